This design comes from an exercise in tuning for small area on the open sky130 flow, not from production work. Function was checked by simulation only, so behaviour that the tests miss may differ from the original. The runs stand in the order in which they began. Some may have run side by side, so a run need not build on the results above it, and the first need not be the original design. Not every run is shown, and edits may drop behaviour that the tests do not exercise.

$ cat design/flow/design.v
package sha_pkg;
    localparam int WORD_W  = 32;
    localparam int BLOCK_BYTES = 64;
    localparam int ROUNDS  = 64;
    localparam int COUNT_W = 64;
    localparam logic [7:0] PAD_BYTE = 8'h80;
    localparam logic [5:0] LEN_POS  = 6'd56;
    typedef logic [WORD_W-1:0] word_t;
    typedef enum logic [2:0] {
        ST_COLLECT,
        ST_PAD,
        ST_ROUND,
        ST_FOLD,
        ST_EMIT
    } state_t;
    typedef struct packed {
        logic take_byte;
        logic write_pad;
        logic start_block;
        logic round_step;
        logic fold;
        logic restart;
        logic emit;
    } cmd_t;
    typedef struct packed {
        logic block_full;
        logic pad_done;
        logic rounds_done;
        logic final_block;
    } status_t;
    function automatic word_t init_h(input logic [2:0] i);
        case (i)
            3'd0: init_h = 32'h6a09e667;
            3'd1: init_h = 32'hbb67ae85;
            3'd2: init_h = 32'h3c6ef372;
            3'd3: init_h = 32'ha54ff53a;
            3'd4: init_h = 32'h510e527f;
            3'd5: init_h = 32'h9b05688c;
            3'd6: init_h = 32'h1f83d9ab;
            3'd7: init_h = 32'h5be0cd19;
        endcase
    endfunction
    function automatic word_t round_k(input logic [5:0] i);
        case (i)
            6'd0: round_k = 32'h428a2f98;
            6'd1: round_k = 32'h71374491;
            6'd2: round_k = 32'hb5c0fbcf;
            6'd3: round_k = 32'he9b5dba5;
            6'd4: round_k = 32'h3956c25b;
            6'd5: round_k = 32'h59f111f1;
            6'd6: round_k = 32'h923f82a4;
            6'd7: round_k = 32'hab1c5ed5;
            6'd8: round_k = 32'hd807aa98;
            6'd9: round_k = 32'h12835b01;
            6'd10: round_k = 32'h243185be;
            6'd11: round_k = 32'h550c7dc3;
            6'd12: round_k = 32'h72be5d74;
            6'd13: round_k = 32'h80deb1fe;
            6'd14: round_k = 32'h9bdc06a7;
            6'd15: round_k = 32'hc19bf174;
            6'd16: round_k = 32'he49b69c1;
            6'd17: round_k = 32'hefbe4786;
            6'd18: round_k = 32'h0fc19dc6;
            6'd19: round_k = 32'h240ca1cc;
            6'd20: round_k = 32'h2de92c6f;
            6'd21: round_k = 32'h4a7484aa;
            6'd22: round_k = 32'h5cb0a9dc;
            6'd23: round_k = 32'h76f988da;
            6'd24: round_k = 32'h983e5152;
            6'd25: round_k = 32'ha831c66d;
            6'd26: round_k = 32'hb00327c8;
            6'd27: round_k = 32'hbf597fc7;
            6'd28: round_k = 32'hc6e00bf3;
            6'd29: round_k = 32'hd5a79147;
            6'd30: round_k = 32'h06ca6351;
            6'd31: round_k = 32'h14292967;
            6'd32: round_k = 32'h27b70a85;
            6'd33: round_k = 32'h2e1b2138;
            6'd34: round_k = 32'h4d2c6dfc;
            6'd35: round_k = 32'h53380d13;
            6'd36: round_k = 32'h650a7354;
            6'd37: round_k = 32'h766a0abb;
            6'd38: round_k = 32'h81c2c92e;
            6'd39: round_k = 32'h92722c85;
            6'd40: round_k = 32'ha2bfe8a1;
            6'd41: round_k = 32'ha81a664b;
            6'd42: round_k = 32'hc24b8b70;
            6'd43: round_k = 32'hc76c51a3;
            6'd44: round_k = 32'hd192e819;
            6'd45: round_k = 32'hd6990624;
            6'd46: round_k = 32'hf40e3585;
            6'd47: round_k = 32'h106aa070;
            6'd48: round_k = 32'h19a4c116;
            6'd49: round_k = 32'h1e376c08;
            6'd50: round_k = 32'h2748774c;
            6'd51: round_k = 32'h34b0bcb5;
            6'd52: round_k = 32'h391c0cb3;
            6'd53: round_k = 32'h4ed8aa4a;
            6'd54: round_k = 32'h5b9cca4f;
            6'd55: round_k = 32'h682e6ff3;
            6'd56: round_k = 32'h748f82ee;
            6'd57: round_k = 32'h78a5636f;
            6'd58: round_k = 32'h84c87814;
            6'd59: round_k = 32'h8cc70208;
            6'd60: round_k = 32'h90befffa;
            6'd61: round_k = 32'ha4506ceb;
            6'd62: round_k = 32'hbef9a3f7;
            6'd63: round_k = 32'hc67178f2;
        endcase
    endfunction
    function automatic word_t sig0(input word_t x);
        sig0 = ((x >> 7) | (x << 25)) ^ ((x >> 18) | (x << 14)) ^ (x >> 3);
    endfunction
    function automatic word_t sig1(input word_t x);
        sig1 = ((x >> 17) | (x << 15)) ^ ((x >> 19) | (x << 13)) ^ (x >> 10);
    endfunction
    function automatic word_t bsig0(input word_t x);
        bsig0 = ((x >> 2) | (x << 30)) ^ ((x >> 13) | (x << 19)) ^ ((x >> 22) | (x << 10));
    endfunction
    function automatic word_t bsig1(input word_t x);
        bsig1 = ((x >> 6) | (x << 26)) ^ ((x >> 11) | (x << 21)) ^ ((x >> 25) | (x << 7));
    endfunction
endpackage
module sha_ctrl (
    input  logic    clk,
    input  logic    rst_n,
    input  logic    in_valid,
    input  logic    in_has_byte,
    input  logic    in_last,
    output logic    in_ready,
    output logic    out_valid,
    input  logic    out_ready,
    input  sha_pkg::status_t status,
    output sha_pkg::cmd_t    cmd
);
    sha_pkg::state_t state_reg, state_next;
    logic   closing_reg, closing_next;
    logic accept;
    assign accept = in_valid && in_ready;
    always_comb
    begin
        state_next   = state_reg;
        closing_next = closing_reg;
        unique case (state_reg)
            sha_pkg::ST_COLLECT:
            begin
                if (accept)
                begin
                    closing_next = in_last;
                    if (in_has_byte && status.block_full)
                        state_next = sha_pkg::ST_ROUND;
                    else if (in_last)
                        state_next = sha_pkg::ST_PAD;
                end
            end
            sha_pkg::ST_PAD:
            begin
                if (status.pad_done)
                    state_next = sha_pkg::ST_ROUND;
            end
            sha_pkg::ST_ROUND:
            begin
                if (status.rounds_done)
                    state_next = sha_pkg::ST_FOLD;
            end
            sha_pkg::ST_FOLD:
            begin
                if (!closing_reg)
                    state_next = sha_pkg::ST_COLLECT;
                else if (status.final_block)
                    state_next = sha_pkg::ST_EMIT;
                else
                    state_next = sha_pkg::ST_PAD;
            end
            sha_pkg::ST_EMIT:
            begin
                if (out_ready)
                begin
                    state_next   = sha_pkg::ST_COLLECT;
                    closing_next = 1'b0;
                end
            end
            default: state_next = sha_pkg::ST_COLLECT;
        endcase
    end
    always_comb
    begin
        cmd       = '0;
        in_ready  = 1'b0;
        out_valid = 1'b0;
        unique case (state_reg)
            sha_pkg::ST_COLLECT:
            begin
                in_ready      = 1'b1;
                cmd.take_byte = accept && in_has_byte;
                cmd.start_block = accept && in_has_byte && status.block_full;
            end
            sha_pkg::ST_PAD:
            begin
                cmd.write_pad   = 1'b1;
                cmd.start_block = status.pad_done;
            end
            sha_pkg::ST_ROUND: cmd.round_step = 1'b1;
            sha_pkg::ST_FOLD:  cmd.fold = 1'b1;
            sha_pkg::ST_EMIT:
            begin
                out_valid   = 1'b1;
                cmd.emit    = 1'b1;
                cmd.restart = out_ready;
            end
            default: cmd = '0;
        endcase
    end
    always_ff @(posedge clk or negedge rst_n)
    begin
        if (!rst_n)
        begin
            state_reg   <= sha_pkg::ST_COLLECT;
            closing_reg <= 1'b0;
        end
        else
        begin
            state_reg   <= state_next;
            closing_reg <= closing_next;
        end
    end
endmodule
module sha_datapath (
    input  logic        clk,
    input  logic        rst_n,
    input  logic [7:0]  data_byte,
    input  sha_pkg::cmd_t        cmd,
    output sha_pkg::status_t     status,
    output logic [63:0] digest_bits_255_192,
    output logic [63:0] digest_bits_191_128,
    output logic [63:0] digest_bits_127_64,
    output logic [63:0] digest_bits_63_0
);
    sha_pkg::word_t w_reg [16];
    sha_pkg::word_t h_reg [8];
    sha_pkg::word_t v_reg [8];
    logic [sha_pkg::COUNT_W-1:0] count_reg;
    logic [5:0] pad_pos_reg;
    logic [6:0] round_reg;
    logic       final_reg;
    logic pad_first_reg;
    logic fits;
    logic [5:0]  wr_pos;
    logic [7:0]  wr_byte;
    logic        wr_en;
    logic [63:0] bit_len;
    assign bit_len = {count_reg[sha_pkg::COUNT_W-4:0], 3'b000};
    always_comb
    begin
        wr_en   = 1'b0;
        wr_pos  = count_reg[5:0];
        wr_byte = data_byte;
        if (cmd.take_byte)
            wr_en = 1'b1;
        else if (cmd.write_pad)
        begin
            wr_en  = 1'b1;
            wr_pos = pad_first_reg ? count_reg[5:0] : pad_pos_reg;
            if (pad_first_reg)
                wr_byte = sha_pkg::PAD_BYTE;
            else if (pad_pos_reg >= sha_pkg::LEN_POS && final_reg)
                wr_byte = bit_len[6'(63 - 8 * (pad_pos_reg - sha_pkg::LEN_POS)) -: 8];
            else
                wr_byte = 8'h00;
        end
    end
    assign fits = (count_reg[5:0] < sha_pkg::LEN_POS);
    assign status.block_full  = (count_reg[5:0] == 6'd63);
    assign status.pad_done    = cmd.write_pad && (wr_pos == 6'd63);
    assign status.rounds_done = (round_reg == 7'(sha_pkg::ROUNDS - 1));
    assign status.final_block = final_reg && !pad_first_reg;
    sha_pkg::word_t s0w, s1w, t1, t2, wnew, wcur;
    assign wcur = w_reg[0];
    assign s0w  = sha_pkg::sig0(w_reg[1]);
    assign s1w  = sha_pkg::sig1(w_reg[14]);
    assign wnew = s1w + w_reg[9] + s0w + w_reg[0];
    assign t1 = v_reg[7] + sha_pkg::bsig1(v_reg[4]) + ((v_reg[4] & v_reg[5]) ^ (~v_reg[4] & v_reg[6]))
              + sha_pkg::round_k(round_reg[5:0]) + wcur;
    assign t2 = sha_pkg::bsig0(v_reg[0])
              + ((v_reg[0] & v_reg[1]) ^ (v_reg[0] & v_reg[2]) ^ (v_reg[1] & v_reg[2]));
    always_ff @(posedge clk)
    begin
        if (wr_en)
        begin
            for (int i = 0; i < 16; i++)
                for (int j = 0; j < 4; j++)
                    if (wr_pos == 6'(4 * i + j))
                        w_reg[i][31 - 8 * j -: 8] <= wr_byte;
        end
        else if (cmd.round_step)
        begin
            for (int i = 0; i < 15; i++)
                w_reg[i] <= w_reg[i+1];
            w_reg[15] <= wnew;
        end
        if (cmd.start_block)
            for (int i = 0; i < 8; i++)
                v_reg[i] <= h_reg[i];
        else if (cmd.round_step)
        begin
            v_reg[7] <= v_reg[6]; v_reg[6] <= v_reg[5]; v_reg[5] <= v_reg[4];
            v_reg[4] <= v_reg[3] + t1;
            v_reg[3] <= v_reg[2]; v_reg[2] <= v_reg[1]; v_reg[1] <= v_reg[0];
            v_reg[0] <= t1 + t2;
        end
    end
    always_ff @(posedge clk or negedge rst_n)
    begin
        if (!rst_n)
        begin
            for (int i = 0; i < 8; i++)
                h_reg[i] <= sha_pkg::init_h(3'(i));
            count_reg     <= '0;
            pad_pos_reg   <= '0;
            round_reg     <= '0;
            final_reg     <= 1'b0;
            pad_first_reg <= 1'b1;
        end
        else
        begin
            if (cmd.take_byte)
                count_reg <= count_reg + 1'b1;
            if (cmd.write_pad)
            begin
                if (pad_first_reg)
                begin
                    pad_first_reg <= 1'b0;
                    pad_pos_reg   <= count_reg[5:0] + 1'b1;
                    if (count_reg[5:0] == 6'd63)
                        final_reg <= 1'b0;
                    else
                        final_reg <= fits;
                end
                else
                    pad_pos_reg <= pad_pos_reg + 1'b1;
            end
            if (cmd.round_step)
                round_reg <= round_reg + 1'b1;
            else
                round_reg <= '0;
            if (cmd.fold)
            begin
                for (int i = 0; i < 8; i++)
                    h_reg[i] <= h_reg[i] + v_reg[i];
                pad_pos_reg <= '0;
                final_reg   <= 1'b1;
            end
            if (cmd.restart)
            begin
                for (int i = 0; i < 8; i++)
                h_reg[i] <= sha_pkg::init_h(3'(i));
                count_reg     <= '0;
                pad_pos_reg   <= '0;
                final_reg     <= 1'b0;
                pad_first_reg <= 1'b1;
            end
        end
    end
    assign digest_bits_255_192 = {h_reg[0], h_reg[1]};
    assign digest_bits_191_128 = {h_reg[2], h_reg[3]};
    assign digest_bits_127_64  = {h_reg[4], h_reg[5]};
    assign digest_bits_63_0    = {h_reg[6], h_reg[7]};
endmodule
module sha256_message_digest_unit (
    input  logic        clk,
    input  logic        rst_n,
    input  logic        in_valid,
    input  logic [7:0]  in_data_byte,
    input  logic        in_has_byte,
    input  logic        in_last,
    output logic        in_ready,
    output logic        out_valid,
    input  logic        out_ready,
    output logic [63:0] digest_bits_255_192,
    output logic [63:0] digest_bits_191_128,
    output logic [63:0] digest_bits_127_64,
    output logic [63:0] digest_bits_63_0
);
    sha_pkg::cmd_t    cmd;
    sha_pkg::status_t status;
    sha_ctrl u_ctrl (.clk(clk), .rst_n(rst_n), .in_valid(in_valid), .in_has_byte(in_has_byte),
        .in_last(in_last), .in_ready(in_ready), .out_valid(out_valid), .out_ready(out_ready),
        .status(status), .cmd(cmd));
    sha_datapath u_dp (.clk(clk), .rst_n(rst_n), .data_byte(in_data_byte), .cmd(cmd), .status(status),
        .digest_bits_255_192(digest_bits_255_192), .digest_bits_191_128(digest_bits_191_128),
        .digest_bits_127_64(digest_bits_127_64), .digest_bits_63_0(digest_bits_63_0));
endmodule
$ cat design/flow/run.sh
#!/bin/bash
# synth_recipe.tcl (not shown) runs the flow's synth.tcl, then flattens the netlist and writes it again
# the make line also repeats each setting of config.mk as NAME=value (left out here)
make -C /OpenROAD-flow-scripts/flow DESIGN_CONFIG=/design/flow/config.mk WORK_HOME=/design/flow/orfs CLKGATE_MAP_FILE= SYNTH_SCRIPT=/design/flow/synth_recipe.tcl finish
$ cat design/flow/config.mk
export PLATFORM = sky130hd
export DESIGN_NAME = sha256_message_digest_unit
export DESIGN_NICKNAME = sha256_message_digest_unit
export VERILOG_FILES = /design/flow/design.v
export SDC_FILE = /design/flow/constraint.sdc
export NUM_CORES = 4
export LEC_CHECK = 0
export CAP_MARGIN = 20
export CORE_MARGIN = 2
export CORE_UTILIZATION = 40
export SLEW_MARGIN = 20
$ cat design/flow/constraint.sdc
create_clock -name core_clock -period 20.0 [get_ports {clk}]
set_input_delay 4.0000 -clock core_clock [delete_from_list [all_inputs] [get_ports {clk}]]
set_output_delay 4.0000 -clock core_clock [all_outputs]
set_load 0.01 [all_outputs]
==> reports/results.ini, run 1 <==
[status]
status=timing/DRC/antenna clean

[routing]
num_vias=55901
wl_mm=255.3
drt-initial-drc-count=5444
vias_per_cell=5.832
drt-pass1-iter-count=6
drc=0
wl_per_cell_um=26.63
final_antenna_net_count=0

[cts]
clock_sinks=1104
post-cts-setup-buffers=0
cts_max_path_buffers=3
tritoncts=done
post_cts_resized=0
cts_hold_buffers=0
path_clk_slew_ns=0.06
clock_latency_ns=0.83
cts_root_buffer=clkbuf_16
numCtsBuffers=132
h-tree-depth=4

[floorplan]
fp.dieH_um=430.9
die_w_um=430.9
fp-row-count=156
initial_utilization=0.4029
boundaryPins=272
fp.coreArea_um2=180900
die_area_um2=185700

[critical_path]
crit_path_top_delay_cell=dfrtp_1
crit_family=compound AO/OA/AOI/OAI gates
cp_max_fo=19
start_kind=register
timing.critical_path.buf_inv=5
critical_path_arrival_ns=10.85
cp-end-kind=register
cpPeakStageDelay_ns=0.86
crit_type=register to register
worstPathRequired_ns=20.53

[global_routing]
grt_pass1_wl_mm=374.0
grt_pass1_vias=54618
grt-ovfl-total=0
grt_max_degree=139
grtUsageTotal=0.2697
antenna_found_initial=3

[logic_synthesis]
netlist_instances=6977
synth-main-ff-cell=edfxtp_1
synth_nets=7579
ys_ff_latch=1104
ys_warn_count=5
synth_edf_count=768
syn-cell-area_um2=72910
async_reset_ff_frac=0.3043
syn_area_per_cell_um2=10.45
yosysUniqueCellTypes=87
seq_area_frac_synth=0.4340

[sta]
rsz0062_at_grt=no
finalHoldViolCount=0
finalSetupViolations=0
timing.slew.headroom=0.2254
max_freq_mhz=96.88
worst_slack_ns=9.677
finalCritPeriodShare=0.5161
period_needed_ns=10.32
drv_slew=0
fin_skew_ns=0.05728
fin_setup_tns_ns=0
worst_pin_slew_ns=1.152

[placed_design]
dpl-instance-area_um2=78020
gp_congestion=1.013
port_buffers=271
hpwl_mm=187.1
dpl_worst_slack_ns=9.853
dp_cells=9335

[final_layout]
fillerInstances=16960
largest_register_ffs=512
final_cell_mix=edfxtp_1, a21o_1, o21ai_0, a21oi_1, nand2_1
design_area_um2=82440
layout_commonest_cell=edfxtp_1
fin_cells=9585
multi_input_area_um2=38220
regArea_um2=31650
syn_to_final_growth_pct=13.08
fin_nets=7705
drive_gt1_frac=0.09996

[min_path]
holdCritPathClass=register to register

[job]
maxCapViolCount=0

worst reg2reg max path, delay by kind of cell, from the launching register on:
family,cells,cell delay (ns)
buffers and inverters,5,1.05
flip-flops,1,0.86
adder cells (fa/ha/maj),7,3.17
AO/OA/AOI/OAI,15,3.62
XOR/XNOR,2,0.38
AND/OR/NAND/NOR,6,0.97
synth_stat cells, types with 12 or more instances:
| cell | count | area, µm² |
|---|---|---|
| maj3_1 | 23 | 230.2 |
| o31ai_1 | 40 | 300.3 |
| o21bai_1 | 46 | 345.3 |
| nand2_1 | 453 | 1700 |
| a311oi_1 | 18 | 157.7 |
| buf_2 | 25 | 125.1 |
| a21boi_0 | 18 | 135.1 |
| nand2b_1 | 59 | 369.1 |
| nand4_1 | 28 | 175.2 |
| mux2_2 | 208 | 2342 |
| and4_1 | 12 | 105.1 |
| nor3b_1 | 12 | 90.09 |
| and2_1 | 12 | 75.07 |
| dfrtp_1 | 199 | 4980 |
| buf_1 | 53 | 198.9 |
| a21o_1 | 683 | 5127 |
| nor3_1 | 113 | 565.5 |
| mux4_2 | 25 | 563.0 |
| a31oi_1 | 53 | 331.6 |
| nand3b_1 | 15 | 112.6 |
| o21ai_0 | 533 | 2668 |
| a22o_1 | 13 | 113.9 |
| o211ai_1 | 44 | 330.3 |
| and3_1 | 40 | 250.2 |
| o21a_1 | 61 | 457.9 |
| ha_1 | 393 | 4917 |
| fa_1 | 195 | 3904 |
| edfxtp_1 | 768 | 23060 |
| xor2_1 | 264 | 2312 |
| or3_1 | 40 | 250.2 |
| mux2i_1 | 38 | 380.4 |
| inv_1 | 439 | 1648 |
| dfstp_2 | 137 | 3600 |
| a221oi_1 | 12 | 105.1 |
| nor2b_1 | 50 | 312.8 |
| xnor2_1 | 357 | 3127 |
| clkbuf_1 | 309 | 1160 |
| a211o_1 | 15 | 131.4 |
| nor4_1 | 13 | 81.33 |
| o22ai_1 | 13 | 81.33 |
| nor2_1 | 343 | 1287 |
| a211oi_1 | 37 | 277.8 |
| a21oi_1 | 468 | 2342 |
| nand3_1 | 154 | 770.7 |
stage by stage:
stage          utilization  hold WS [ns]
2_1_floorplan            -        0.4872
3_3_place_gp        0.4311        0.4951
3_5_place_dp        0.4312        0.4946
4_1_cts             0.4552        0.4994
5_1_grt             0.4556        0.5100
6_report            0.4556        0.5032
metal layers:
layer  global-route usage  wire (µm)  vias to the layer above
met5                    0         20                        -
met4               0.1286      13500                        2
met3              0.03366      14330                      447
met2               0.4353     119000                     1955
met1               0.3601     108400                    28140
li1                     -          -                    25357
layout make-up:
class,count,share of cell area
tap,2370,0.03597
clock buffer,171,0.04257
clock inverter,73,0.01009
timing repair buffer,381,0.04369
sequential,1104,0.3839
multi-input combinational,5042,0.4636
antenna,2,0.00006071
inverter,442,0.02012
cell families (layout without fill, tap and decap cells):
| family | Yosys count | count (layout) | share of synthesized area |
|---|---|---|---|
| buffers and inverters | 831 | 1067 | 0.04333 |
| xor gates and xnor gates | 621 | 621 | 0.07460 |
| DFF | 1104 | 1104 | 0.4340 |
| muxes | 271 | 271 | 0.04507 |
| other | 0 | 2 | 0 |
| adders and majority gates | 611 | 611 | 0.1241 |
| and+or+nand+nor | 1377 | 1377 | 0.08835 |
| AOI/OAI and AO/OA | 2162 | 2162 | 0.1905 |
final timing paths:
path / from / end / slack (ns) / depth (start not counted)
setup / recovery: u_dp.round_reg[0] / u_dp.v_reg[0][25] / 9.68 / 35
min in group asynchronous: rst_n / u_dp.h_reg[1][3] / 3.18 / 1
setup reg to reg: u_dp.round_reg[0] / u_dp.v_reg[0][25] / 9.68 / 35
max in group asynchronous: rst_n / u_dp.round_reg[3] / 14.74 / 3
hold / removal: u_dp.w_reg[10][19] / u_dp.w_reg[9][19] / 0.50 / 1
hold reg to reg: u_dp.w_reg[10][19] / u_dp.w_reg[9][19] / 0.50 / 1
Power of run 1 is not shown: the default activity estimate is doubtful for this run.
==> run 2: changes to the inputs <==
==> design/flow/design.v (replaced) <==
package sha_pkg;
    function automatic logic [31:0] round_k(input logic [5:0] r);
        case (r)
            6'd0: round_k = 32'h428a2f98;
            6'd1: round_k = 32'h71374491;
            6'd2: round_k = 32'hb5c0fbcf;
            6'd3: round_k = 32'he9b5dba5;
            6'd4: round_k = 32'h3956c25b;
            6'd5: round_k = 32'h59f111f1;
            6'd6: round_k = 32'h923f82a4;
            6'd7: round_k = 32'hab1c5ed5;
            6'd8: round_k = 32'hd807aa98;
            6'd9: round_k = 32'h12835b01;
            6'd10: round_k = 32'h243185be;
            6'd11: round_k = 32'h550c7dc3;
            6'd12: round_k = 32'h72be5d74;
            6'd13: round_k = 32'h80deb1fe;
            6'd14: round_k = 32'h9bdc06a7;
            6'd15: round_k = 32'hc19bf174;
            6'd16: round_k = 32'he49b69c1;
            6'd17: round_k = 32'hefbe4786;
            6'd18: round_k = 32'h0fc19dc6;
            6'd19: round_k = 32'h240ca1cc;
            6'd20: round_k = 32'h2de92c6f;
            6'd21: round_k = 32'h4a7484aa;
            6'd22: round_k = 32'h5cb0a9dc;
            6'd23: round_k = 32'h76f988da;
            6'd24: round_k = 32'h983e5152;
            6'd25: round_k = 32'ha831c66d;
            6'd26: round_k = 32'hb00327c8;
            6'd27: round_k = 32'hbf597fc7;
            6'd28: round_k = 32'hc6e00bf3;
            6'd29: round_k = 32'hd5a79147;
            6'd30: round_k = 32'h06ca6351;
            6'd31: round_k = 32'h14292967;
            6'd32: round_k = 32'h27b70a85;
            6'd33: round_k = 32'h2e1b2138;
            6'd34: round_k = 32'h4d2c6dfc;
            6'd35: round_k = 32'h53380d13;
            6'd36: round_k = 32'h650a7354;
            6'd37: round_k = 32'h766a0abb;
            6'd38: round_k = 32'h81c2c92e;
            6'd39: round_k = 32'h92722c85;
            6'd40: round_k = 32'ha2bfe8a1;
            6'd41: round_k = 32'ha81a664b;
            6'd42: round_k = 32'hc24b8b70;
            6'd43: round_k = 32'hc76c51a3;
            6'd44: round_k = 32'hd192e819;
            6'd45: round_k = 32'hd6990624;
            6'd46: round_k = 32'hf40e3585;
            6'd47: round_k = 32'h106aa070;
            6'd48: round_k = 32'h19a4c116;
            6'd49: round_k = 32'h1e376c08;
            6'd50: round_k = 32'h2748774c;
            6'd51: round_k = 32'h34b0bcb5;
            6'd52: round_k = 32'h391c0cb3;
            6'd53: round_k = 32'h4ed8aa4a;
            6'd54: round_k = 32'h5b9cca4f;
            6'd55: round_k = 32'h682e6ff3;
            6'd56: round_k = 32'h748f82ee;
            6'd57: round_k = 32'h78a5636f;
            6'd58: round_k = 32'h84c87814;
            6'd59: round_k = 32'h8cc70208;
            6'd60: round_k = 32'h90befffa;
            6'd61: round_k = 32'ha4506ceb;
            6'd62: round_k = 32'hbef9a3f7;
            6'd63: round_k = 32'hc67178f2;
        endcase
    endfunction
    function automatic logic [31:0] init_h(input logic [2:0] i);
        case (i)
            3'd0: init_h = 32'h6a09e667;
            3'd1: init_h = 32'hbb67ae85;
            3'd2: init_h = 32'h3c6ef372;
            3'd3: init_h = 32'ha54ff53a;
            3'd4: init_h = 32'h510e527f;
            3'd5: init_h = 32'h9b05688c;
            3'd6: init_h = 32'h1f83d9ab;
            3'd7: init_h = 32'h5be0cd19;
        endcase
    endfunction
endpackage
module sha256_message_digest_unit (
    input  logic        clk,
    input  logic        rst_n,
    input  logic        in_valid,
    input  logic [7:0]  in_data_byte,
    input  logic        in_has_byte,
    input  logic        in_last,
    output logic        in_ready,
    output logic        out_valid,
    input  logic        out_ready,
    output logic [63:0] digest_bits_255_192,
    output logic [63:0] digest_bits_191_128,
    output logic [63:0] digest_bits_127_64,
    output logic [63:0] digest_bits_63_0
);
    localparam logic [2:0] S_COLLECT = 3'd0;
    localparam logic [2:0] S_PAD     = 3'd1;
    localparam logic [2:0] S_ROUND   = 3'd2;
    localparam logic [2:0] S_FOLD    = 3'd3;
    localparam logic [2:0] S_EMIT    = 3'd4;
    logic [2:0] state;
    logic [8:0] ph;          
    logic [1:0] rr;          
    logic [5:0] bpos;        
    logic       armed;       
    logic       absorbed;    
    logic       closing;     
    logic       second;      
    logic       final_blk;   
    logic       padblk;      
    logic       ipend;       
    logic       irun;        
    logic [511:0] w;
    logic [255:0] v;
    logic [255:0] h;
    logic [63:0]  c;
    logic         ccar;
    logic [6:0]   cv;        
    logic [2:0]   cw;        
    logic         cf;        
    logic [4:0] bi;
    logic [5:0] slot;
    logic [2:0] nb;
    logic [1:0] lane;
    assign bi   = ph[4:0];
    assign slot = ph[8:3];
    assign nb   = ph[2:0];
    assign lane = ph[4:3];
    logic collect, round, fold, emit, cz;
    assign collect = (state == S_COLLECT);
    assign round   = (state == S_ROUND);
    assign fold    = (state == S_FOLD);
    assign emit    = (state == S_EMIT);
    assign cz      = (bi != 5'd0);
    logic byte_cond, byte_go, byte_done, close_req, pad_entry, entry_final, noop_take;
    logic [5:0] pad_slot;
    assign byte_cond   = collect && in_valid && in_has_byte && !absorbed && !second && (slot == bpos);
    assign byte_go     = byte_cond && ((nb == 3'd0) || armed);
    assign byte_done   = byte_go && (nb == 3'd7);
    assign close_req   = in_valid && in_last && (absorbed || !in_has_byte);
    assign pad_slot    = second ? 6'd0 : bpos;
    assign pad_entry   = collect && close_req && (slot == pad_slot) && (nb == 3'd0);
    assign entry_final = second || (bpos < 6'd56);
    assign noop_take   = collect && in_valid && !in_has_byte && !in_last;
    assign in_ready    = noop_take || (byte_done && !in_last) || (pad_entry && entry_final);
    assign out_valid   = emit;
    logic pad_now, ins_en, ins_bit, pad_bit, len_bit, tapc;
    always_comb
    begin
        unique case (lane)
            2'd0: tapc = c[56];
            2'd1: tapc = c[40];
            2'd2: tapc = c[24];
            default: tapc = c[8];
        endcase
        if (slot == 6'd63)
            len_bit = (nb >= 3'd3) ? bpos[3'(nb - 3'd3)] : 1'b0;
        else if (slot == 6'd62 && nb == 3'd0)
            len_bit = bpos[5];
        else
            len_bit = tapc;
        if (!second && slot == bpos)
            pad_bit = (nb == 3'd7);
        else if (final_blk && slot >= 6'd56)
            pad_bit = len_bit;
        else
            pad_bit = 1'b0;
    end
    assign pad_now = (state == S_PAD) || pad_entry;
    assign ins_en  = byte_go || pad_now;
    assign ins_bit = pad_now ? pad_bit : in_data_byte[nb];
    logic s0w, s1w, sw1, sw2, wnew;
    logic [2:0] cwn;
    assign s0w = (bi < 5'd25 ? w[472] : w[504]) ^ (bi < 5'd14 ? w[461] : w[493])
               ^ (bi < 5'd29 && w[476]);
    assign s1w = (bi < 5'd15 ? w[46] : w[78]) ^ (bi < 5'd13 ? w[44] : w[76])
               ^ (bi < 5'd22 && w[53]);
    assign {cwn[0], sw1}  = w[511] + s0w + (cz && cw[0]);
    assign {cwn[1], sw2}  = sw1 + w[223] + (cz && cw[1]);
    assign {cwn[2], wnew} = sw2 + s1w + (cz && cw[2]);
    logic bs0, bs1, ch, mj, kb, x1, x2, x3, t1, t2, anew, enew;
    logic [6:0] cvn;
    logic [31:0] kw;
    assign kw  = sha_pkg::round_k({rr, ph[8:5]});
    assign kb  = kw[bi];
    assign bs0 = (bi < 5'd30 ? v[29] : v[61]) ^ (bi < 5'd19 ? v[18] : v[50])
               ^ (bi < 5'd10 ? v[9] : v[41]);
    assign bs1 = (bi < 5'd26 ? v[153] : v[185]) ^ (bi < 5'd21 ? v[148] : v[180])
               ^ (bi < 5'd7 ? v[134] : v[166]);
    assign ch  = (v[159] & v[191]) ^ (~v[159] & v[223]);
    assign mj  = (v[31] & v[63]) | (v[31] & v[95]) | (v[63] & v[95]);
    assign {cvn[0], x1}   = v[255] + bs1 + (cz && cv[0]);
    assign {cvn[1], x2}   = x1 + ch + (cz && cv[1]);
    assign {cvn[2], x3}   = x2 + kb + (cz && cv[2]);
    assign {cvn[3], t1}   = x3 + w[511] + (cz && cv[3]);
    assign {cvn[4], t2}   = bs0 + mj + (cz && cv[4]);
    assign {cvn[5], anew} = t1 + t2 + (cz && cv[5]);
    assign {cvn[6], enew} = v[127] + t1 + (cz && cv[6]);
    logic fsum, cfn, hin, iv;
    logic [31:0] ivw;
    assign ivw = sha_pkg::init_h(3'd7 - ph[7:5]);
    assign iv  = ivw[bi];
    assign {cfn, fsum} = h[255] + v[255] + (cz && cf);
    assign hin = irun ? iv : (fold ? fsum : h[255]);
    logic inc_win, cin;
    assign inc_win = round && (rr == 2'd0) && (ph[8:6] == 3'd0) && !padblk;
    assign cin     = inc_win && ((ph[5:0] == 6'd9) || ((ph[5:0] > 6'd9) && ccar));
    always_ff @(posedge clk)
    begin
        w <= {w[510:0], round ? wnew : w[511]};
        if (ins_en && lane == 2'd0) w[488] <= ins_bit;
        if (ins_en && lane == 2'd1) w[504] <= ins_bit;
        if (ins_en && lane == 2'd2) w[8]   <= ins_bit;
        if (ins_en && lane == 2'd3) w[24]  <= ins_bit;
        cw <= cwn;
        v <= {v[254:0], round ? anew : hin};
        if (round) v[128] <= enew;
        cv <= cvn;
        if (!emit)
            h <= {h[254:0], hin};
        cf <= cfn;
        c    <= {(irun ? 1'b0 : c[0] ^ cin), c[63:1]};
        ccar <= c[0] && cin;
    end
    always_ff @(posedge clk or negedge rst_n)
    begin
        if (!rst_n)
        begin
            state     <= S_COLLECT;
            ph        <= '0;
            rr        <= '0;
            bpos      <= '0;
            armed     <= 1'b0;
            absorbed  <= 1'b0;
            closing   <= 1'b0;
            second    <= 1'b0;
            final_blk <= 1'b0;
            padblk    <= 1'b0;
            ipend     <= 1'b1;
            irun      <= 1'b0;
        end
        else
        begin
            ph    <= ph + 1'b1;
            armed <= byte_go;
            if (ph[7:0] == 8'hff)
            begin
                irun  <= ipend;
                ipend <= 1'b0;
            end
            unique case (state)
                S_COLLECT:
                begin
                    if (byte_done)
                    begin
                        bpos <= bpos + 1'b1;
                        if (in_last)
                            absorbed <= 1'b1;
                        if (bpos == 6'd63)
                        begin
                            state  <= S_ROUND;
                            padblk <= 1'b0;
                        end
                    end
                    else if (pad_entry)
                    begin
                        state     <= S_PAD;
                        closing   <= 1'b1;
                        final_blk <= entry_final;
                        if (entry_final)
                            absorbed <= 1'b0;
                    end
                end
                S_PAD:
                begin
                    if (ph == 9'd511)
                    begin
                        state  <= S_ROUND;
                        padblk <= 1'b1;
                    end
                end
                S_ROUND:
                begin
                    if (ph == 9'd511)
                    begin
                        rr <= rr + 1'b1;
                        if (rr == 2'd3)
                            state <= S_FOLD;
                    end
                end
                S_FOLD:
                begin
                    if (ph[7:0] == 8'hff)
                    begin
                        if (!closing)
                            state <= S_COLLECT;
                        else if (final_blk)
                            state <= S_EMIT;
                        else
                        begin
                            state  <= S_COLLECT;
                            second <= 1'b1;
                        end
                    end
                end
                S_EMIT:
                begin
                    if (out_ready)
                    begin
                        state     <= S_COLLECT;
                        ipend     <= 1'b1;
                        bpos      <= '0;
                        closing   <= 1'b0;
                        second    <= 1'b0;
                        final_blk <= 1'b0;
                    end
                end
                default: state <= S_COLLECT;
            endcase
        end
    end
    always_comb
    begin
        for (int x = 0; x < 64; x++)
        begin
            digest_bits_255_192[x] = h[63 - x];
            digest_bits_191_128[x] = h[127 - x];
            digest_bits_127_64[x]  = h[191 - x];
            digest_bits_63_0[x]    = h[255 - x];
        end
    end
endmodule
==> run 2 against run 1 <==
Effect of this change:
- maximum frequency is 2.7% lower
- cell area is 53% lower
- clock-buffer cell count is 19 lower
- routed wire length is 72% lower
- cell count is 64% lower
==> reports/results.ini, run 2 <==
[sta]
finalCritPeriodShare=0.5303  ; +0.01417
rsz0062_at_grt=no
timing.slew.headroom=0.2900  ; +0.06457
drv_slew=0  ; unchanged
fin_skew_ns=0.04488  ; -0.01240 ns
worst_pin_slew_ns=1.065  ; -0.08701 ns
period_needed_ns=10.61  ; +0.2834 ns
max_freq_mhz=94.29  ; -2.7%
fin_setup_tns_ns=0  ; unchanged
finalSetupViolations=0  ; unchanged
finalHoldViolCount=0  ; unchanged

[logic_synthesis]
syn_area_per_cell_um2=15.44  ; +48%
ys_ff_latch=1128  ; +2.2%
synthTopCellsByCount=dfxtp_1, edfxtp_1, nand2_1, o21ai_0, nor2_1
synthTopCellsByArea=dfxtp_1, edfxtp_1, dfrtp_1
synth_nets=2059  ; -73%
ys_warn_count=1  ; -4
synth_edf_count=256  ; -67%
synth_top_area_frac=0.5454  ; +0.2291
yosysUniqueCellTypes=82  ; -5.7%
yosysMostFrequentCell=dfxtp_1
synth-main-ff-cell=dfxtp_1
synth.largest_area_cell=dfxtp_1
netlist_instances=2006  ; -71%
seq_area_frac_synth=0.8162  ; +0.3822
async_reset_ff_frac=0.02482  ; -0.2795
syn-cell-area_um2=30980  ; -58%

[critical_path]
worstPathRequired_ns=16.00  ; -4.53 ns
cp-end-kind=primary output
cp_max_fo=11  ; -8
crit_path_top_delay_cell=clkdlybuf4s50_1
cpPeakStageDelay_ns=0.61  ; -0.25 ns
start_kind=input pin
critical_path_arrival_ns=6.61  ; -4.24 ns
crit_type=input pin to primary output
cpMostUsedCell=clkdlybuf4s50_1
cp_cell_sequence=clkdlybuf4s50_1 > nor4b_2 > o211ai_1 > or2_2 > nor4_4 > a21oi_1 > o21ai_0 > clkdlybuf4s50_1
r2r_slack_ns=14.14  ; +4.46 ns

[job]
maxCapViolCount=0  ; unchanged

[floorplan]
fp-row-count=102  ; -35%
initial_utilization=0.4019  ; -0.001044
die_area_um2=79690  ; -57%
fp.coreArea_um2=77080  ; -57%
fp.dieH_um=282.3  ; -34%
boundaryPins=272  ; unchanged
die_w_um=282.3  ; -34%

[final_layout]
syn_to_final_growth_pct=24.20
num_antenna_cells=0  ; -2
final_cell_mix=dfxtp_1, clkdlybuf4s50_1, edfxtp_1, clkbuf_16, nand2_1
fin_nets=2371  ; -69%
layout_commonest_cell=dfxtp_1
fillerInstances=6499  ; -62%
drive_gt1_frac=0.09967  ; -0.0002906
largest_register_ffs=512  ; unchanged

[global_routing]
grtUsageTotal=0.1730  ; -0.09668
grt_pass1_wl_mm=104.3  ; -72%
grt_max_degree=174  ; +25%
antenna_found_initial=0  ; -3
grt-ovfl-total=0  ; unchanged
grt_pass1_vias=16423  ; -70%

[routing]
drc=0  ; unchanged
final_antenna_net_count=0  ; unchanged
drt-pass1-iter-count=5  ; -1
drt-initial-drc-count=1652  ; -70%
vias_per_cell=4.908  ; -16%
wl_mm=70.34  ; -72%
num_vias=16922  ; -70%
wl_per_cell_um=20.40  ; -23%

[cts]
post-cts-setup-buffers=0  ; unchanged
cts_root_buffer=clkbuf_16
clock_sinks=1128  ; +2.2%
clock_latency_ns=0.66  ; -0.17 ns
cts_max_path_buffers=3  ; unchanged
tritoncts=done
post_cts_resized=0  ; unchanged
cts_hold_buffers=0  ; unchanged
numCtsBuffers=103  ; -22%
h-tree-depth=3  ; -1
path_clk_slew_ns=0.06  ; about the same

[placed_design]
port_buffers=271  ; unchanged
gp_congestion=0.9332  ; -7.9%
hpwl_mm=44.98  ; -76%

[status]
status=timing/DRC/antenna clean

[min_path]
holdCritPathClass=register to register

==> run 2: cell count changes after synthesis, sizes merged, moves of 255 or more <==
cell / change
dfxtp: +844
clkbuf: -272
a21oi: -411
a21o: -679
xor2: -255
nor2: -284
nand2: -378
ha: -365
edfxtp: -512
o21ai: -468
inv: -409
xnor2: -346
==> run 2: critical path: cells and delay by family <==
family | cells | cell delay, ns
AOI/OAI and AO/OA | 3 | 0.41
buffers and inverters | 2 | 1.06
and+or+nand+nor | 3 | 1.12
==> run 2: kinds of logic after synthesis <==
logic type / synth area share
AO/OA/AOI/OAI: 0.06926
XOR/XNOR: 0.005654
adder cells (fa/ha/maj): 0.01874
buffers and inverters: 0.01733
flip-flops: 0.8162
multiplexers: 0.01292
AND/OR/NAND/NOR: 0.05990
==> run 2: area by class of cell <==
cell class	count	area, µm²	area share
clock inverter	43	504.2	0.01311
sequential	1128	25290	0.6574
multi-input combinational	754	5170	0.1344
tap	1040	1301	0.03382
timing repair buffer	298	2948	0.07662
inverter	33	126.4	0.003284
clock buffer	152	3133	0.08143
==> run 2: worst paths after layout <==
check / cells after the start / from / end
max in group asynchronous: 2 / rst_n / rr[0]
min: 0 / v[93] / v[94]
min in group asynchronous: 2 / rst_n / irun
max reg2reg: 14 / ph[7] / v[0]
min reg2reg: 0 / v[93] / v[94]
max: 8 / in_valid / in_ready
==> run 2: metal layers <==
layer  vias to the layer above  global-route usage  wire [µm]
li1                       7686                   -          -
met1                      8302              0.2397      31420
met2                       750              0.2554      30170
met3                       184             0.04221       5695
met4                         0             0.08154       3054
met5                         -                   0          0
==> run 2: metrics by stage <==
stage	hold slack, ns	instance area, µm²	util	cells	setup slack [ns]
floorplan	0.3096	30980	-	2006	9.220
global placement	0.3097	34810	0.4516	3252	9.365
detailed placement	0.3121	34810	0.4516	3252	9.407
CTS	0.2839	38450	0.4988	3447	9.399
global route	0.3038	38480	0.4991	3448	9.228
finish	0.2853	38480	0.4991	3448	9.394
Power of run 2 is not shown: the default activity estimate is doubtful for this run.
==> run 3: changes to the inputs <==
--- a/design/flow/config.mk
+++ b/design/flow/config.mk
@@ -9,3 +9,4 @@
 export CORE_MARGIN = 2
-export CORE_UTILIZATION = 40
+export CORE_UTILIZATION = 60
+export CTS_BUF_LIST = sky130_fd_sc_hd__clkbuf_4
 export SLEW_MARGIN = 20
==> run 3 against run 2 <==
Effect of this change:
- routed wire length up 8.5%
- synthesized cell count unchanged
- sequential share of layout area up 1.5 points
- critical path type unchanged
- highest routed layer is now met5
- critical path depth did not move
- still clean
==> reports/results.ini, run 3 <==
[logic_synthesis]
synthTopCellsByCount=dfxtp_1, edfxtp_1, nand2_1, o21ai_0, nor2_1
synth.largest_area_cell=dfxtp_1
yosysMostFrequentCell=dfxtp_1
ys_ff_latch=1128  ; unchanged
netlist_instances=2006  ; unchanged
synth_top_area_frac=0.5454  ; unchanged
seq_area_frac_synth=0.8162  ; unchanged
synthMuxAreaShare=0.01292  ; unchanged
synth_edf_count=256  ; unchanged
synth-compound-area-share=0.06926  ; unchanged
yosys.area_share.simple=0.05989  ; unchanged
syn-cell-area_um2=30980  ; unchanged
async_reset_ff_frac=0.02482  ; unchanged
synth_xor_area_frac=0.005654  ; unchanged
synth_fa_ha_area_frac=0.01874  ; unchanged
synth_comb_area_leader=compound AO/OA/AOI/OAI gates
synth_nets=2059  ; unchanged
syn_area_per_cell_um2=15.44  ; unchanged
yosysUniqueCellTypes=82  ; unchanged
synthTopCellsByArea=dfxtp_1, edfxtp_1, dfrtp_1
ys_warn_count=1  ; unchanged
synth-main-ff-cell=dfxtp_1

[cts]
clock_sinks=1128  ; unchanged
path_clk_slew_ns=0.07  ; about the same
tritoncts=done
cts_hold_buffers=0  ; unchanged
cts_max_path_buffers=4  ; +1
h-tree-depth=5  ; +2
post-cts-setup-buffers=0  ; unchanged
post_cts_resized=0  ; unchanged
numCtsBuffers=276  ; +170%
clock_latency_ns=1.05  ; +0.39 ns
cts_root_buffer=clkbuf_4

[critical_path]
crit_type=input pin to primary output
start_kind=input pin
cp-end-kind=primary output
startpoint=in_valid
cp_max_fo=11  ; unchanged
critical_path_arrival_ns=6.66  ; +0.05 ns
worstPathRequired_ns=16.00  ; about the same
timing.rr.start=ph[7]

[sta]
fin_skew_ns=0.07262  ; +0.02774 ns
max_freq_mhz=93.80  ; -0.51%
drv_slew=0  ; unchanged
finalCritPeriodShare=0.5330  ; +0.002722
fin_setup_tns_ns=0  ; unchanged
period_needed_ns=10.66  ; +0.05445 ns
rsz0062_at_grt=no
timing.slew.headroom=0.2851  ; -0.004888
finalHoldViolCount=0  ; unchanged
worst_pin_slew_ns=1.067  ; +0.001521 ns
finalSetupViolations=0  ; unchanged

[routing]
vias_per_cell=5.403  ; +10%
final_antenna_net_count=0  ; unchanged
wl_per_cell_um=22.82  ; +12%
drt-pass1-iter-count=8  ; +3
num_vias=18074  ; +6.8%
drt-initial-drc-count=1632  ; -1.2%
wl_mm=76.34  ; +8.5%
drc=0  ; unchanged

[floorplan]
die_area_um2=53470  ; -33%
fp-row-count=83  ; -19%
fp.coreArea_um2=51200  ; -34%
fp.dieH_um=231.2  ; -18%
die_w_um=231.2  ; -18%
boundaryPins=272  ; unchanged
initial_utilization=0.6051  ; +0.2032

[placed_design]
port_buffers=271  ; unchanged
hpwl_mm=45.97  ; +2.2%
gp_congestion=0.9605  ; +2.9%

[final_layout]
layout_commonest_cell=dfxtp_1
fin_nets=2541  ; +7.2%
fin_util=0.7350  ; +0.2358
fillerInstances=2988  ; -54%
drive_gt1_frac=0.1802  ; +0.08051
largest_register_ffs=512  ; unchanged
final_cell_mix=dfxtp_1, clkbuf_4, clkdlybuf4s50_1, edfxtp_1, nand2_1
syn_to_final_growth_pct=21.46

[global_routing]
grt-ovfl-total=0  ; unchanged
grtUsageTotal=0.2901  ; +0.1171
global_route.usage.met1=0.3740  ; +0.1343
grt-busiest-layer=met2
grt_pass1_vias=18852  ; +15%
grt_util_met2=0.4451  ; +0.1897
grt_pass1_wl_mm=115.0  ; +10%
grt_max_degree=181  ; +4.0%
grt_use_met3=0.08489  ; +0.04268
antenna_found_initial=2  ; +2

[min_path]
holdCritPathClass=register to register
hold_path.startpoint=w[389]

[job]
maxCapViolCount=0  ; unchanged

[status]
status=timing/DRC/antenna clean

[run 3: cell types whose count changed in the layout (fill, tap and decap cells not counted), sizes merged]
cell,previous run,this run
buf,27,24
diode,0,1
clkbuf,152,402
clkinv,33,49
bufinv,6,2
inv,37,34
[run 3: critical path, stage by stage]
cell and delay [ns]:
clkdlybuf4s50_1 0.46, nor4b_2 0.38, o211ai_1 0.19, or2_2 0.34
nor4_4 0.48, a21oi_1 0.07, o21ai_0 0.16, clkdlybuf4s50_1 0.58
[run 3: area by class of cell]
cell class | instances | area, µm² | area share
diodes | 1 | 2.502 | 0.00006650
repair buffers | 295 | 2905 | 0.07721
inverters | 33 | 126.4 | 0.003358
multi-input cells | 754 | 5170 | 0.1374
clock inverters | 52 | 261.5 | 0.006950
well taps | 680 | 850.8 | 0.02261
clock buffers | 402 | 3018 | 0.08020
flip-flops and latches | 1128 | 25290 | 0.6722
[run 3: cell families (layout without fill, tap and decap cells)]
logic type      count (synthesis)  in the layout
flops                        1128           1128
simple gates                  348            348
compound gates                312            312
buf+inv                       124            782
fa+ha+maj                      40             40
mux                            34             34
xor+xnor                       20             20
other cells                     0              1
[run 3: path summary, 6_finish.rpt]
check                            to  cells after the start  slack [ns]
max reg2reg                  v[128]                     15       13.67
max                        in_ready                      8        9.34
min reg2reg                  w[390]                      0        0.28
min                          w[390]                      0        0.28
min in group asynchronous     ph[1]                      2        3.36
max in group asynchronous     rr[0]                      2       16.27
[run 3: per-stage QoR]
stage                     hold WS (ns)  area (µm²)  cells  worst slack, ns
after floorplan                 0.3096       30980   2006            9.220
after global placement          0.3098       34350   2890            9.383
after detailed placement        0.3121       34350   2890            9.381
after CTS                       0.2633       37620   3344            9.373
after global routing            0.2748       37630   3345            9.183
final                           0.2756       37630   3345            9.340
[run 3: routing by layer]
layer  wire (µm)  part of all wire  up-vias
met3        6288             0.082      227
li1            -                 -     8172
met2       35440              0.46      907
met1       31440              0.41     8766
met4        3160             0.041        2
met5          13           0.00017        -
Power of run 3 is not shown: the default activity estimate is doubtful for this run.
==> run 4: changes to the inputs <==
--- a/design/flow/config.mk
+++ b/design/flow/config.mk
@@ -10,3 +10,4 @@
 export CORE_UTILIZATION = 60
-export CTS_BUF_LIST = sky130_fd_sc_hd__clkbuf_4
+export CTS_BUF_LIST = sky130_fd_sc_hd__clkbuf_8
+export CTS_CLUSTER_SIZE = 30
 export SLEW_MARGIN = 20
==> run 4 against run 3 <==
Effect of this change:
- die area unchanged
- non-clock buffer count stayed put
- critical path depth stayed put
- clock-buffer cell count fell by 220
- clock skew down 0.019 ns
- largest cell class unchanged
- highest routed layer unchanged
==> reports/results.ini, run 4 <==
[sta]
max_freq_mhz=93.59  ; -0.23%
finalSetupViolations=0  ; unchanged
finalHoldViolCount=0  ; unchanged
rsz0062_at_grt=no
drv_slew=0  ; unchanged
fin_skew_ns=0.05334  ; -0.01928 ns
worst_pin_slew_ns=1.035  ; -0.03114 ns
period_needed_ns=10.68  ; +0.02452 ns
finalCritPeriodShare=0.5342  ; +0.001226
fin_setup_tns_ns=0  ; unchanged
timing.slew.headroom=0.3060  ; +0.02087

[placed_design]
port_buffers=271  ; unchanged
hpwl_mm=45.97  ; unchanged
gp_congestion=0.9605  ; unchanged

[cts]
cts_root_buffer=clkbuf_8
cts_hold_buffers=0  ; unchanged
clock_latency_ns=0.82  ; -0.23 ns
post_cts_resized=0  ; unchanged
post-cts-setup-buffers=0  ; unchanged
tritoncts=done
cts_max_path_buffers=3  ; -1
numCtsBuffers=158  ; -43%
path_clk_slew_ns=0.06  ; about the same
h-tree-depth=4  ; -1
clock_sinks=1128  ; unchanged

[logic_synthesis]
synthTopCellsByCount=dfxtp_1, edfxtp_1, nand2_1, o21ai_0, nor2_1
seq_area_frac_synth=0.8162  ; unchanged
syn_area_per_cell_um2=15.44  ; unchanged
synth.largest_area_cell=dfxtp_1
synth_top_area_frac=0.5454  ; unchanged
synthTopCellsByArea=dfxtp_1, edfxtp_1, dfrtp_1
ys_warn_count=1  ; unchanged
yosysUniqueCellTypes=82  ; unchanged
synth-main-ff-cell=dfxtp_1
synth_nets=2059  ; unchanged
ys_ff_latch=1128  ; unchanged
netlist_instances=2006  ; unchanged
async_reset_ff_frac=0.02482  ; unchanged
synth_edf_count=256  ; unchanged
syn-cell-area_um2=30980  ; unchanged
yosysMostFrequentCell=dfxtp_1

[final_layout]
fillerInstances=2931  ; -1.9%
final_cell_mix=dfxtp_1, clkdlybuf4s50_1, edfxtp_1, clkbuf_8, inv_1
regArea_um2=25290  ; unchanged
syn_to_final_growth_pct=20.61
largest_register_ffs=512  ; unchanged
drive_gt1_frac=0.1088  ; -0.07134
multi_input_area_um2=5170  ; unchanged
layout_commonest_cell=dfxtp_1
fin_nets=2423  ; -4.6%

[global_routing]
grt_use_met3=0.08108  ; -0.003814
grt_max_degree=181  ; unchanged
global_route.usage.met1=0.3777  ; +0.003631
grt_pass1_vias=17784  ; -5.7%
grt-busiest-layer=met2
grt_pass1_wl_mm=113.9  ; -0.98%
grtUsageTotal=0.2889  ; -0.001185
grt-ovfl-total=0  ; unchanged
grt_util_met2=0.4538  ; +0.008701
antenna_found_initial=4  ; +2

[floorplan]
boundaryPins=272  ; unchanged
fp.coreArea_um2=51200  ; unchanged
fp.dieH_um=231.2  ; unchanged
fp-row-count=83  ; unchanged
initial_utilization=0.6051  ; unchanged
die_w_um=231.2  ; unchanged
die_area_um2=53470  ; unchanged

[routing]
wl_per_cell_um=24.07  ; +5.5%
final_antenna_net_count=0  ; unchanged
wl_mm=76.35  ; about the same
vias_per_cell=5.485  ; +1.5%
drt-initial-drc-count=1701  ; +4.2%
drt-pass1-iter-count=7  ; -1
num_vias=17399  ; -3.7%
drc=0  ; unchanged

[critical_path]
crit_type=input pin to primary output
cp-end-kind=primary output
worstPathRequired_ns=16.00  ; about the same
start_kind=input pin
cp_max_fo=11  ; unchanged
critical_path_arrival_ns=6.68  ; +0.02 ns

[job]
maxCapViolCount=0  ; unchanged

[min_path]
holdCritPathClass=register to register

[status]
status=timing/DRC/antenna clean

[run 4: cell counts after synthesis]
No cell type changed its count.
[run 4: routing by layer]
metal,up-vias,part of all wire
li1,7835,-
met1,8498,0.41
met2,888,0.47
met3,176,0.084
met4,2,0.035
met5,-,0.00017
[run 4: cell type report]
class	count	share of cell area
Antenna cell	2	0.0001339
Multi-Input combinational cell	754	0.1384
Tap cell	680	0.02277
Timing Repair Buffer	295	0.07775
Sequential cell	1128	0.6769
Clock inverter	98	0.01363
Clock buffer	182	0.06704
Inverter	33	0.003382
[run 4: path summary, 6_finish.rpt]
kind	startpoint	to	slack (ns)	depth (start not counted)
hold / removal	v[175]	v[176]	0.29	0
max in group asynchronous	rst_n	ipend	16.05	2
min in group asynchronous	rst_n	irun	3.59	2
setup reg to reg	ph[7]	v[128]	13.73	15
hold reg to reg	v[175]	v[176]	0.29	0
setup / recovery	in_valid	in_ready	9.32	8
[run 4: per-stage QoR]
step           utilization  hold slack, ns  setup WS (ns)  instance area, µm²  std cells
2_1_floorplan            -          0.3096          9.220               30980       2006
6_report            0.7298          0.2937          9.315               37370       3172
3_3_place_gp        0.6708          0.3098          9.383               34350       2890
3_5_place_dp        0.6708          0.3121          9.381               34350       2890
4_1_cts             0.7297          0.2999          9.370               37360       3170
5_1_grt             0.7298          0.3055          9.194               37370       3172
[run 4: kinds of logic after synthesis]
| kind of cell | after synthesis | share of synthesized area |
|---|---|---|
| flip-flops | 1128 | 0.8162 |
| AND/OR/NAND/NOR | 348 | 0.05990 |
| AO/OA/AOI/OAI | 312 | 0.06926 |
| buffers and inverters | 124 | 0.01733 |
| adder cells (fa/ha/maj) | 40 | 0.01874 |
| multiplexers | 34 | 0.01292 |
| XOR/XNOR | 20 | 0.005654 |
[run 4: critical path: stages]
cell             delay (ns)
clkdlybuf4s50_1        0.46
nor4b_2                0.39
o211ai_1               0.20
or2_2                  0.34
nor4_4                 0.48
a21oi_1                0.08
o21ai_0                0.16
clkdlybuf4s50_1        0.58
Power of run 4 is not shown: the default activity estimate is doubtful for this run.
==> run 5: changes to the inputs <==
==> design/flow/flow/run.sh (new file) <==
#!/bin/bash
# The standard layout, with the clock tree built without dummy loads and smaller port buffers
set -euo pipefail
bash standard.sh finish \
  'CTS_ARGS=-sink_clustering_enable -repair_clock_nets -dont_use_dummy_load -buf_list sky130_fd_sc_hd__clkbuf_8' \
  'BUFFER_PORTS_ARGS=-buffer_cell sky130_fd_sc_hd__buf_1' > make_finish.log 2>&1
==> design/flow/standard.sh (new file) <==
#!/bin/bash
# synth_recipe.tcl (not shown) runs the flow's synth.tcl, then flattens the netlist and writes it again
# the make line also repeats each setting of config.mk as NAME=value (left out here)
make -C /OpenROAD-flow-scripts/flow DESIGN_CONFIG=/design/flow/config.mk WORK_HOME=/design/flow/orfs CLKGATE_MAP_FILE= SYNTH_SCRIPT=/design/flow/synth_recipe.tcl "${@:-finish}"
--- a/design/flow/config.mk
+++ b/design/flow/config.mk
@@ -10,4 +10,2 @@
 export CORE_UTILIZATION = 60
-export CTS_BUF_LIST = sky130_fd_sc_hd__clkbuf_8
-export CTS_CLUSTER_SIZE = 30
 export SLEW_MARGIN = 20
removed: design/flow/run.sh
==> run 5 against run 4 <==
Effect of this change:
- largest cell class unchanged
- utilization shrank 5.0 points
- sequential share of layout area grew 5.0 points
- highest routed layer is now met4
- clock-buffer cell count shrank 25
==> reports/results.ini, run 5 <==
[status]
status=timing/DRC/antenna clean

[logic_synthesis]
ys_ff_latch=1128  ; unchanged
synth_comb_area_leader=compound AO/OA/AOI/OAI gates
synthTopCellsByCount=dfxtp_1, edfxtp_1, nand2_1, o21ai_0, nor2_1
synth_xor_area_frac=0.005654  ; unchanged
seq_area_frac_synth=0.8162  ; unchanged
synthTopCellsByArea=dfxtp_1, edfxtp_1, dfrtp_1
synth_top_area_frac=0.5454  ; unchanged
yosysUniqueCellTypes=82  ; unchanged
synth.largest_area_cell=dfxtp_1
syn_area_per_cell_um2=15.44  ; unchanged
synth-main-ff-cell=dfxtp_1
synth_nets=2059  ; unchanged
netlist_instances=2006  ; unchanged
syn-cell-area_um2=30980  ; unchanged
synth_fa_ha_area_frac=0.01874  ; unchanged
synth-compound-area-share=0.06926  ; unchanged
synthMuxAreaShare=0.01292  ; unchanged
synth_edf_count=256  ; unchanged
yosys.area_share.simple=0.05989  ; unchanged
ys_warn_count=1  ; unchanged
async_reset_ff_frac=0.02482  ; unchanged
yosysMostFrequentCell=dfxtp_1

[critical_path]
crit_path_top_delay_cell=nor4_4
cp-end-kind=primary output
worstPathRequired_ns=16.00  ; about the same
cpMostUsedCell=buf_1
cp_max_fo=11  ; unchanged
start_kind=input pin
crit_family=simple AND/OR/NAND/NOR gates
critical_path_arrival_ns=5.98  ; -0.70 ns
crit_type=input pin to primary output
timing.critical_path.buf_inv=2  ; unchanged
cp_cell_sequence=buf_1 > nor4b_2 > o211ai_1 > or2_2 > nor4_4 > a21oi_1 > o21ai_0 > buf_1
cpPeakStageDelay_ns=0.49  ; -0.09 ns

[sta]
finalSetupViolations=0  ; unchanged
max_freq_mhz=100.2  ; +7.1%
worst_pin_slew_ns=1.115  ; +0.08002 ns
finalHoldViolCount=0  ; unchanged
drv_slew=0  ; unchanged
timing.slew.headroom=0.2564  ; -0.04958
fin_setup_tns_ns=0  ; unchanged
fin_skew_ns=0.07745  ; +0.02411 ns
fin_hold_ws_ns=0.2656  ; -0.02814 ns
rsz0062_at_grt=no
finalCritPeriodShare=0.4988  ; -0.03545
period_needed_ns=9.976  ; -0.7090 ns

[floorplan]
fp.coreArea_um2=51200  ; unchanged
die_w_um=231.2  ; unchanged
die_area_um2=53470  ; unchanged
boundaryPins=272  ; unchanged
initial_utilization=0.6051  ; unchanged
fp.dieH_um=231.2  ; unchanged
fp-row-count=83  ; unchanged

[cts]
cts_max_path_buffers=3  ; unchanged
post-cts-setup-buffers=0  ; unchanged
cts_root_buffer=clkbuf_8
tritoncts=done
cts_hold_buffers=0  ; unchanged
path_clk_slew_ns=0.06  ; about the same
h-tree-depth=4  ; unchanged
clock_latency_ns=0.78  ; -0.04 ns
post_cts_resized=0  ; unchanged
numCtsBuffers=157  ; -0.63%
clock_sinks=1128  ; unchanged

[routing]
drt-initial-drc-count=1628  ; -4.3%
wl_per_cell_um=23.04  ; -4.3%
vias_per_cell=5.586  ; +1.8%
wl_mm=70.17  ; -8.1%
num_vias=17010  ; -2.2%
drt-pass1-iter-count=6  ; -1
final_antenna_net_count=0  ; unchanged
drc=0  ; unchanged

[final_layout]
largest_register_ffs=512  ; unchanged
design_area_um2=34790  ; -6.9%
drive_gt1_frac=0.09179  ; -0.01704
fin_nets=2419  ; -0.17%
layout_commonest_cell=dfxtp_1
syn_to_final_growth_pct=12.30
final_cell_mix=dfxtp_1, buf_1, edfxtp_1, clkbuf_8, nand2_1

[placed_design]
port_buffers=271  ; unchanged
hpwl_mm=43.65  ; -5.0%
gp_congestion=0.9715  ; +1.1%
dpl-instance-area_um2=32630  ; -5.0%

[global_routing]
grtUsageTotal=0.2662  ; -0.02276
grt_max_degree=202  ; +12%
grt_pass1_wl_mm=105.9  ; -7.0%
grt_pass1_vias=17176  ; -3.4%
antenna_found_initial=1  ; -3
grt-ovfl-total=0  ; unchanged

[job]
maxCapViolCount=0  ; unchanged

[min_path]
holdCritPathClass=register to register

[run 5: cell types whose count changed in the layout (fill, tap and decap cells not counted), sizes merged]
cell	before	now
buf	24	292
bufinv	1	0
clkbuf	182	157
clkdlybuf4s50	271	0
clkinv	21	3
clkinvlp	2	0
diode	2	1
inv	107	30
[run 5: logic make-up after synthesis]
logic type,after synthesis
AO/OA/AOI/OAI,312
multiplexers,34
flip-flops,1128
buffers and inverters,124
XOR/XNOR,20
AND/OR/NAND/NOR,348
adder cells (fa/ha/maj),40
[run 5: worst paths after layout]
| check | from | endpoint | slack [ns] | depth (start not counted) |
|---|---|---|---|---|
| max | in_valid | in_ready | 10.02 | 8 |
| min | w[437] | w[438] | 0.27 | 0 |
| max reg2reg | ph[7] | v[0] | 13.69 | 13 |
| min reg2reg | w[437] | w[438] | 0.27 | 0 |
| max in group asynchronous | rst_n | ph[7] | 16.41 | 2 |
| min in group asynchronous | rst_n | irun | 3.27 | 2 |
[run 5: per-layer routing]
layer | wire length [µm] | vias up | part of all wire | global-route usage
met1 | 30070 | 8318 | 0.43 | 0.3630
li1 | - | 7695 | - | -
met2 | 31720 | 825 | 0.45 | 0.4008
met4 | 2738 | 0 | 0.039 | 0.1317
met3 | 5639 | 172 | 0.080 | 0.06656
met5 | 0 | - | 0 | 0
[run 5: final cells by class]
| cell class | instances | area, µm² |
|---|---|---|
| sequential | 1128 | 25290 |
| fill | 3389 | 16410 |
| multi-input combinational | 754 | 5170 |
| clock buffer | 157 | 2161 |
| timing repair buffer | 292 | 1187 |
| tap | 680 | 850.8 |
| inverter | 33 | 126.4 |
| antenna | 1 | 2.502 |
[run 5: through the flow]
stage,setup WS [ns],util,std cells
after global routing,9.827,0.6795,3045
after detailed placement,10.02,0.6373,2887
after global placement,10.08,0.6373,2887
after CTS,9.998,0.6795,3044
after floorplan,9.220,-,2006
final,10.02,0.6795,3045
Power of run 5 is not shown: the default activity estimate is doubtful for this run.
==> run 6: changes to the inputs <==
==> design/flow/flow/run.sh (replaced) <==
#!/bin/bash
# The standard layout, with the clock tree built without dummy loads and smaller port buffers
set -euo pipefail
bash standard.sh finish \
  'CTS_ARGS=-sink_clustering_enable -repair_clock_nets -dont_use_dummy_load -buf_list sky130_fd_sc_hd__clkbuf_4 -sink_clustering_size 10 -sink_clustering_max_diameter 50' \
  'BUFFER_PORTS_ARGS=-buffer_cell sky130_fd_sc_hd__buf_1' > make_finish.log 2>&1
--- a/design/flow/config.mk
+++ b/design/flow/config.mk
@@ -7,2 +7,3 @@
 export LEC_CHECK = 0
+export ABC_AREA = 1
 export CAP_MARGIN = 20
==> run 6 against run 5 <==
Effect of this change:
- still clean on timing, DRC and antenna
- global-route usage fell by 1.1 points
- die area fell by 1.1%
- routed wire length fell by 5.6%
- critical path depth rose by 2
- clock-buffer cell count fell by 25
- utilization fell by 1.7 points
- flip-flop and latch count did not move
- cell area fell by 4.2%
- critical path type unchanged
- largest cell class unchanged
- highest routed layer is now met5
==> reports/results.ini, run 6 <==
[critical_path]
rr_worst_depth=20  ; +7
critical_path_arrival_ns=5.21  ; -0.77 ns
start_kind=input pin
startpoint=in_valid
worstPathRequired_ns=16.00  ; about the same
cp_max_fo=4  ; -7
timing.rr.start=ph[6]
crit_type=input pin to primary output
cp-end-kind=primary output

[global_routing]
grt_pass1_vias=16883  ; -1.7%
antenna_found_initial=3  ; +2
grt-ovfl-total=0  ; unchanged
grt_max_degree=88  ; -56%
grt_pass1_wl_mm=100.7  ; -5.0%
grtUsageTotal=0.2547  ; -0.01149

[min_path]
hold-path-cell-count=0  ; unchanged
holdCritPathClass=register to register
hold_path.startpoint=w[465]

[final_layout]
final_cell_mix=dfxtp_1, nand2_1, buf_1, edfxtp_1, nand3_1
drive_gt1_frac=0.07400  ; -0.01779
syn_to_final_growth_pct=8.851
layout_commonest_cell=dfxtp_1
fin_nets=2636  ; +9.0%
largest_register_ffs=512  ; unchanged

[floorplan]
die_w_um=229.9  ; -0.57%
fp-row-count=82  ; -1.2%
die_area_um2=52860  ; -1.1%
fp.coreArea_um2=50270  ; -1.8%
boundaryPins=272  ; unchanged
fp.dieH_um=229.9  ; -0.57%
initial_utilization=0.6091  ; +0.003961

[logic_synthesis]
synth-main-ff-cell=dfxtp_1
ys_ff_latch=1128  ; unchanged
syn_area_per_cell_um2=13.82  ; -11%
synth_nets=2269  ; +10%
yosysUniqueCellTypes=51  ; -38%
yosysMostFrequentCell=dfxtp_1
async_reset_ff_frac=0.02482  ; unchanged
netlist_instances=2216  ; +10%
synthTopCellsByCount=dfxtp_1, nand2_1, edfxtp_1, nand3_1, nor2_1
synth_edf_count=256  ; unchanged
seq_area_frac_synth=0.8258  ; +0.009605
ys_warn_count=1  ; unchanged
synth.largest_area_cell=dfxtp_1
synthTopCellsByArea=dfxtp_1, edfxtp_1, nand2_1
syn-cell-area_um2=30620  ; -1.2%
synth_top_area_frac=0.5518  ; +0.006419

[cts]
h-tree-depth=4  ; unchanged
numCtsBuffers=132  ; -16%
clock_sinks=1128  ; unchanged
cts_hold_buffers=0  ; unchanged
post_cts_resized=0  ; unchanged
cts_root_buffer=clkbuf_4
clock_latency_ns=0.96  ; +0.18 ns
post-cts-setup-buffers=0  ; unchanged
path_clk_slew_ns=0.09  ; +0.03 ns
tritoncts=done
cts_max_path_buffers=3  ; unchanged

[sta]
finalHoldViolCount=0  ; unchanged
period_needed_ns=9.208  ; -0.7684 ns
drv_slew=0  ; unchanged
fin_skew_ns=0.1166  ; +0.03916 ns
finalCritPeriodShare=0.4604  ; -0.03842
worst_pin_slew_ns=1.047  ; -0.06863 ns
timing.slew.headroom=0.3021  ; +0.04575
max_freq_mhz=108.6  ; +8.3%
fin_setup_tns_ns=0  ; unchanged
finalSetupViolations=0  ; unchanged
rsz0062_at_grt=no

[placed_design]
port_buffers=271  ; unchanged
hpwl_mm=44.79  ; +2.6%
gp_congestion=0.9920  ; +2.1%

[routing]
num_vias=17116  ; +0.62%
drt-initial-drc-count=1467  ; -9.9%
final_antenna_net_count=0  ; unchanged
vias_per_cell=5.250  ; -6.0%
wl_per_cell_um=20.31  ; -12%
wl_mm=66.23  ; -5.6%
drt-pass1-iter-count=5  ; -1
drc=0  ; unchanged

[status]
status=timing/DRC/antenna clean

[job]
maxCapViolCount=0  ; unchanged

[run 6: changes by cell type after synthesis, moves of 16 or more]
cell      before  now
a31oi_1       21    3
nor3_1        35    4
nand2_1       75  419
nand3_1       27  187
nand2b_1      27    0
and2_1        18    0
clkbuf_1      38    8
o21ai_0       65   31
inv_1         27   77
nor2_1        58  101
nor2b_1       38    0
inv_2          2   18
[run 6: cell families after synthesis]
logic type               after synthesis  synth area share
flip-flops                          1128            0.8258
multiplexers                          10          0.003310
buffers and inverters                146           0.02027
adder cells (fa/ha/maj)               39           0.01863
AND/OR/NAND/NOR                      756            0.1053
XOR/XNOR                              16          0.004577
AO/OA/AOI/OAI                        121           0.02211
[run 6: cell type report]
type / instances / area (µm²)
diodes: 7 / 17.52
multi-input cells: 942 / 4721
inverters: 96 / 362.8
clock buffers: 132 / 991.0
repair buffers: 283 / 1109
well taps: 672 / 840.8
flip-flops and latches: 1128 / 25290
fillers: 3593 / 16940
[run 6: metrics by stage]
step | worst slack (ns) | hold WS, ns | utilization | instance area, µm² | cells
after floorplan | 9.111 | 0.3096 | - | 30620 | 2216
after CTS | 10.81 | 0.2171 | 0.6626 | 33310 | 3253
after global routing | 10.63 | 0.2069 | 0.6630 | 33330 | 3260
final | 10.79 | 0.2146 | 0.6630 | 33330 | 3260
after detailed placement | 10.82 | 0.3121 | 0.6429 | 32320 | 3121
after global placement | 10.84 | 0.3097 | 0.6429 | 32320 | 3121
[run 6: metal layers]
metal / share of wire / track usage
met1: 0.44 / 0.3620
met2: 0.44 / 0.3745
met3: 0.086 / 0.05754
met4: 0.036 / 0.1218
met5: 0.00017 / 0
[run 6: worst paths after layout]
| kind | endpoint | slack, ns |
|---|---|---|
| max | in_ready | 10.79 |
| min | w[466] | 0.21 |
| max reg2reg | v[128] | 14.53 |
| min reg2reg | w[466] | 0.21 |
| max in group asynchronous | ph[8] | 16.25 |
| min in group asynchronous | rr[1] | 3.15 |
[run 6: worst max-delay path: stages]
cell and delay [ns]:
buf_1 0.09, inv_1 0.04, nor2_1 0.13, inv_1 0.08, nor3_2 0.23, inv_1 0.12
nor2_4 0.16, o21ai_0 0.09, nand2_1 0.07, buf_1 0.19
Power of run 6 is not shown: the default activity estimate is doubtful for this run.
==> run 7: changes to the inputs <==
==> design/flow/flow/run.sh (replaced) <==
#!/bin/bash
# The standard layout, with the clock tree built without dummy loads and smaller port buffers
set -euo pipefail
bash standard.sh finish \
  'CTS_ARGS=-sink_clustering_enable -repair_clock_nets -dont_use_dummy_load -buf_list sky130_fd_sc_hd__clkbuf_8 -sink_clustering_size 16 -sink_clustering_max_diameter 60' \
  'BUFFER_PORTS_ARGS=-buffer_cell sky130_fd_sc_hd__buf_1' > make_finish.log 2>&1
--- a/design/flow/config.mk
+++ b/design/flow/config.mk
@@ -10,3 +10,3 @@
 export CORE_MARGIN = 2
-export CORE_UTILIZATION = 60
+export CORE_UTILIZATION = 70
 export SLEW_MARGIN = 20
==> run 7 against run 6 <==
Effect of this change:
- routed wire length rose by 13%
- synthesized cell count unchanged
- still clean on timing, DRC and antenna
- register-to-register slack got worse by 0.67 ns
- largest cell class unchanged
==> reports/results.ini, run 7 <==
[sta]
fin_setup_tns_ns=0  ; unchanged
rsz0062_at_grt=no
fin_skew_ns=0.08188  ; -0.03473 ns
timing.slew.headroom=0.2981  ; -0.004056
max_freq_mhz=108.6  ; about the same
drv_slew=0  ; unchanged
period_needed_ns=9.205  ; -0.002500 ns
fin_hold_ws_ns=0.2871  ; +0.07243 ns
finalSetupViolations=0  ; unchanged
finalCritPeriodShare=0.4603  ; about the same
finalHoldViolCount=0  ; unchanged
worst_pin_slew_ns=1.053  ; +0.006084 ns

[routing]
drt-pass1-iter-count=6  ; +1
num_vias=17482  ; +2.1%
drc=0  ; unchanged
drt-initial-drc-count=1900  ; +30%
wl_mm=74.69  ; +13%
wl_per_cell_um=23.99  ; +18%
final_antenna_net_count=0  ; unchanged
vias_per_cell=5.616  ; +7.0%

[logic_synthesis]
async_reset_ff_frac=0.02482  ; unchanged
synthTopCellsByArea=dfxtp_1, edfxtp_1, nand2_1
seq_area_frac_synth=0.8258  ; unchanged
yosysUniqueCellTypes=51  ; unchanged
synth_nets=2269  ; unchanged
yosysMostFrequentCell=dfxtp_1
ys_ff_latch=1128  ; unchanged
synth.largest_area_cell=dfxtp_1
synth_top_area_frac=0.5518  ; unchanged
synth_edf_count=256  ; unchanged
netlist_instances=2216  ; unchanged
ys_warn_count=1  ; unchanged
synthTopCellsByCount=dfxtp_1, nand2_1, edfxtp_1, nand3_1, nor2_1
syn_area_per_cell_um2=13.82  ; unchanged
synth-main-ff-cell=dfxtp_1
syn-cell-area_um2=30620  ; unchanged

[global_routing]
grt_pass1_wl_mm=109.0  ; +8.2%
antenna_found_initial=3  ; unchanged
grt-ovfl-total=0  ; unchanged
grt_max_degree=193  ; +120%
grtUsageTotal=0.3304  ; +0.07568
grt_pass1_vias=17264  ; +2.3%

[final_layout]
layout_commonest_cell=dfxtp_1
largest_register_ffs=512  ; unchanged
fin_util=0.7718  ; +0.1088
final_cell_mix=dfxtp_1, nand2_1, buf_1, edfxtp_1, nand3_1
syn_to_final_growth_pct=8.814  ; about the same
fin_nets=2582  ; -2.0%
drive_gt1_frac=0.05382  ; -0.02018
fin_cells=3113  ; -4.5%

[cts]
clock_sinks=1128  ; unchanged
clock_latency_ns=0.70  ; -0.26 ns
numCtsBuffers=81  ; -39%
path_clk_slew_ns=0.09  ; about the same
h-tree-depth=3  ; -1
cts_max_path_buffers=3  ; unchanged
cts_hold_buffers=0  ; unchanged
post-cts-setup-buffers=0  ; unchanged
post_cts_resized=0  ; unchanged
cts_root_buffer=clkbuf_8
tritoncts=done

[critical_path]
crit_type=input pin to primary output
startpoint=in_valid
cp-end-kind=primary output
critical_path_arrival_ns=5.21  ; about the same
start_kind=input pin
timing.rr.start=ph[7]
worstPathRequired_ns=16.00  ; about the same
cp_max_fo=5  ; +1

[floorplan]
die_area_um2=45430  ; -14%
initial_utilization=0.7093  ; +0.1002
fp-row-count=76  ; -7.3%
die_w_um=213.1  ; -7.3%
boundaryPins=272  ; unchanged
fp.coreArea_um2=43170  ; -14%
fp.dieH_um=213.1  ; -7.3%

[placed_design]
port_buffers=271  ; unchanged
hpwl_mm=47.57  ; +6.2%
gp_congestion=1.011  ; +1.9%
dp_cells=3031  ; -2.9%

[job]
maxCapViolCount=0  ; unchanged

[status]
status=timing/DRC/antenna clean

[min_path]
holdCritPathClass=register to register
hold_path.startpoint=w[206]

## run 7: cell counts after synthesis
No cell type changed its count.
## run 7: routing by layer
metal | part of all wire | global-route usage
met1 | 0.38 | 0.4264
met2 | 0.46 | 0.5172
met3 | 0.097 | 0.08237
met4 | 0.060 | 0.1844
met5 | 0.00017 | 0
## run 7: logic make-up after synthesis
group,after synthesis,synth area share
AO/OA/AOI/OAI,121,0.02211
XOR/XNOR,16,0.004577
adder cells (fa/ha/maj),39,0.01863
buffers and inverters,146,0.02027
flip-flops,1128,0.8258
multiplexers,10,0.003310
AND/OR/NAND/NOR,756,0.1053
## run 7: cell type report
class	count	area, µm²
inverters	96	362.8
diodes	1	2.502
multi-input cells	942	4721
clock buffers	81	1115
well taps	585	732.0
fillers	2298	9853
repair buffers	280	1097
flip-flops and latches	1128	25290
## run 7: path summary, 6_finish.rpt
check / end / slack, ns / cells after the start
setup reg to reg: v[128] / 13.86 / 21
min in group asynchronous: ph[6] / 3.30 / 2
hold / removal: w[207] / 0.29 / 0
max in group asynchronous: absorbed / 16.33 / 2
setup / recovery: in_ready / 10.79 / 9
hold reg to reg: w[207] / 0.29 / 0
## run 7: critical path, cell delays in order
cell and delay (ns):
buf_1 0.07, inv_1 0.03, nor2_1 0.17, o2111ai_1 0.15, nor2_1 0.19, nand3_2 0.15
a21o_1 0.22, nand2_1 0.08, buf_1 0.15
## run 7: metrics by stage
step	area (µm²)	setup WS [ns]
5_1_grt	33320	10.66
4_1_cts	33320	10.84
2_1_floorplan	30620	9.111
6_report	33320	10.79
3_3_place_gp	32200	10.89
3_5_place_dp	32200	10.85
Power of run 7 is not shown: the default activity estimate is doubtful for this run.
==> run 8: changes to the inputs <==
==> design/flow/flow/run.sh (replaced) <==
#!/bin/bash
# The standard layout (standard.sh) with three changes:
#  - synthesis maps logic with a stronger ABC area script (flow/own_synth.tcl)
#  - the clock tree uses clkbuf_4 leaf clusters and no dummy loads
#  - the port buffers are buf_1
# make's full output goes to make_finish.log; ORFS keeps each step's log under orfs/logs
set -euo pipefail
here=$(pwd)
export FLOW_SYNTH_TCL="$here/synth_recipe.tcl"
export OWN_ABC_SCRIPT="$here/flow/abc_area_strong.script"
bash standard.sh finish \
  "SYNTH_SCRIPT=$here/flow/own_synth.tcl" \
  "FLOW_SYNTH_TCL=$FLOW_SYNTH_TCL" \
  "OWN_ABC_SCRIPT=$OWN_ABC_SCRIPT" \
  'CTS_ARGS=-sink_clustering_enable -repair_clock_nets -dont_use_dummy_load -buf_list sky130_fd_sc_hd__clkbuf_4 -sink_clustering_size 10 -sink_clustering_max_diameter 50' \
  'BUFFER_PORTS_ARGS=-buffer_cell sky130_fd_sc_hd__buf_1' > make_finish.log 2>&1
==> design/flow/flow/abc_area_strong.script (new file) <==
strash
dch -f
map -a
mfs2
map -a
==> design/flow/flow/own_synth.tcl (new file) <==
# The standard synthesis (synth_recipe.tcl), with ABC's mapping script replaced by a
# stronger area script; registers are mapped before ABC runs, so they are the standard ones
proc abc {args} {
  set i [lsearch -exact $args -script]
  if { $i >= 0 } {
    set args [lreplace $args [expr { $i + 1 }] [expr { $i + 1 }] $::env(OWN_ABC_SCRIPT)]
  }
  puts "own synthesis: abc $args"
  yosys abc {*}$args
}
source $::env(FLOW_SYNTH_TCL)
--- a/design/flow/config.mk
+++ b/design/flow/config.mk
@@ -10,3 +10,3 @@
 export CORE_MARGIN = 2
-export CORE_UTILIZATION = 70
+export CORE_UTILIZATION = 60
 export SLEW_MARGIN = 20
==> run 8 against run 7 <==
Effect of this change:
- critical endpoint unchanged
- synthesized cell count shrank 11%
- clock-buffer cell count grew 51
- first-iteration DRC count is 26% lower
- synthesized area decreased by 2.5%
- utilization decreased by 10 points
- non-clock buffer count up 15
==> reports/results.ini, run 8 <==
[logic_synthesis]
syn_area_per_cell_um2=15.19  ; +9.9%
yosysUniqueCellTypes=43  ; -16%
ys_warn_count=1  ; unchanged
synthTopCellsByCount=dfxtp_1, edfxtp_1, nor2_1, clkinv_1, nand2_1
synthTopCellsByArea=dfxtp_1, edfxtp_1, dfrtp_1
async_reset_ff_frac=0.02482  ; unchanged
synth_top_area_frac=0.5661  ; +0.01430
synth_edf_count=256  ; unchanged
netlist_instances=1965  ; -11%
synth-main-ff-cell=dfxtp_1
ys_ff_latch=1128  ; unchanged
synth.largest_area_cell=dfxtp_1
synth_nets=2018  ; -11%
syn-cell-area_um2=29850  ; -2.5%
yosysMostFrequentCell=dfxtp_1
seq_area_frac_synth=0.8472  ; +0.02139

[min_path]
holdCritPathClass=register to register
hold_path.startpoint=w[15]
hold-path-cell-count=0  ; unchanged
min_to=w[16]

[final_layout]
syn_to_final_growth_pct=10.22
fin_nets=2447  ; -5.2%
final_cell_mix=dfxtp_1, buf_1, edfxtp_1, nor2_1, clkinv_1
layout_commonest_cell=dfxtp_1
largest_register_ffs=512  ; unchanged
design_area_um2=32900  ; -1.3%
drive_gt1_frac=0.06982  ; +0.01600

[critical_path]
worst_r2r_endpoint=v[128]
worstPathRequired_ns=16.00  ; about the same
cpPeakStageDelay_ns=0.45  ; +0.23 ns
timing.critical_path.buf_inv=4  ; +1
cp_max_fo=4  ; -1
cp-end-kind=primary output
crit_family=simple AND/OR/NAND/NOR gates
cp_cell_sequence=buf_1 > clkinv_1 > nor4_1 > nand4_1 > nor2_1 > clkinv_1 > nand2_1 > buf_1
crit_path_top_delay_cell=nor4_1
r2r_slack_ns=13.29  ; -0.57 ns
rr_worst_depth=18  ; -14%
crit_type=input pin to primary output
timing.rr.start=ph[5]
critical_path_arrival_ns=5.56  ; +0.35 ns
start_kind=input pin

[sta]
worst_slack_ns=10.44  ; -0.3565 ns
fin_skew_ns=0.1054  ; +0.02353 ns
finalHoldViolCount=0  ; unchanged
worst_pin_slew_ns=1.197  ; +0.1437 ns
timing.slew.headroom=0.1816  ; -0.1164
period_needed_ns=9.562  ; +0.3565 ns
fin_setup_tns_ns=0  ; unchanged
finalCritPeriodShare=0.4781  ; +0.01783
rsz0062_at_grt=no
drv_slew=0  ; unchanged
finalSetupViolations=0  ; unchanged
max_freq_mhz=104.6  ; -3.7%

[job]
maxCapViolCount=0  ; unchanged

[placed_design]
port_buffers=271  ; unchanged
gp_congestion=0.9899  ; -2.1%
hpwl_mm=44.30  ; -6.9%
dpl-instance-area_um2=31890  ; -0.95%
dpl_worst_slack_ns=10.61  ; -0.2405 ns

[global_routing]
grt-ovfl-total=0  ; unchanged
antenna_found_initial=2  ; -1
grt_pass1_vias=16142  ; -6.5%
grt_max_degree=156  ; -19%
grt_pass1_wl_mm=96.68  ; -11%
grtUsageTotal=0.2577  ; -0.07267

[cts]
path_clk_slew_ns=0.10  ; about the same
cts_root_buffer=clkbuf_4
h-tree-depth=4  ; +1
post-cts-setup-buffers=0  ; unchanged
clock_sinks=1128  ; unchanged
cts_hold_buffers=0  ; unchanged
post_cts_resized=0  ; unchanged
cts_max_path_buffers=3  ; unchanged
numCtsBuffers=132  ; +63%
clock_latency_ns=0.96  ; +0.26 ns
tritoncts=done

[routing]
wl_per_cell_um=21.37  ; -11%
num_vias=16412  ; -6.1%
drc=0  ; unchanged
final_antenna_net_count=0  ; unchanged
wl_mm=65.41  ; -12%
drt-initial-drc-count=1413  ; -26%
drt-pass1-iter-count=6  ; unchanged
vias_per_cell=5.363  ; -4.5%

[floorplan]
fp.dieH_um=227.0  ; +6.5%
die_w_um=227.0  ; +6.5%
fp-row-count=81  ; +6.6%
initial_utilization=0.6085  ; -0.1008
die_area_um2=51540  ; +13%
fp.coreArea_um2=49050  ; +14%
boundaryPins=272  ; unchanged

[status]
status=timing/DRC/antenna clean

-- run 8: changes by cell type after synthesis, moves of 10 or more --
cell and delta:
nand2_1 -306, nor2_1 +41, a21oi_1 +46, nor3_1 +13, clkinv_1 +135, o21ai_0 +65
o21ai_1 -14, buf_2 -25, a31oi_1 +11, inv_2 -18, o211ai_1 +16, a32oi_1 +10
inv_1 -77, nand3_1 -153
-- run 8: final cells by class --
cell class | count | area [µm²]
antenna | 4 | 10.01
fill | 3408 | 16160
tap | 664 | 830.8
sequential | 1128 | 25290
clock buffer | 132 | 991.0
timing repair buffer | 295 | 1210
inverter | 135 | 514.2
multi-input combinational | 702 | 4054
-- run 8: metrics by stage --
step / utilization / hold WS, ns / std cells
3_5_place_dp: 0.6502 / 0.3121 / 2924
2_1_floorplan: - / 0.3096 / 1965
6_report: 0.6706 / 0.2562 / 3060
4_1_cts: 0.6704 / 0.2749 / 3056
3_3_place_gp: 0.6502 / 0.3096 / 2924
5_1_grt: 0.6706 / 0.2701 / 3060
-- run 8: kinds of logic after synthesis --
| logic type | count (synthesis) | share of synthesized area |
|---|---|---|
| DFF | 1128 | 0.8472 |
| and+or+nand+nor | 329 | 0.04561 |
| AOI/OAI and AO/OA | 308 | 0.06301 |
| buffers and inverters | 135 | 0.01698 |
| adders and majority gates | 39 | 0.01912 |
| xor gates and xnor gates | 16 | 0.004695 |
| muxes | 10 | 0.003396 |
-- run 8: how the worst max path moves through the flow --
stage / start / endpoint / slack [ns] / cells past startpoint
floorplan: state[0] / bpos[5] / 10.96 / 12
global placement: in_has_byte / in_ready / 10.73 / 8
detailed placement: in_last / in_ready / 10.61 / 8
CTS: in_last / in_ready / 10.51 / 8
global route: in_last / in_ready / 10.32 / 8
finish: in_last / in_ready / 10.44 / 8
-- run 8: per-layer routing --
metal,routed length (µm),vias up,share of wire,GRT usage
li1,-,7567,-,-
met1,28730,7846,0.44,0.3644
met2,28770,805,0.44,0.3777
met3,5312,194,0.081,0.06105
met4,2602,0,0.040,0.1271
met5,0,-,0,0
-- run 8: worst register-to-register path, stage by stage (launching register included) --
cell and delay, ns:
dfrtp_1 0.91, clkinv_1 0.72, ha_1 0.59, nor2_1 0.79
clkinv_1 0.22, nand2_1 0.24, a21oi_1 0.17, a21oi_1 0.17
nand4_1 0.12, o21ai_0 0.23, a31oi_1 0.18, a21oi_1 0.18
nand3_1 0.16, fa_1 0.58, clkinv_1 0.10, fa_1 0.57
clkinv_1 0.11, fa_1 0.51, o21ai_0 0.08
Power of run 8 is not shown: the default activity estimate is doubtful for this run.
==> run 9: changes to the inputs <==
--- a/design/flow/design.v
+++ b/design/flow/design.v
@@ -121,3 +121,2 @@
     logic [2:0]   cw;        
-    logic         cf;        
     logic [4:0] bi;
@@ -193,3 +192,3 @@
     assign mj  = (v[31] & v[63]) | (v[31] & v[95]) | (v[63] & v[95]);
-    assign {cvn[0], x1}   = v[255] + bs1 + (cz && cv[0]);
+    assign {cvn[0], x1}   = v[255] + (fold ? h[255] : bs1) + (cz && cv[0]);
     assign {cvn[1], x2}   = x1 + ch + (cz && cv[1]);
@@ -200,8 +199,7 @@
     assign {cvn[6], enew} = v[127] + t1 + (cz && cv[6]);
-    logic fsum, cfn, hin, iv;
+    logic hin, iv;
     logic [31:0] ivw;
-    assign ivw = sha_pkg::init_h(3'd7 - ph[7:5]);
+    assign ivw = sha_pkg::init_h(~ph[7:5]);
     assign iv  = ivw[bi];
-    assign {cfn, fsum} = h[255] + v[255] + (cz && cf);
-    assign hin = irun ? iv : (fold ? fsum : h[255]);
+    assign hin = irun ? iv : (fold ? x1 : h[255]);
     logic inc_win, cin;
@@ -222,3 +220,2 @@
             h <= {h[254:0], hin};
-        cf <= cfn;
         c    <= {(irun ? 1'b0 : c[0] ^ cin), c[63:1]};
--- a/design/flow/config.mk
+++ b/design/flow/config.mk
@@ -10,3 +10,3 @@
 export CORE_MARGIN = 2
-export CORE_UTILIZATION = 60
+export CORE_UTILIZATION = 70
 export SLEW_MARGIN = 20
==> run 9 against run 8 <==
Effect of this change:
- sequential share of layout area is 0.47 points higher
- largest cell class unchanged
- first-iteration DRC count is 60% higher
- cell area is 0.68% lower
- critical path type unchanged
- register-to-register slack better by 0.04 ns
- highest routed layer unchanged
- global-route usage is 7.7 points higher
- non-clock buffer count is 1 lower
- synthesized cell count is 0.46% lower
- die area is 14% lower
- via count is 4.7% higher
==> reports/results.ini, run 9 <==
[min_path]
hold-path-cell-count=0  ; unchanged
min_to=w[38]
holdCritPathClass=register to register
hold_path.startpoint=w[37]

[cts]
tritoncts=done
cts_max_path_buffers=3  ; unchanged
post-cts-setup-buffers=0  ; unchanged
path_clk_slew_ns=0.12  ; +0.02 ns
clock_latency_ns=0.96  ; about the same
cts_hold_buffers=0  ; unchanged
h-tree-depth=4  ; unchanged
clock_sinks=1127  ; -0.089%
cts_root_buffer=clkbuf_4
post_cts_resized=0  ; unchanged
numCtsBuffers=132  ; unchanged

[logic_synthesis]
synth.largest_area_cell=dfxtp_1
seq_area_frac_synth=0.8478  ; about the same
syn-cell-area_um2=29800  ; -0.16%
ys_ff_latch=1127  ; -0.089%
synth_nets=2008  ; -0.50%
synthTopCellsByCount=dfxtp_1, edfxtp_1, nor2_1, clkinv_1, o21ai_0
ys_warn_count=1  ; unchanged
async_reset_ff_frac=0.02484  ; about the same
synth_edf_count=256  ; unchanged
netlist_instances=1956  ; -0.46%
synth-main-ff-cell=dfxtp_1
synthTopCellsByArea=dfxtp_1, edfxtp_1, dfrtp_1
synth_top_area_frac=0.5663  ; about the same
yosysMostFrequentCell=dfxtp_1
yosysUniqueCellTypes=40  ; -7.0%
syn_area_per_cell_um2=15.24  ; +0.30%

[critical_path]
worstPathRequired_ns=16.00  ; about the same
crit_type=input pin to primary output
timing.rr.start=ph[5]
r2r_slack_ns=13.33  ; +0.04 ns
start_kind=input pin
rr_worst_depth=20  ; +2
cp-end-kind=primary output
critical_path_arrival_ns=5.52  ; -0.04 ns
worst_r2r_endpoint=v[128]
cp_max_fo=5  ; +1

[sta]
fin_skew_ns=0.09199  ; -0.01342 ns
finalSetupViolations=0  ; unchanged
fin_setup_tns_ns=0  ; unchanged
worst_pin_slew_ns=1.186  ; -0.01061 ns
max_freq_mhz=105.0  ; +0.40%
rsz0062_at_grt=no
finalCritPeriodShare=0.4762  ; -0.001915
drv_slew=0  ; unchanged
timing.slew.headroom=0.2064  ; +0.02478
finalHoldViolCount=0  ; unchanged
period_needed_ns=9.523  ; -0.03830 ns

[routing]
drt-pass1-iter-count=7  ; +1
wl_mm=72.68  ; +11%
vias_per_cell=5.879  ; +9.6%
num_vias=17185  ; +4.7%
wl_per_cell_um=24.86  ; +16%
final_antenna_net_count=0  ; unchanged
drc=0  ; unchanged
drt-initial-drc-count=2262  ; +60%

[global_routing]
antenna_found_initial=4  ; +2
grt_max_degree=94  ; -40%
grt_pass1_wl_mm=107.1  ; +11%
grt_pass1_vias=17305  ; +7.2%
grtUsageTotal=0.3345  ; +0.07686
grt-ovfl-total=0  ; unchanged

[floorplan]
initial_utilization=0.7104  ; +0.1020
boundaryPins=272  ; unchanged
fp.coreArea_um2=41950  ; -14%
die_area_um2=44240  ; -14%
die_w_um=210.3  ; -7.4%
fp.dieH_um=210.3  ; -7.4%
fp-row-count=75  ; -7.4%

[final_layout]
largest_register_ffs=512  ; unchanged
fin_nets=2436  ; -0.45%
layout_commonest_cell=dfxtp_1
syn_to_final_growth_pct=9.636
fillerInstances=2270  ; -33%
drive_gt1_frac=0.06969  ; -0.0001267
final_cell_mix=dfxtp_1, buf_1, edfxtp_1, clkbuf_4, nor2_1

[status]
status=timing/DRC/antenna clean

[placed_design]
gp_congestion=0.9801  ; -0.99%
hpwl_mm=48.90  ; +10%
port_buffers=271  ; unchanged

[job]
maxCapViolCount=0  ; unchanged

## run 9: changes by cell type in the layout (fill, tap and decap cells not counted), moves of 6 or more
cell	change
o21ai_0	+20
nand2_1	-13
nor3_1	+8
clkinv_1	-9
nor2_1	-11
nand3_1	+6
o211ai_1	-6
a32oi_1	-8
## run 9: worst max path at each step
stage | end | start | depth (start not counted)
finish | in_ready | in_last | 8
global route | in_ready | in_last | 8
CTS | in_ready | in_last | 8
detailed placement | in_ready | in_last | 8
global placement | in_ready | in_last | 8
floorplan | in_ready | in_last | 6
## run 9: through the flow
step	hold WS [ns]	cell area, µm²	utilization	std cells	setup WS, ns
after floorplan	0.3096	29800	-	1956	11.08
after global placement	0.3099	31670	0.7550	2789	10.66
after detailed placement	0.3121	31670	0.7550	2789	10.50
after CTS	0.2477	32660	0.7787	2921	10.46
after global routing	0.2489	32670	0.7789	2923	10.37
final	0.2512	32670	0.7789	2923	10.48
## run 9: per-layer routing
| layer | up-vias | share of wire | global-route usage |
|---|---|---|---|
| met3 | 262 | 0.11 | 0.09923 |
| met4 | 0 | 0.051 | 0.1876 |
| met1 | 8188 | 0.38 | 0.4279 |
| met2 | 1175 | 0.47 | 0.5175 |
| li1 | 7560 | - | - |
| met5 | - | 0 | 0 |
## run 9: logic make-up after synthesis
| group | after synthesis | share of synthesized area |
|---|---|---|
| AO/OA/AOI/OAI | 328 | 0.06651 |
| XOR/XNOR | 14 | 0.004115 |
| adder cells (fa/ha/maj) | 38 | 0.01847 |
| buffers and inverters | 127 | 0.01600 |
| flip-flops | 1127 | 0.8478 |
| multiplexers | 12 | 0.004115 |
| AND/OR/NAND/NOR | 310 | 0.04295 |
## run 9: critical path, cell delays in order
cell	delay, ns
buf_1	0.10
clkinv_1	0.10
nor4_1	0.28
nand4_1	0.25
a21oi_1	0.29
clkinv_1	0.15
o21ai_0	0.14
buf_1	0.22
## run 9: area by class of cell
type	count	area, µm²	area share
sequential	1127	25270	0.7733
multi-input combinational	702	4058	0.1242
timing repair buffer	294	1194	0.03653
clock buffer	132	991.0	0.03033
tap	539	674.4	0.02064
inverter	127	484.2	0.01482
antenna	2	5.005	0.0001532
Power of run 9 is not shown: the default activity estimate is doubtful for this run.
==> run 10: changes to the inputs <==
--- a/design/flow/config.mk
+++ b/design/flow/config.mk
@@ -10,3 +10,3 @@
 export CORE_MARGIN = 2
-export CORE_UTILIZATION = 70
+export CORE_UTILIZATION = 60
 export SLEW_MARGIN = 20
==> run 10 against run 9 <==
Effect of this change:
- synthesized cell count is the same
- flip-flop and latch count unchanged
- cell count grew 4.3%
- register-to-register slack better by 0.69 ns
- maximum frequency is 1.4% higher
- utilization down 11 points
- critical path type unchanged
- cell area is 0.49% higher
- clock skew about the same
- sequential share of layout area down 0.38 points
==> reports/results.ini, run 10 <==
[status]
status=timing/DRC/antenna clean

[routing]
drt-pass1-iter-count=8  ; +1
num_vias=16278  ; -5.3%
drt-initial-drc-count=1246  ; -45%
final_antenna_net_count=0  ; unchanged
wl_per_cell_um=20.75  ; -17%
vias_per_cell=5.337  ; -9.2%
wl_mm=63.29  ; -13%
drc=0  ; unchanged

[sta]
fin_skew_ns=0.09197  ; -0.00002390 ns
finalHoldViolCount=0  ; unchanged
drv_slew=0  ; unchanged
finalSetupViolations=0  ; unchanged
fin_setup_tns_ns=0  ; unchanged
worst_slack_ns=10.61  ; +0.1330 ns
rsz0062_at_grt=no
max_freq_mhz=106.5  ; +1.4%
worst_pin_slew_ns=1.062  ; -0.1241 ns
timing.slew.headroom=0.2895  ; +0.08305
fin_hold_ws_ns=0.2723  ; +0.02107 ns
finalCritPeriodShare=0.4695  ; -0.006650
period_needed_ns=9.390  ; -0.1330 ns

[cts]
clock_sinks=1127  ; unchanged
cts_max_path_buffers=3  ; unchanged
cts_hold_buffers=0  ; unchanged
h-tree-depth=4  ; unchanged
path_clk_slew_ns=0.09  ; -0.03 ns
numCtsBuffers=132  ; unchanged
cts_root_buffer=clkbuf_4
clock_latency_ns=0.95  ; about the same
tritoncts=done
post_cts_resized=0  ; unchanged
post-cts-setup-buffers=0  ; unchanged

[logic_synthesis]
synthTopCellsByArea=dfxtp_1, edfxtp_1, dfrtp_1
syn_area_per_cell_um2=15.24  ; unchanged
yosysMostFrequentCell=dfxtp_1
ys_ff_latch=1127  ; unchanged
syn-cell-area_um2=29800  ; unchanged
synthTopCellsByCount=dfxtp_1, edfxtp_1, nor2_1, clkinv_1, o21ai_0
synth_nets=2008  ; unchanged
ys_warn_count=1  ; unchanged
seq_area_frac_synth=0.8478  ; unchanged
netlist_instances=1956  ; unchanged
synth-main-ff-cell=dfxtp_1
synth.largest_area_cell=dfxtp_1
synth_edf_count=256  ; unchanged
yosysUniqueCellTypes=40  ; unchanged
async_reset_ff_frac=0.02484  ; unchanged
synth_top_area_frac=0.5663  ; unchanged

[final_layout]
fin_nets=2435  ; -0.041%
drive_gt1_frac=0.06888  ; -0.0008107
syn_to_final_growth_pct=10.17
final_cell_mix=dfxtp_1, buf_1, edfxtp_1, clkbuf_4, nor2_1
layout_commonest_cell=dfxtp_1
fin_util=0.6707  ; -0.1082
largest_register_ffs=512  ; unchanged

[critical_path]
start_kind=input pin
crit_type=input pin to primary output
cp_max_fo=5  ; unchanged
critical_path_arrival_ns=5.39  ; -0.13 ns
timing.critical_path.buf_inv=4  ; unchanged
crit_path_top_delay_cell=nor4_1
timing.rr.start=ph[5]
cpPeakStageDelay_ns=0.31  ; +0.02 ns
cp_cell_sequence=buf_1 > clkinv_1 > nor4_1 > nand4_1 > a21oi_1 > clkinv_1 > o21ai_0 > buf_1
cp-end-kind=primary output
rr_worst_depth=19  ; -5.0%
r2r_slack_ns=14.02  ; +0.69 ns
worst_r2r_endpoint=v[128]
crit_family=simple AND/OR/NAND/NOR gates
worstPathRequired_ns=16.00  ; about the same

[global_routing]
antenna_found_initial=4  ; unchanged
grt_pass1_wl_mm=93.64  ; -13%
grt_pass1_vias=15734  ; -9.1%
grt-ovfl-total=0  ; unchanged
grtUsageTotal=0.2480  ; -0.08651
grt_max_degree=95  ; +1.1%

[min_path]
hold_path.startpoint=c[41]
hold-path-cell-count=0  ; unchanged
holdCritPathClass=register to register
min_to=c[40]

[placed_design]
hpwl_mm=41.95  ; -14%
gp_congestion=0.9685  ; -1.2%
dpl_worst_slack_ns=10.63  ; +0.1321 ns
port_buffers=271  ; unchanged

[floorplan]
boundaryPins=272  ; unchanged
fp.coreArea_um2=48950  ; +17%
fp-row-count=81  ; +8.0%
die_area_um2=51470  ; +16%
initial_utilization=0.6088  ; -0.1017
die_w_um=226.9  ; +7.9%
fp.dieH_um=226.9  ; +7.9%

[job]
maxCapViolCount=0  ; unchanged

-- run 10: changes by cell type in the layout (fill, tap and decap cells not counted), sizes merged --
| cell | previous run | this run |
|---|---|---|
| diode | 2 | 5 |
| buf | 294 | 293 |
| clkinv | 124 | 125 |
| inv | 3 | 2 |
-- run 10: layer usage --
| metal | GRT usage | vias up | share of wire |
|---|---|---|---|
| li1 | - | 7583 | - |
| met1 | 0.3519 | 7731 | 0.44 |
| met2 | 0.3532 | 795 | 0.43 |
| met3 | 0.06751 | 169 | 0.091 |
| met4 | 0.1244 | 0 | 0.038 |
| met5 | 0 | - | 0 |
-- run 10: cell families after synthesis --
logic type,count (synthesis),synth area share
AOI/OAI and AO/OA,328,0.06651
xor gates and xnor gates,14,0.004115
adders and majority gates,38,0.01847
buffers and inverters,127,0.01600
DFF,1127,0.8478
muxes,12,0.004115
and+or+nand+nor,310,0.04295
-- run 10: worst reg2reg max path, delay by kind of cell, from the launching register on --
family	cells	cell delay [ns]
AO/OA/AOI/OAI	5	0.96
buffers and inverters	5	1.17
AND/OR/NAND/NOR	5	1.06
adder cells (fa/ha/maj)	4	2.33
flip-flops	1	0.36
-- run 10: how the worst max path moves through the flow --
stage / start / to / slack [ns] / depth (start not counted)
final: in_last / in_ready / 10.61 / 8
after global routing: in_last / in_ready / 10.44 / 8
after CTS: in_last / in_ready / 10.62 / 8
after detailed placement: in_last / in_ready / 10.63 / 8
after global placement: in_last / in_ready / 10.65 / 8
after floorplan: in_last / in_ready / 11.08 / 6
-- run 10: stage by stage --
| stage | std cells | cell area [µm²] |
|---|---|---|
| CTS | 3045 | 32810 |
| global route | 3048 | 32830 |
| finish | 3050 | 32830 |
| floorplan | 1956 | 29800 |
| global placement | 2913 | 31820 |
| detailed placement | 2913 | 31820 |
-- run 10: area by class of cell --
cell class              count  area [µm²]
fillers                  3370       16120
diodes                      5       12.51
flip-flops and latches   1127       25270
multi-input cells         702        4058
well taps                 664       830.8
repair buffers            293        1190
clock buffers             132       991.0
inverters                 127       484.2
Power of run 10 is not shown: the default activity estimate is doubtful for this run.
==> run 11: changes to the inputs <==
--- a/design/flow/design.v
+++ b/design/flow/design.v
@@ -110,4 +110,2 @@
     logic       second;      
-    logic       final_blk;   
-    logic       padblk;      
     logic       ipend;       
@@ -164,3 +162,3 @@
             pad_bit = (nb == 3'd7);
-        else if (final_blk && slot >= 6'd56)
+        else if (entry_final && slot >= 6'd56)
             pad_bit = len_bit;
@@ -205,3 +203,3 @@
     logic inc_win, cin;
-    assign inc_win = round && (rr == 2'd0) && (ph[8:6] == 3'd0) && !padblk;
+    assign inc_win = round && (rr == 2'd0) && (ph[8:6] == 3'd0) && !closing;
     assign cin     = inc_win && ((ph[5:0] == 6'd9) || ((ph[5:0] > 6'd9) && ccar));
@@ -235,4 +233,2 @@
             second    <= 1'b0;
-            final_blk <= 1'b0;
-            padblk    <= 1'b0;
             ipend     <= 1'b1;
@@ -258,6 +254,3 @@
                         if (bpos == 6'd63)
-                        begin
-                            state  <= S_ROUND;
-                            padblk <= 1'b0;
-                        end
+                            state <= S_ROUND;
                     end
@@ -267,3 +260,2 @@
                         closing   <= 1'b1;
-                        final_blk <= entry_final;
                         if (entry_final)
@@ -275,6 +267,3 @@
                     if (ph == 9'd511)
-                    begin
-                        state  <= S_ROUND;
-                        padblk <= 1'b1;
-                    end
+                        state <= S_ROUND;
                 end
@@ -295,3 +284,3 @@
                             state <= S_COLLECT;
-                        else if (final_blk)
+                        else if (entry_final)
                             state <= S_EMIT;
@@ -313,3 +302,2 @@
                         second    <= 1'b0;
-                        final_blk <= 1'b0;
                     end
==> run 11 against run 10 <==
Effect of this change:
- maximum frequency rose by 0.60%
- register-to-register slack got worse by 0.79 ns
- critical path type unchanged
- cell area barely moved
- routed wire length rose by 8.8%
- clock skew fell by 0.017 ns
- critical path depth rose by 1
- still clean
- critical endpoint unchanged
- largest cell class unchanged
==> reports/results.ini, run 11 <==
[cts]
h-tree-depth=4  ; unchanged
clock_sinks=1125  ; -0.18%
cts_root_buffer=clkbuf_4
cts_hold_buffers=0  ; unchanged
path_clk_slew_ns=0.10  ; about the same
post_cts_resized=0  ; unchanged
numCtsBuffers=133  ; +0.76%
tritoncts=done
cts_max_path_buffers=3  ; unchanged
clock_latency_ns=0.96  ; about the same
post-cts-setup-buffers=0  ; unchanged

[final_layout]
largest_register_ffs=512  ; unchanged
final_cell_mix=dfxtp_1, buf_1, edfxtp_1, nor2_1, clkbuf_4
syn_to_final_growth_pct=10.35
fin_nets=2436  ; +0.041%
fillerInstances=3266  ; -3.1%
drive_gt1_frac=0.07137  ; +0.002490
layout_commonest_cell=dfxtp_1

[min_path]
holdCritPathClass=register to register
hold_path.startpoint=v[163]

[floorplan]
fp-row-count=81  ; unchanged
die_area_um2=51350  ; -0.23%
fp.coreArea_um2=48950  ; unchanged
boundaryPins=272  ; unchanged
die_w_um=226.6  ; -0.12%
fp.dieH_um=226.6  ; -0.12%
initial_utilization=0.6073  ; -0.001431

[routing]
final_antenna_net_count=0  ; unchanged
drc=0  ; unchanged
drt-initial-drc-count=1266  ; +1.6%
drt-pass1-iter-count=5  ; -3
wl_mm=68.89  ; +8.8%
vias_per_cell=5.419  ; +1.5%
num_vias=16529  ; +1.5%
wl_per_cell_um=22.59  ; +8.8%

[logic_synthesis]
synth.largest_area_cell=dfxtp_1
seq_area_frac_synth=0.8482  ; about the same
ys_warn_count=1  ; unchanged
synthTopCellsByArea=dfxtp_1, edfxtp_1, dfrtp_1
synth_nets=2002  ; -0.30%
ys_ff_latch=1125  ; -0.18%
syn-cell-area_um2=29730  ; -0.24%
synth_edf_count=256  ; unchanged
yosysUniqueCellTypes=44  ; +10%
synth-main-ff-cell=dfxtp_1
netlist_instances=1950  ; -0.31%
yosysMostFrequentCell=dfxtp_1
synth_top_area_frac=0.5677  ; +0.001335
synthTopCellsByCount=dfxtp_1, edfxtp_1, nor2_1, nand2_1, clkinv_1
syn_area_per_cell_um2=15.25  ; about the same
async_reset_ff_frac=0.02311  ; -0.001734

[global_routing]
antenna_found_initial=3  ; -1
grt_max_degree=95  ; unchanged
grt_pass1_vias=16519  ; +5.0%
grt_pass1_wl_mm=101.1  ; +7.9%
grtUsageTotal=0.2714  ; +0.02339
grt-ovfl-total=0  ; unchanged

[critical_path]
cp-end-kind=primary output
crit_path_top_delay_cell=or2_2
start_kind=input pin
timing.rr.start=ph[5]
cpPeakStageDelay_ns=0.29  ; -0.02 ns
cp_cell_sequence=buf_1 > clkinv_1 > or2_2 > nor3_1 > nand2_1 > clkinv_1 > nand2_1 > o221ai_1 > buf_1
cp_max_fo=6  ; +1
crit_type=input pin to primary output
critical_path_arrival_ns=5.33  ; -0.06 ns
startpoint=in_has_byte
worstPathRequired_ns=16.00  ; about the same

[sta]
drv_slew=0  ; unchanged
timing.slew.headroom=0.3289  ; +0.03940
max_freq_mhz=107.1  ; +0.60%
finalHoldViolCount=0  ; unchanged
finalCritPeriodShare=0.4667  ; -0.002800
fin_skew_ns=0.07532  ; -0.01665 ns
period_needed_ns=9.334  ; -0.05600 ns
worst_pin_slew_ns=1.003  ; -0.05889 ns
rsz0062_at_grt=no
fin_hold_ws_ns=0.2860  ; +0.01378 ns
finalSetupViolations=0  ; unchanged
fin_setup_tns_ns=0  ; unchanged

[placed_design]
hpwl_mm=47.13  ; +12%
port_buffers=271  ; unchanged
gp_congestion=0.9575  ; -1.1%

[job]
maxCapViolCount=0  ; unchanged

[status]
status=timing/DRC/antenna clean

[run 11: cell count changes in the layout (fill, tap and decap cells not counted), moves of 11 or more]
cell / delta
nor2_1: +11
nor3_1: -12
a21oi_1: -14
o21ai_0: -25
nand2_1: +23
[run 11: worst paths after layout]
kind	endpoint	slack (ns)	depth (start not counted)
max	in_ready	10.67	9
min	v[164]	0.29	0
max reg2reg	v[128]	13.23	19
min reg2reg	v[164]	0.29	0
max in group asynchronous	ipend	16.66	2
min in group asynchronous	bpos[3]	3.03	2
[run 11: cell type report]
class	count	area [µm²]	area share
clock buffer	133	998.5	0.03043
inverter	119	446.7	0.01362
antenna	4	10.01	0.0003051
tap	664	830.8	0.02532
timing repair buffer	299	1227	0.03741
sequential	1125	25220	0.7686
multi-input combinational	706	4076	0.1243
[run 11: logic make-up after synthesis]
family,Yosys count,synth area share
compound gates,304,0.06342
xor+xnor,14,0.004124
fa+ha+maj,38,0.01852
buf+inv,119,0.01502
flops,1125,0.8482
mux,13,0.004503
simple gates,337,0.04625
[run 11: metal layers]
layer / vias to the layer above / wire (µm) / track usage
li1: 7573 / - / -
met1: 7968 / 28510 / 0.3497
met2: 767 / 31580 / 0.4205
met3: 219 / 5024 / 0.06738
met4: 2 / 3760 / 0.1587
met5: - / 13 / 0
[run 11: critical path, delay by kind of cell]
kind                   cells  cell delay [ns]
buffers and inverters      4             0.42
and+or+nand+nor            4             0.68
AOI/OAI and AO/OA          1             0.24
[run 11: through the flow]
| stage | cells | area, µm² | util | worst slack [ns] |
|---|---|---|---|---|
| detailed placement | 2912 | 31790 | 0.6494 | 10.68 |
| finish | 3050 | 32810 | 0.6702 | 10.67 |
| CTS | 3045 | 32790 | 0.6698 | 10.67 |
| global placement | 2912 | 31790 | 0.6494 | 10.68 |
| global route | 3050 | 32810 | 0.6702 | 10.52 |
| floorplan | 1950 | 29730 | - | 8.822 |
Power of run 11 is not shown: the default activity estimate is doubtful for this run.
==> run 12: changes to the inputs <==
--- a/design/flow/flow/run.sh
+++ b/design/flow/flow/run.sh
@@ -2,3 +2,3 @@
 # The standard layout (standard.sh) with three changes:
-#  - synthesis maps logic with a stronger ABC area script (flow/own_synth.tcl)
+#  - synthesis maps logic with a stronger ABC area script (flow/own_synth.tcl, flow/abc_area_strong.script)
 #  - the clock tree uses clkbuf_4 leaf clusters and no dummy loads
@@ -14,3 +14,3 @@
   "OWN_ABC_SCRIPT=$OWN_ABC_SCRIPT" \
-  'CTS_ARGS=-sink_clustering_enable -repair_clock_nets -dont_use_dummy_load -buf_list sky130_fd_sc_hd__clkbuf_4 -sink_clustering_size 10 -sink_clustering_max_diameter 50' \
+  'CTS_ARGS=-sink_clustering_enable -repair_clock_nets -dont_use_dummy_load -buf_list sky130_fd_sc_hd__clkbuf_4 -sink_clustering_size 10 -sink_clustering_max_diameter 45' \
   'BUFFER_PORTS_ARGS=-buffer_cell sky130_fd_sc_hd__buf_1' > make_finish.log 2>&1
==> design/flow/flow/abc_area_strong.script (replaced) <==
strash
&get -n
&dch -f
&nf -R 1000 -a
&put
mfs2
strash
&get -n
&dch -f
&nf -R 1000 -a
&put
mfs2
strash
&get -n
&dch -f
&nf -R 1000 -a
&put
==> run 12 against run 11 <==
Effect of this change:
- largest cell class unchanged
- clock-buffer cell count up 2
- die area is 0.82% lower
- highest routed layer unchanged
- non-clock buffer count down 6
- maximum frequency shrank 4.0%
- critical endpoint unchanged
- first-iteration DRC count is 5.3% higher
- register-to-register slack improved by 0.26 ns
- cell area down 0.77%
==> reports/results.ini, run 12 <==
[routing]
wl_mm=64.71  ; -6.1%
drt-initial-drc-count=1333  ; +5.3%
final_antenna_net_count=0  ; unchanged
vias_per_cell=5.449  ; +0.55%
num_vias=15939  ; -3.6%
drt-pass1-iter-count=6  ; +1
wl_per_cell_um=22.12  ; -2.0%
drc=0  ; unchanged

[logic_synthesis]
synthTopCellsByCount=dfxtp_1, edfxtp_1, nand2_1, nor2_1, o21ai_0
synth.largest_area_cell=dfxtp_1
seq_area_frac_synth=0.8554  ; +0.007200
synth-main-ff-cell=dfxtp_1
synthMuxAreaShare=0.007512  ; +0.003009
yosys.area_share.simple=0.04261  ; -0.003639
synthTopCellsByArea=dfxtp_1, edfxtp_1, dfrtp_1
syn_area_per_cell_um2=16.12  ; +5.7%
synth_nets=1881  ; -6.0%
ys_ff_latch=1125  ; unchanged
synth_top_area_frac=0.5725  ; +0.004819
synth-compound-area-share=0.06710  ; +0.003679
yosysMostFrequentCell=dfxtp_1
synth_xor_area_frac=0.005051  ; +0.0009263
async_reset_ff_frac=0.02311  ; unchanged
ys_warn_count=1  ; unchanged
synth_comb_area_leader=compound AO/OA/AOI/OAI gates
syn-cell-area_um2=29480  ; -0.84%
synth_edf_count=256  ; unchanged
synth_fa_ha_area_frac=0.01867  ; +0.0001572
netlist_instances=1829  ; -6.2%
yosysUniqueCellTypes=57  ; +30%

[placed_design]
dpl_worst_slack_ns=10.27  ; -0.4187 ns
hpwl_mm=43.73  ; -7.2%
gp_congestion=0.9298  ; -2.9%
port_buffers=271  ; unchanged

[sta]
period_needed_ns=9.726  ; +0.3912 ns
timing.slew.headroom=0.2060  ; -0.1229
fin_setup_tns_ns=0  ; unchanged
fin_skew_ns=0.1001  ; +0.02474 ns
fin_hold_ws_ns=0.2578  ; -0.02824 ns
worst_slack_ns=10.27  ; -0.3912 ns
drv_slew=0  ; unchanged
finalSetupViolations=0  ; unchanged
max_freq_mhz=102.8  ; -4.0%
worst_pin_slew_ns=1.179  ; +0.1756 ns
finalCritPeriodShare=0.4863  ; +0.01956
finalHoldViolCount=0  ; unchanged
rsz0062_at_grt=no

[global_routing]
antenna_found_initial=4  ; +1
grt-ovfl-total=0  ; unchanged
grt_max_degree=205  ; +120%
grtUsageTotal=0.2586  ; -0.01285
grt_pass1_vias=15987  ; -3.2%
grt_pass1_wl_mm=96.68  ; -4.3%

[job]
maxCapViolCount=0  ; unchanged

[floorplan]
boundaryPins=272  ; unchanged
initial_utilization=0.6047  ; -0.002608
die_area_um2=50920  ; -0.82%
fp.dieH_um=225.7  ; -0.41%
fp-row-count=81  ; unchanged
fp.coreArea_um2=48750  ; -0.41%
die_w_um=225.7  ; -0.41%

[final_layout]
drive_gt1_frac=0.07311  ; +0.001737
fin_nets=2311  ; -5.1%
largest_register_ffs=512  ; unchanged
final_cell_mix=dfxtp_1, buf_1, edfxtp_1, clkbuf_4, nand2_1
layout_commonest_cell=dfxtp_1
syn_to_final_growth_pct=10.42  ; about the same
fillerInstances=3306  ; +1.2%

[cts]
cts_hold_buffers=0  ; unchanged
clock_latency_ns=0.94  ; -0.02 ns
post_cts_resized=0  ; unchanged
post-cts-setup-buffers=0  ; unchanged
h-tree-depth=4  ; unchanged
numCtsBuffers=135  ; +1.5%
clock_sinks=1125  ; unchanged
cts_max_path_buffers=3  ; unchanged
path_clk_slew_ns=0.10  ; about the same
tritoncts=done
cts_root_buffer=clkbuf_4

[critical_path]
cp_cell_sequence=buf_1 > nand2_1 > nor4_1 > and2_0 > nor2_1 > o22ai_1 > buf_1
cp_max_fo=7  ; +1
timing.critical_path.buf_inv=2  ; -2
start_kind=input pin
cpMostUsedCell=buf_1
crit_path_top_delay_cell=nor4_1
cpPeakStageDelay_ns=0.59  ; +0.30 ns
crit_type=input pin to primary output
crit_family=simple AND/OR/NAND/NOR gates
cp-end-kind=primary output
critical_path_arrival_ns=5.73  ; +0.40 ns
worstPathRequired_ns=16.00  ; about the same

[min_path]
holdCritPathClass=register to register

[status]
status=timing/DRC/antenna clean

## run 12: cell count changes after synthesis, moves of 7 or more
cell      delta
mux2_1       +7
and2_0      +11
nor2_1      -50
nand3_1     -23
nand2_1     -21
o221ai_1     -7
clkinv_1    -90
a211oi_1    +11
nor3_1      +12
a31oi_1     +10
o211ai_1     -9
nand2b_1     +9
## run 12: path summary, 6_finish.rpt
path / endpoint / start / cells past startpoint / slack (ns)
min reg2reg: w[34] / w[33] / 0 / 0.26
min in group asynchronous: armed / rst_n / 2 / 3.04
max: in_ready / in_valid / 7 / 10.27
max reg2reg: v[0] / ph[5] / 18 / 13.49
max in group asynchronous: ph[8] / rst_n / 2 / 16.57
min: w[34] / w[33] / 0 / 0.26
## run 12: final cells by class
type                    count  area [µm²]  share of cell area
diodes                      4       10.01           0.0003075
flip-flops and latches   1125       25220              0.7748
inverters                  29       108.9            0.003344
repair buffers            293        1195             0.03671
clock buffers             135        1013             0.03113
well taps                 664       830.8             0.02552
multi-input cells         675        4173              0.1282
## run 12: cells by family (layout without fill, tap and decap cells)
group,count (synthesis),in the layout
flip-flops,1125,1125
other,0,4
AND/OR/NAND/NOR,286,286
XOR/XNOR,17,17
buffers and inverters,29,457
multiplexers,20,20
AO/OA/AOI/OAI,314,314
adder cells (fa/ha/maj),38,38
## run 12: through the flow
stage / cell area (µm²) / std cells / utilization
3_5_place_dp: 31520 / 2786 / 0.6467
2_1_floorplan: 29480 / 1829 / -
6_report: 32550 / 2925 / 0.6678
5_1_grt: 32550 / 2922 / 0.6676
3_3_place_gp: 31520 / 2786 / 0.6467
4_1_cts: 32540 / 2921 / 0.6675
## run 12: metal layers
layer | routed length (µm) | global-route usage | up-vias
li1 | - | - | 7286
met1 | 28500 | 0.3591 | 7781
met2 | 28710 | 0.3812 | 707
met3 | 5347 | 0.07767 | 163
met4 | 2144 | 0.1102 | 2
met5 | 13 | 0 | -
Power of run 12 is not shown: the default activity estimate is doubtful for this run.
==> run 13: changes to the inputs <==
--- a/design/flow/flow/abc_area_strong.script
+++ b/design/flow/flow/abc_area_strong.script
@@ -2,2 +2,3 @@
 &get -n
+&deepsyn -T 180
 &dch -f
==> run 13 against run 12 <==
Effect of this change:
- still clean
- global-route usage is 0.88 points higher
- utilization barely moved
- maximum frequency rose by 2.1%
- synthesized area is 0.34% lower
- clock-buffer cell count fell by 1
- via count increased by 0.59%
- sequential share of layout area grew 0.17 points
- flip-flop and latch count unchanged
- cell count down 1.3%
- first-iteration DRC count rose by 2.0%
- clock skew is 0.043 ns lower
- critical path type unchanged
- highest routed layer is now met4
==> reports/results.ini, run 13 <==
[status]
status=timing/DRC/antenna clean

[logic_synthesis]
ys_warn_count=1  ; unchanged
synthTopCellsByCount=dfxtp_1, edfxtp_1, nand2_1, nor2_1, a21oi_1
synth_top_area_frac=0.5744  ; +0.001975
yosysMostFrequentCell=dfxtp_1
seq_area_frac_synth=0.8583  ; +0.002951
async_reset_ff_frac=0.02311  ; unchanged
syn_area_per_cell_um2=16.12  ; about the same
yosysUniqueCellTypes=56  ; -1.8%
synthTopCellsByArea=dfxtp_1, edfxtp_1, dfrtp_1
synth_edf_count=256  ; unchanged
synth_nets=1874  ; -0.37%
synth-main-ff-cell=dfxtp_1
netlist_instances=1822  ; -0.38%
synth.largest_area_cell=dfxtp_1
ys_ff_latch=1125  ; unchanged
syn-cell-area_um2=29380  ; -0.34%

[sta]
finalSetupViolations=0  ; unchanged
fin_hold_ws_ns=0.2845  ; +0.02667 ns
fin_setup_tns_ns=0  ; unchanged
fin_skew_ns=0.05727  ; -0.04279 ns
drv_slew=0  ; unchanged
period_needed_ns=9.522  ; -0.2038 ns
worst_pin_slew_ns=0.9984  ; -0.1802 ns
finalCritPeriodShare=0.4761  ; -0.01019
rsz0062_at_grt=no
finalHoldViolCount=0  ; unchanged
timing.slew.headroom=0.3344  ; +0.1284
max_freq_mhz=105.0  ; +2.1%

[final_layout]
fillerInstances=3393  ; +2.6%
fin_nets=2316  ; +0.22%
drive_gt1_frac=0.07737  ; +0.004259
largest_register_ffs=512  ; unchanged
design_area_um2=32480  ; -0.23%
layout_commonest_cell=dfxtp_1
final_cell_mix=dfxtp_1, buf_1, edfxtp_1, clkbuf_4, nand2_1
syn_to_final_growth_pct=10.54
fin_util=0.6676  ; about the same

[routing]
wl_mm=67.17  ; +3.8%
drc=0  ; unchanged
final_antenna_net_count=0  ; unchanged
vias_per_cell=5.554  ; +1.9%
drt-pass1-iter-count=6  ; unchanged
drt-initial-drc-count=1359  ; +2.0%
num_vias=16033  ; +0.59%
wl_per_cell_um=23.27  ; +5.2%

[job]
maxCapViolCount=0  ; unchanged

[cts]
post-cts-setup-buffers=0  ; unchanged
cts_hold_buffers=0  ; unchanged
path_clk_slew_ns=0.09  ; about the same
post_cts_resized=0  ; unchanged
clock_latency_ns=0.95  ; about the same
cts_max_path_buffers=3  ; unchanged
tritoncts=done
numCtsBuffers=134  ; -0.74%
clock_sinks=1125  ; unchanged
h-tree-depth=4  ; unchanged
cts_root_buffer=clkbuf_4

[global_routing]
grt_max_degree=187  ; -8.8%
antenna_found_initial=2  ; -2
grt-ovfl-total=0  ; unchanged
grt_pass1_vias=15929  ; -0.36%
grtUsageTotal=0.2673  ; +0.008767
grt_pass1_wl_mm=98.90  ; +2.3%

[placed_design]
dpl-instance-area_um2=31460  ; -0.19%
gp_congestion=0.9818  ; +5.6%
port_buffers=271  ; unchanged
hpwl_mm=44.46  ; +1.7%

[critical_path]
crit_type=input pin to primary output
startpoint=in_valid
cp-end-kind=primary output
worstPathRequired_ns=16.00  ; about the same
start_kind=input pin
timing.rr.start=ph[6]
cp_max_fo=8  ; +1
critical_path_arrival_ns=5.52  ; -0.21 ns

[floorplan]
die_w_um=225.3  ; -0.17%
fp-row-count=81  ; unchanged
fp.dieH_um=225.3  ; -0.17%
boundaryPins=272  ; unchanged
fp.coreArea_um2=48650  ; -0.21%
initial_utilization=0.6039  ; -0.0008235
die_area_um2=50750  ; -0.34%

[min_path]
holdCritPathClass=register to register
hold_path.startpoint=w[495]

run 13: changes by cell type in the layout (fill, tap and decap cells not counted), sizes merged, moves of 10 or more:
cell / previous run / this run
a31oi: 27 / 17
buf: 293 / 306
nand2: 103 / 116
nor4: 2 / 15
o21ai: 88 / 67
run 13: kinds of logic after synthesis:
logic type                 Yosys count  synth area share
AOI/OAI and AO/OA                  270           0.05809
xor gates and xnor gates            15          0.004472
adders and majority gates           38           0.01874
buffers and inverters               24          0.003067
DFF                               1125            0.8583
muxes                               18          0.006729
and+or+nand+nor                    332           0.05060
run 13: cell type report:
class	count	area, µm²	area share
Tap cell	622	778.2	0.02396
Sequential cell	1125	25220	0.7765
Timing Repair Buffer	306	1292	0.03980
Clock buffer	134	1006	0.03098
Inverter	24	90.09	0.002774
Multi-Input combinational cell	673	4085	0.1258
Antenna cell	3	7.507	0.0002312
run 13: path summary, 6_finish.rpt:
kind	end	slack [ns]	depth (start not counted)
max reg2reg	v[0]	13.47	16
max	in_ready	10.48	7
min reg2reg	w[496]	0.28	0
min in group asynchronous	closing	3.06	2
max in group asynchronous	ph[7]	16.61	2
min	w[496]	0.28	0
run 13: metal layers:
layer  part of all wire  up-vias  GRT usage
li1                   -     7284          -
met1               0.41     7685     0.3452
met2               0.44      838     0.3980
met3              0.093      226    0.08905
met4              0.052        0     0.1532
met5                  0        -          0
run 13: through the flow:
stage               worst slack [ns]  std cells
detailed placement             10.47       2750
global placement               10.54       2750
floorplan                      8.873       1822
CTS                            10.48       2884
global route                   10.22       2887
finish                         10.48       2887
run 13: critical path, stage by stage:
cell,delay [ns]
buf_1,0.06
nand3b_1,0.11
nor4b_1,0.52
and2_0,0.43
nor2_1,0.06
o21ai_0,0.15
buf_1,0.17
Power of run 13 is not shown: the default activity estimate is doubtful for this run.
==> run 14: changes to the inputs <==
--- a/design/flow/flow/run.sh
+++ b/design/flow/flow/run.sh
@@ -14,3 +14,3 @@
   "OWN_ABC_SCRIPT=$OWN_ABC_SCRIPT" \
-  'CTS_ARGS=-sink_clustering_enable -repair_clock_nets -dont_use_dummy_load -buf_list sky130_fd_sc_hd__clkbuf_4 -sink_clustering_size 10 -sink_clustering_max_diameter 45' \
+  'CTS_ARGS=-sink_clustering_enable -repair_clock_nets -dont_use_dummy_load -buf_list sky130_fd_sc_hd__clkbuf_4 -sink_clustering_size 12 -sink_clustering_max_diameter 40' \
   'BUFFER_PORTS_ARGS=-buffer_cell sky130_fd_sc_hd__buf_1' > make_finish.log 2>&1
==> design/flow/flow/abc_area_strong.script (replaced) <==
strash
&get -n
&dch -f
&nf -R 1000 -a
&put
mfs2
strash
&get -n
&dch -f
&nf -R 1000 -a
&put
mfs2
strash
&get -n
&dch -f
&nf -R 1000 -a
&put
==> run 14 against run 13 <==
Effect of this change:
- still clean on timing, DRC and antenna
- clock-buffer cell count shrank 20
- cell count grew 0.55%
- first-iteration DRC count shrank 2.2%
- critical path depth is the same
- synthesized area grew 0.34%
- hold slack lost 0.028 ns
- global-route usage shrank 1.4 points
- largest cell class unchanged
- highest routed layer unchanged
==> reports/results.ini, run 14 <==
[status]
status=timing/DRC/antenna clean

[routing]
wl_mm=64.17  ; -4.5%
drt-initial-drc-count=1329  ; -2.2%
wl_per_cell_um=22.11  ; -5.0%
vias_per_cell=5.428  ; -2.3%
num_vias=15758  ; -1.7%
final_antenna_net_count=0  ; unchanged
drc=0  ; unchanged
drt-pass1-iter-count=5  ; -1

[floorplan]
boundaryPins=272  ; unchanged
die_area_um2=50920  ; +0.34%
fp-row-count=81  ; unchanged
die_w_um=225.7  ; +0.17%
fp.coreArea_um2=48750  ; +0.21%
fp.dieH_um=225.7  ; +0.17%
initial_utilization=0.6047  ; +0.0008235

[job]
maxCapViolCount=0  ; unchanged

[critical_path]
cp-end-kind=primary output
start_kind=input pin
critical_path_arrival_ns=5.72  ; +0.20 ns
crit_type=input pin to primary output
cp_max_fo=7  ; -1
worstPathRequired_ns=16.00  ; about the same

[logic_synthesis]
synthTopCellsByCount=dfxtp_1, edfxtp_1, nand2_1, nor2_1, o21ai_0
syn_area_per_cell_um2=16.12  ; about the same
synth_nets=1881  ; +0.37%
synthTopCellsByArea=dfxtp_1, edfxtp_1, dfrtp_1
netlist_instances=1829  ; +0.38%
synth.largest_area_cell=dfxtp_1
synth_top_area_frac=0.5725  ; -0.001975
synth_edf_count=256  ; unchanged
ys_ff_latch=1125  ; unchanged
seq_area_frac_synth=0.8554  ; -0.002951
ys_warn_count=1  ; unchanged
yosysUniqueCellTypes=57  ; +1.8%
synth-main-ff-cell=dfxtp_1
syn-cell-area_um2=29480  ; +0.34%
yosysMostFrequentCell=dfxtp_1
async_reset_ff_frac=0.02311  ; unchanged

[global_routing]
antenna_found_initial=4  ; +2
grt_pass1_wl_mm=95.49  ; -3.4%
grtUsageTotal=0.2537  ; -0.01367
grt-ovfl-total=0  ; unchanged
grt_pass1_vias=15619  ; -1.9%
grt_max_degree=205  ; +9.6%

[final_layout]
largest_register_ffs=512  ; unchanged
drive_gt1_frac=0.06440  ; -0.01296
multi_input_area_um2=4173  ; +2.1%
syn_to_final_growth_pct=9.881
final_cell_mix=dfxtp_1, buf_1, edfxtp_1, clkbuf_4, nand2_1
regArea_um2=25220  ; about the same
fillerInstances=3345  ; -1.4%
fin_nets=2290  ; -1.1%
layout_commonest_cell=dfxtp_1

[cts]
cts_hold_buffers=0  ; unchanged
clock_latency_ns=0.86  ; -0.09 ns
cts_max_path_buffers=3  ; unchanged
clock_sinks=1125  ; unchanged
cts_root_buffer=clkbuf_4
numCtsBuffers=114  ; -15%
post_cts_resized=0  ; unchanged
h-tree-depth=3  ; -1
path_clk_slew_ns=0.12  ; +0.03 ns
post-cts-setup-buffers=0  ; unchanged
tritoncts=done

[sta]
timing.slew.headroom=0.2360  ; -0.09846
fin_setup_tns_ns=0  ; unchanged
max_freq_mhz=102.9  ; -2.0%
worst_pin_slew_ns=1.134  ; +0.1357 ns
rsz0062_at_grt=no
period_needed_ns=9.717  ; +0.1955 ns
finalCritPeriodShare=0.4859  ; +0.009775
fin_skew_ns=0.09611  ; +0.03885 ns
finalSetupViolations=0  ; unchanged
drv_slew=0  ; unchanged
finalHoldViolCount=0  ; unchanged

[placed_design]
hpwl_mm=43.73  ; -1.6%
gp_congestion=0.9298  ; -5.3%
port_buffers=271  ; unchanged

[min_path]
holdCritPathClass=register to register

==> run 14: cell types whose count changed in the layout (fill, tap and decap cells not counted), moves of 6 or more <==
| cell | delta |
|---|---|
| nand2_1 | -13 |
| clkbuf_4 | -20 |
| nor4_1 | -13 |
| nor2_1 | -6 |
| buf_4 | -13 |
| nand4_1 | -8 |
| o21ai_0 | +21 |
| a31oi_1 | +10 |
==> run 14: kinds of logic (layout without fill, tap and decap cells) <==
group	after synthesis	count (layout)	share of synthesized area
other	0	3	0
multiplexers	20	20	0.007513
XOR/XNOR	17	17	0.005051
AND/OR/NAND/NOR	286	286	0.04261
AO/OA/AOI/OAI	314	314	0.06710
adder cells (fa/ha/maj)	38	38	0.01867
buffers and inverters	29	436	0.003692
flip-flops	1125	1125	0.8554
==> run 14: worst max-delay path: stages <==
cell     delay (ns)
buf_1          0.08
nand2_1        0.09
nor4_1         0.59
and2_0         0.38
nor2_1         0.08
o22ai_1        0.30
buf_1          0.19
==> run 14: layout make-up <==
class / instances / share of cell area
well taps: 664 / 0.02565
flip-flops and latches: 1125 / 0.7786
repair buffers: 293 / 0.03689
multi-input cells: 675 / 0.1288
clock buffers: 114 / 0.02642
diodes: 3 / 0.0002318
inverters: 29 / 0.003360
==> run 14: final timing paths <==
| kind | cells after the start | start | slack (ns) | endpoint |
|---|---|---|---|---|
| max | 7 | in_valid | 10.28 | in_ready |
| min | 0 | c[5] | 0.26 | c[4] |
| max reg2reg | 15 | ph[5] | 13.57 | v[0] |
| min reg2reg | 0 | c[5] | 0.26 | c[4] |
| max in group asynchronous | 2 | rst_n | 16.50 | rr[0] |
| min in group asynchronous | 2 | rst_n | 3.11 | armed |
==> run 14: routing by layer <==
layer  global-route usage  vias up  wire, µm
li1                     -     7229         -
met1               0.3603     7683     28470
met2               0.3788      705     28470
met3              0.06727      141      5213
met4              0.09336        0      2011
met5                    0        -         0
==> run 14: per-stage QoR <==
| stage | hold WS [ns] | area [µm²] | instances | setup slack (ns) | util |
|---|---|---|---|---|---|
| floorplan | 0.3096 | 29480 | 1829 | 8.970 | - |
| global placement | 0.3097 | 31520 | 2786 | 10.38 | 0.6467 |
| detailed placement | 0.3121 | 31520 | 2786 | 10.27 | 0.6467 |
| CTS | 0.2493 | 32380 | 2900 | 10.29 | 0.6642 |
| global route | 0.2317 | 32390 | 2902 | 10.08 | 0.6644 |
| finish | 0.2565 | 32390 | 2903 | 10.28 | 0.6645 |
Power of run 14 is not shown: the default activity estimate is doubtful for this run.
==> run 15: changes to the inputs <==
--- a/design/flow/flow/run.sh
+++ b/design/flow/flow/run.sh
@@ -14,3 +14,3 @@
   "OWN_ABC_SCRIPT=$OWN_ABC_SCRIPT" \
-  'CTS_ARGS=-sink_clustering_enable -repair_clock_nets -dont_use_dummy_load -buf_list sky130_fd_sc_hd__clkbuf_4 -sink_clustering_size 12 -sink_clustering_max_diameter 40' \
+  'CTS_ARGS=-sink_clustering_enable -repair_clock_nets -dont_use_dummy_load -buf_list sky130_fd_sc_hd__clkbuf_4 -sink_clustering_size 12 -sink_clustering_max_diameter 35' \
   'BUFFER_PORTS_ARGS=-buffer_cell sky130_fd_sc_hd__buf_1' > make_finish.log 2>&1
==> run 15 against run 14 <==
Effect of this change:
- synthesized area unchanged
- global-route usage up 0.083 points
- sequential share of layout area down 0.090 points
- setup slack better by 0.020 ns
- largest cell class unchanged
- critical endpoint unchanged
- via count up 0.60%
- cell area up 0.12%
- die area unchanged
- synthesized cell count unchanged
- utilization up 0.077 points
==> reports/results.ini, run 15 <==
[global_routing]
grt_pass1_vias=15737  ; +0.76%
grt-ovfl-total=0  ; unchanged
grt_pass1_wl_mm=95.77  ; +0.29%
grt_max_degree=205  ; unchanged
antenna_found_initial=3  ; -1
grtUsageTotal=0.2545  ; +0.0008314

[final_layout]
fin_util=0.6653  ; +0.0007700
drive_gt1_frac=0.06649  ; +0.002087
syn_to_final_growth_pct=10.01
fin_cells=2908  ; +0.17%
fin_nets=2295  ; +0.22%
layout_commonest_cell=dfxtp_1
largest_register_ffs=512  ; unchanged
design_area_um2=32430  ; +0.12%
final_cell_mix=dfxtp_1, buf_1, edfxtp_1, clkbuf_4, nand2_1

[critical_path]
cp_cell_sequence=buf_1 > nand2_1 > nor4_1 > and2_0 > nor2_1 > o22ai_1 > buf_1
cp-end-kind=primary output
cp_max_fo=7  ; unchanged
r2r_slack_ns=13.53  ; -0.04 ns
crit_family=simple AND/OR/NAND/NOR gates
start_kind=input pin
crit_path_top_delay_cell=nor4_1
critical_path_arrival_ns=5.70  ; -0.02 ns
worstPathRequired_ns=16.00  ; about the same
cpMostUsedCell=buf_1
crit_type=input pin to primary output
cpPeakStageDelay_ns=0.57  ; -0.02 ns
timing.critical_path.buf_inv=2  ; unchanged

[routing]
num_vias=15852  ; +0.60%
drt-pass1-iter-count=6  ; +1
drc=0  ; unchanged
final_antenna_net_count=0  ; unchanged
vias_per_cell=5.451  ; +0.42%
wl_mm=64.45  ; +0.43%
wl_per_cell_um=22.16  ; +0.25%
drt-initial-drc-count=1252  ; -5.8%

[floorplan]
boundaryPins=272  ; unchanged
fp.dieH_um=225.7  ; unchanged
fp.coreArea_um2=48750  ; unchanged
initial_utilization=0.6047  ; unchanged
die_area_um2=50920  ; unchanged
die_w_um=225.7  ; unchanged
fp-row-count=81  ; unchanged

[cts]
tritoncts=done
clock_latency_ns=0.90  ; +0.04 ns
clock_sinks=1125  ; unchanged
h-tree-depth=3  ; unchanged
cts_max_path_buffers=3  ; unchanged
post_cts_resized=0  ; unchanged
post-cts-setup-buffers=0  ; unchanged
numCtsBuffers=119  ; +4.4%
cts_root_buffer=clkbuf_4
cts_hold_buffers=0  ; unchanged
path_clk_slew_ns=0.11  ; about the same

[logic_synthesis]
synth.largest_area_cell=dfxtp_1
ys_ff_latch=1125  ; unchanged
async_reset_ff_frac=0.02311  ; unchanged
yosysMostFrequentCell=dfxtp_1
synth_nets=1881  ; unchanged
ys_warn_count=1  ; unchanged
syn-cell-area_um2=29480  ; unchanged
synthTopCellsByArea=dfxtp_1, edfxtp_1, dfrtp_1
yosysUniqueCellTypes=57  ; unchanged
synth-main-ff-cell=dfxtp_1
synth_edf_count=256  ; unchanged
syn_area_per_cell_um2=16.12  ; unchanged
synth_top_area_frac=0.5725  ; unchanged
seq_area_frac_synth=0.8554  ; unchanged
synthTopCellsByCount=dfxtp_1, edfxtp_1, nand2_1, nor2_1, o21ai_0
netlist_instances=1829  ; unchanged

[sta]
finalSetupViolations=0  ; unchanged
finalCritPeriodShare=0.4849  ; -0.0009750
finalHoldViolCount=0  ; unchanged
timing.slew.headroom=0.2510  ; +0.01509
period_needed_ns=9.698  ; -0.01950 ns
rsz0062_at_grt=no
worst_pin_slew_ns=1.112  ; -0.02240 ns
max_freq_mhz=103.1  ; +0.20%
fin_setup_tns_ns=0  ; unchanged
drv_slew=0  ; unchanged
fin_skew_ns=0.1242  ; +0.02808 ns

[placed_design]
gp_congestion=0.9298  ; unchanged
port_buffers=271  ; unchanged
dp_cells=2786  ; unchanged
dpl-instance-area_um2=31520  ; unchanged
hpwl_mm=43.73  ; unchanged

[job]
maxCapViolCount=0  ; unchanged

[status]
status=timing/DRC/antenna clean

[min_path]
holdCritPathClass=register to register

[run 15: cell counts after synthesis]
No cell type changed its count.
[run 15: path summary, 6_finish.rpt]
check                           cells after the start     start       end
worst max-delay path                                7  in_valid  in_ready
worst min register to register                      0    v[169]    v[170]
worst min-delay path                                0    v[169]    v[170]
min in group asynchronous                           2     rst_n   closing
worst max register to register                     17     ph[6]      v[0]
max in group asynchronous                           2     rst_n     rr[0]
[run 15: cells by family after synthesis]
family | after synthesis | synth area share
multiplexers | 20 | 0.007513
flip-flops | 1125 | 0.8554
adder cells (fa/ha/maj) | 38 | 0.01867
AND/OR/NAND/NOR | 286 | 0.04261
buffers and inverters | 29 | 0.003692
AO/OA/AOI/OAI | 314 | 0.06710
XOR/XNOR | 17 | 0.005051
[run 15: layout make-up]
type / count / area [µm²]
timing repair buffer: 293 / 1195
fill: 3329 / 16320
clock buffer: 119 / 893.4
tap: 664 / 830.8
sequential: 1125 / 25220
antenna: 3 / 7.507
multi-input combinational: 675 / 4173
inverter: 29 / 108.9
[run 15: stage by stage]
stage          setup slack [ns]  hold slack, ns
6_report                  10.30          0.2462
5_1_grt                   10.08          0.2414
4_1_cts                   10.29          0.2427
3_5_place_dp              10.27          0.3121
3_3_place_gp              10.38          0.3097
2_1_floorplan             8.970          0.3096
[run 15: layer usage]
| metal | vias to the layer above | global-route usage | wire length, µm |
|---|---|---|---|
| li1 | 7253 | - | - |
| met1 | 7750 | 0.3595 | 28550 |
| met2 | 704 | 0.3808 | 28620 |
| met3 | 143 | 0.06687 | 5358 |
| met4 | 2 | 0.09763 | 1900 |
| met5 | - | 0 | 13 |
Power of run 15 is not shown: the default activity estimate is doubtful for this run.

separate check: timing with driven ports:
The results above use ideal ports. As a check the final layouts listed here were re-extracted and re-timed, cells and wires unchanged.
Step 1, drivers: a clkbuf_16 drives clk and a buf_2 each remaining input, both assumed.
Step 2 moves the port delays by t, midway between the first and last clock arrival at a register: inputs arrive t later, outputs are due t later. That takes back most of the time a late clock gives input paths.
Slacks: ideal ports / drivers / drivers and shift; pairs: ideal ports / drivers.
| run | t, ns | slack for setup (ns) | worst setup path after step 2 | worst register clock-pin slew, ns | pins driven straight from the clock port |
|---|---|---|---|---|---|
| run 1 | 0.883 | 9.677 / 9.677 / 9.677 | register to register | 0.07 / 0.07 | 1 |
| run 2 | 0.692 | 9.394 / 9.343 / 9.343 | input to output | 0.07 / 0.07 | 1 |
| run 3 | 1.071 | 9.340 / 9.267 / 9.267 | input to output | 0.08 / 0.08 | 1 |
| run 4 | 0.847 | 9.315 / 9.245 / 9.245 | input to output | 0.08 / 0.08 | 1 |
| run 5 | 0.779 | 10.024 / 9.960 / 9.960 | input to output | 0.07 / 0.07 | 1 |
| run 6 | 0.955 | 10.792 / 10.746 / 10.746 | input to output | 0.11 / 0.11 | 1 |
| run 7 | 0.723 | 10.795 / 10.769 / 10.769 | input to output | 0.11 / 0.11 | 1 |
| run 8 | 0.960 | 10.438 / 10.413 / 10.413 | input to output | 0.11 / 0.11 | 1 |
| run 9 | 0.956 | 10.477 / 10.432 / 10.432 | input to output | 0.12 / 0.12 | 1 |
| run 10 | 0.962 | 10.610 / 10.563 / 10.563 | input to output | 0.11 / 0.11 | 1 |
| run 11 | 0.984 | 10.666 / 10.638 / 10.638 | input to output | 0.12 / 0.12 | 1 |
| run 12 | 0.938 | 10.275 / 10.226 / 10.226 | input to output | 0.10 / 0.10 | 1 |
| run 13 | 0.978 | 10.478 / 10.450 / 10.450 | input to output | 0.11 / 0.11 | 1 |
| run 14 | 0.860 | 10.283 / 10.234 / 10.234 | input to output | 0.12 / 0.12 | 1 |
| run 15 | 0.879 | 10.302 / 10.250 / 10.250 | input to output | 0.12 / 0.12 | 1 |
After both steps setup and hold are still met in every run listed. For run 3, which loses most, drivers alone change the setup slack by -0.073 ns; drivers and shift together by -0.073 ns.
